This design comes from an exercise in tuning for small area, a short achievable clock period and few clock cycles on the open sky130 flow, not from production work. The RTL was checked by simulation tests, not by an equivalence proof against the original design. The runs stand in the order in which they began. Some may have run side by side, so a run need not build on the results above it, and the first need not be the original design. Not every run is shown, and edits may drop behaviour that the tests do not exercise. Power figures rest on the tool's default switching activity, not on a simulated workload.

### run.sh
#!/bin/bash
# synth_recipe.tcl (not shown) runs the flow's synth.tcl, then flattens the netlist and writes it again
# the make line also repeats each setting of config.mk as NAME=value (left out here)
make -C /OpenROAD-flow-scripts/flow DESIGN_CONFIG=/design/flow/config.mk WORK_HOME=/design/flow/orfs CLKGATE_MAP_FILE= SYNTH_SCRIPT=/design/flow/synth_recipe.tcl finish
### config.mk
export PLATFORM = sky130hd
export DESIGN_NAME = cmdq_top
export DESIGN_NICKNAME = cmdq_top
export VERILOG_FILES = /design/flow/design.v
export SDC_FILE = /design/flow/constraint.sdc
export NUM_CORES = 4
export LEC_CHECK = 0
export CAP_MARGIN = 20
export CELL_PAD_IN_SITES_DETAIL_PLACEMENT = 1
export CELL_PAD_IN_SITES_GLOBAL_PLACEMENT = 2
export CORE_MARGIN = 2
export CORE_UTILIZATION = 35
export SLEW_MARGIN = 20
export SYNTH_MEMORY_MAX_BITS = 8192
### constraint.sdc
create_clock -name core_clock -period 8.0 [get_ports {clk}]
set_input_delay 1.6000 -clock core_clock [delete_from_list [all_inputs] [get_ports {clk}]]
set_output_delay 1.6000 -clock core_clock [all_outputs]
set_load 0.01 [all_outputs]
### design.v
`timescale 1ns/1ps
package cmdq_cmd_pkg;
localparam int CMD_WIDTH = 32;
localparam int MEM_ADDR_WIDTH = 8;
localparam int MEM_DATA_WIDTH = 16;
localparam int MEM_DEPTH = 1 << MEM_ADDR_WIDTH;
localparam int COPY_LEN_WIDTH = 6;
localparam logic [1:0] OP_STORE = 2'b01;
localparam logic [1:0] OP_COPY = 2'b10;
typedef union packed {
	struct packed {
		logic [1:0] opcode;
		logic [MEM_ADDR_WIDTH-1:0] addr;
		logic [5:0] unused;
		logic [MEM_DATA_WIDTH-1:0] data;
	} store;
	struct packed {
		logic [1:0] opcode;
		logic [MEM_ADDR_WIDTH-1:0] dst;
		logic [MEM_ADDR_WIDTH-1:0] src;
		logic [COPY_LEN_WIDTH-1:0] len;
		logic [7:0] unused;
	} copy;
} cmd_word_u;
endpackage
`timescale 1ns/1ps
package cmdq_apb_pkg;
localparam logic [11:0] REG_CMD = 12'h000;
localparam logic [11:0] REG_STATUS = 12'h004;
localparam logic [11:0] REG_DONE = 12'h008;
localparam logic [11:0] REG_BAD = 12'h00C;
localparam logic [11:0] WIN_BASE = 12'h400;
localparam int ST_EMPTY = 0;
localparam int ST_FULL = 1;
localparam int ST_ALMOST_FULL = 2;
localparam int ST_IDLE = 3;
localparam int COUNT_WIDTH = 16;
endpackage
`timescale 1ns/1ps
module block_ram #(
	parameter int ADDR_WIDTH = 8,
	parameter int DATA_WIDTH = 16,
	parameter int DEPTH = 256
) (
	input logic clk,
	input logic [ADDR_WIDTH-1:0] addr,
	input logic [DATA_WIDTH-1:0] i_data,
	input logic we,
	output logic [DATA_WIDTH-1:0] o_data
);
logic [DATA_WIDTH-1:0] mem [DEPTH];
always_ff @(posedge clk) begin
	if (we)
		mem[addr] <= i_data;
	o_data <= mem[addr];
end
endmodule
`timescale 1ns/1ps
module cmd_fifo #(
	parameter int DATA_WIDTH = 32,
	parameter int FIFO_DEPTH = 16,
	parameter int FIFO_ADDR_WIDTH = 4
) (
	input logic clk,
	input logic reset,
	input logic [DATA_WIDTH-1:0] wdata,
	input logic write_valid,
	output logic write_ready,
	output logic [DATA_WIDTH-1:0] rdata,
	output logic read_valid,
	input logic read_ready,
	output logic almost_full,
	output logic full,
	output logic empty
);
logic [FIFO_ADDR_WIDTH-1:0] write_ptr;
logic [FIFO_ADDR_WIDTH-1:0] read_ptr;
logic [FIFO_ADDR_WIDTH-1:0] write_ptr_next;
logic [FIFO_ADDR_WIDTH-1:0] read_ptr_next;
logic [FIFO_ADDR_WIDTH-1:0] ram_addr;
logic write_xfer;
logic read_xfer;
logic both_xfer;
logic has_data;
logic is_full;
block_ram #(
	.ADDR_WIDTH(FIFO_ADDR_WIDTH),
	.DATA_WIDTH(DATA_WIDTH),
	.DEPTH(FIFO_DEPTH)
) ram (
	.clk(clk),
	.addr(ram_addr),
	.i_data(wdata),
	.we(write_xfer),
	.o_data(rdata)
);
assign write_ready = write_valid && !is_full;
assign write_xfer = write_valid && write_ready;
assign read_xfer = read_valid && read_ready;
assign both_xfer = write_xfer && read_xfer;
assign ram_addr = write_xfer ? write_ptr : read_ptr;
assign write_ptr_next = (write_ptr == FIFO_DEPTH - 1) ? '0 : write_ptr + 1'b1;
assign read_ptr_next = (read_ptr == FIFO_DEPTH - 1) ? '0 : read_ptr + 1'b1;
assign almost_full = (write_ptr_next == read_ptr);
assign full = is_full;
assign empty = !has_data;
always_ff @(posedge clk) begin
	if (reset) begin
		write_ptr <= '0;
		read_ptr <= '0;
		has_data <= 1'b0;
		is_full <= 1'b0;
	end else begin
		if (write_xfer) begin
			write_ptr <= write_ptr_next;
			has_data <= 1'b1;
			if (almost_full)
				is_full <= 1'b1;
		end
		if (read_xfer) begin
			read_ptr <= read_ptr_next;
			is_full <= 1'b0;
			if (read_ptr_next == write_ptr && !both_xfer)
				has_data <= 1'b0;
		end
	end
end
always_ff @(posedge clk) begin
	if (reset) begin
		read_valid <= 1'b0;
	end else begin
		if (has_data && !read_valid && !write_xfer)
			read_valid <= 1'b1;
		if (read_xfer || write_xfer)
			read_valid <= 1'b0;
	end
end
endmodule
`timescale 1ns/1ps
module apb_regs (
	input logic clk,
	input logic reset,
	input logic [11:0] paddr,
	input logic psel,
	input logic penable,
	input logic pwrite,
	input logic [31:0] pwdata,
	output logic [31:0] prdata,
	output logic pready,
	output logic pslverr,
	output logic [cmdq_cmd_pkg::CMD_WIDTH-1:0] wdata,
	output logic write_valid,
	input logic write_ready,
	input logic empty,
	input logic full,
	input logic almost_full,
	input logic exec_idle,
	input logic cmd_done,
	input logic cmd_bad,
	output logic req,
	output logic we,
	output logic [cmdq_cmd_pkg::MEM_ADDR_WIDTH-1:0] addr,
	output logic [cmdq_cmd_pkg::MEM_DATA_WIDTH-1:0] mem_wdata,
	input logic gnt,
	input logic [cmdq_cmd_pkg::MEM_DATA_WIDTH-1:0] mem_rdata
);
logic access;
logic hit_cmd;
logic hit_status;
logic hit_done;
logic hit_bad;
logic hit_win;
logic bad_access;
logic win_rd_wait;
logic [cmdq_apb_pkg::COUNT_WIDTH-1:0] done_count;
logic [cmdq_apb_pkg::COUNT_WIDTH-1:0] bad_count;
assign access = psel && penable;
assign hit_cmd = (paddr == cmdq_apb_pkg::REG_CMD);
assign hit_status = (paddr == cmdq_apb_pkg::REG_STATUS);
assign hit_done = (paddr == cmdq_apb_pkg::REG_DONE);
assign hit_bad = (paddr == cmdq_apb_pkg::REG_BAD);
assign hit_win = (paddr[11:10] == cmdq_apb_pkg::WIN_BASE[11:10]);
assign bad_access = !(hit_cmd || hit_status || hit_done || hit_bad || hit_win) ||
	(pwrite && (hit_status || hit_done || hit_bad));
assign wdata = pwdata;
assign write_valid = access && pwrite && hit_cmd;
assign req = access && hit_win && !win_rd_wait;
assign we = pwrite;
assign addr = paddr[cmdq_cmd_pkg::MEM_ADDR_WIDTH+1:2];
assign mem_wdata = pwdata[cmdq_cmd_pkg::MEM_DATA_WIDTH-1:0];
always_comb begin
	pready = 1'b0;
	if (access) begin
		if (bad_access)
			pready = 1'b1;
		else if (hit_cmd)
			pready = pwrite ? write_ready : 1'b1;
		else if (hit_win)
			pready = pwrite ? gnt : win_rd_wait;
		else
			pready = 1'b1;
	end
end
assign pslverr = access && bad_access;
always_comb begin
	prdata = '0;
	if (hit_status) begin
		prdata[cmdq_apb_pkg::ST_EMPTY] = empty;
		prdata[cmdq_apb_pkg::ST_FULL] = full;
		prdata[cmdq_apb_pkg::ST_ALMOST_FULL] = almost_full;
		prdata[cmdq_apb_pkg::ST_IDLE] = empty && exec_idle;
	end else if (hit_done) begin
		prdata[cmdq_apb_pkg::COUNT_WIDTH-1:0] = done_count;
	end else if (hit_bad) begin
		prdata[cmdq_apb_pkg::COUNT_WIDTH-1:0] = bad_count;
	end else if (hit_win) begin
		prdata[cmdq_cmd_pkg::MEM_DATA_WIDTH-1:0] = mem_rdata;
	end
end
always_ff @(posedge clk) begin
	if (reset)
		win_rd_wait <= 1'b0;
	else if (win_rd_wait)
		win_rd_wait <= 1'b0;
	else if (req && gnt && !pwrite)
		win_rd_wait <= 1'b1;
end
always_ff @(posedge clk) begin
	if (reset) begin
		done_count <= '0;
		bad_count <= '0;
	end else begin
		if (cmd_done)
			done_count <= done_count + 1'b1;
		if (cmd_bad)
			bad_count <= bad_count + 1'b1;
	end
end
endmodule
`timescale 1ns/1ps
module mem_arbiter (
	input logic clk,
	input logic reset,
	input logic req_a,
	input logic we_a,
	input logic [cmdq_cmd_pkg::MEM_ADDR_WIDTH-1:0] addr_a,
	input logic [cmdq_cmd_pkg::MEM_DATA_WIDTH-1:0] wdata_a,
	output logic gnt_a,
	input logic req_b,
	input logic we_b,
	input logic [cmdq_cmd_pkg::MEM_ADDR_WIDTH-1:0] addr_b,
	input logic [cmdq_cmd_pkg::MEM_DATA_WIDTH-1:0] wdata_b,
	output logic gnt_b,
	output logic [cmdq_cmd_pkg::MEM_DATA_WIDTH-1:0] rdata,
	output logic [cmdq_cmd_pkg::MEM_ADDR_WIDTH-1:0] ram_addr,
	output logic [cmdq_cmd_pkg::MEM_DATA_WIDTH-1:0] ram_wdata,
	output logic ram_we,
	input logic [cmdq_cmd_pkg::MEM_DATA_WIDTH-1:0] ram_rdata
);
logic last_b;
assign gnt_a = req_a && (!req_b || last_b);
assign gnt_b = req_b && !gnt_a;
assign ram_addr = gnt_b ? addr_b : addr_a;
assign ram_wdata = gnt_b ? wdata_b : wdata_a;
assign ram_we = (gnt_a && we_a) || (gnt_b && we_b);
assign rdata = ram_rdata;
always_ff @(posedge clk) begin
	if (reset)
		last_b <= 1'b0;
	else if (gnt_a)
		last_b <= 1'b0;
	else if (gnt_b)
		last_b <= 1'b1;
end
endmodule
`timescale 1ns/1ps
module cmd_executor (
	input logic clk,
	input logic reset,
	input cmdq_cmd_pkg::cmd_word_u cmd,
	input logic read_valid,
	output logic read_ready,
	output logic req,
	output logic we,
	output logic [cmdq_cmd_pkg::MEM_ADDR_WIDTH-1:0] addr,
	output logic [cmdq_cmd_pkg::MEM_DATA_WIDTH-1:0] wdata,
	input logic gnt,
	input logic [cmdq_cmd_pkg::MEM_DATA_WIDTH-1:0] mem_rdata,
	output logic idle,
	output logic cmd_done,
	output logic cmd_bad
);
localparam logic [1:0] S_IDLE = 2'd0;
localparam logic [1:0] S_READ = 2'd1;
localparam logic [1:0] S_LATCH = 2'd2;
localparam logic [1:0] S_WRITE = 2'd3;
logic [1:0] state;
logic pop;
logic [cmdq_cmd_pkg::MEM_ADDR_WIDTH-1:0] src_addr;
logic [cmdq_cmd_pkg::MEM_ADDR_WIDTH-1:0] dst_addr;
logic [cmdq_cmd_pkg::COPY_LEN_WIDTH-1:0] remain;
logic [cmdq_cmd_pkg::MEM_DATA_WIDTH-1:0] data_word;
assign idle = (state == S_IDLE);
assign read_ready = idle;
assign pop = read_valid && read_ready;
assign req = (state == S_READ) || (state == S_WRITE);
assign we = (state == S_WRITE);
assign addr = (state == S_READ) ? src_addr : dst_addr;
assign wdata = data_word;
always_ff @(posedge clk) begin
	if (reset) begin
		state <= S_IDLE;
		cmd_done <= 1'b0;
		cmd_bad <= 1'b0;
	end else begin
		cmd_done <= 1'b0;
		cmd_bad <= 1'b0;
		case (state)
			S_IDLE: begin
				if (pop) begin
					if (cmd.store.opcode == cmdq_cmd_pkg::OP_STORE)
						state <= S_WRITE;
					else if (cmd.copy.opcode != cmdq_cmd_pkg::OP_COPY)
						cmd_bad <= 1'b1;
					else if (cmd.copy.len == '0)
						cmd_done <= 1'b1;
					else
						state <= S_READ;
				end
			end
			S_READ: begin
				if (gnt)
					state <= S_LATCH;
			end
			S_LATCH: begin
				state <= S_WRITE;
			end
			default: begin
				if (gnt) begin
					if (remain == 1) begin
						state <= S_IDLE;
						cmd_done <= 1'b1;
					end else begin
						state <= S_READ;
					end
				end
			end
		endcase
	end
end
always_ff @(posedge clk) begin
	if (pop) begin
		if (cmd.copy.opcode == cmdq_cmd_pkg::OP_COPY) begin
			dst_addr <= cmd.copy.dst;
			src_addr <= cmd.copy.src;
			remain <= cmd.copy.len;
		end else begin
			dst_addr <= cmd.store.addr;
			data_word <= cmd.store.data;
			remain <= 1;
		end
	end
	if (state == S_LATCH)
		data_word <= mem_rdata;
	if (state == S_WRITE && gnt) begin
		dst_addr <= dst_addr + 1'b1;
		src_addr <= src_addr + 1'b1;
		remain <= remain - 1'b1;
	end
end
endmodule
`timescale 1ns/1ps
module cmdq_top #(
	parameter int FIFO_DEPTH = 16,
	parameter int FIFO_ADDR_WIDTH = 4
) (
	input logic clk,
	input logic reset,
	input logic [11:0] paddr,
	input logic psel,
	input logic penable,
	input logic pwrite,
	input logic [31:0] pwdata,
	output logic [31:0] prdata,
	output logic pready,
	output logic pslverr
);
logic [cmdq_cmd_pkg::CMD_WIDTH-1:0] cmd_wdata;
logic cmd_write_valid;
logic cmd_write_ready;
logic [cmdq_cmd_pkg::CMD_WIDTH-1:0] cmd_rdata;
logic cmd_read_valid;
logic cmd_read_ready;
logic fifo_almost_full;
logic fifo_full;
logic fifo_empty;
logic exec_req;
logic exec_we;
logic [cmdq_cmd_pkg::MEM_ADDR_WIDTH-1:0] exec_addr;
logic [cmdq_cmd_pkg::MEM_DATA_WIDTH-1:0] exec_wdata;
logic exec_gnt;
logic exec_idle;
logic cmd_done;
logic cmd_bad;
logic win_req;
logic win_we;
logic [cmdq_cmd_pkg::MEM_ADDR_WIDTH-1:0] win_addr;
logic [cmdq_cmd_pkg::MEM_DATA_WIDTH-1:0] win_wdata;
logic win_gnt;
logic [cmdq_cmd_pkg::MEM_DATA_WIDTH-1:0] mem_rdata;
logic [cmdq_cmd_pkg::MEM_ADDR_WIDTH-1:0] ram_addr;
logic [cmdq_cmd_pkg::MEM_DATA_WIDTH-1:0] ram_wdata;
logic ram_we;
logic [cmdq_cmd_pkg::MEM_DATA_WIDTH-1:0] ram_rdata;
cmd_fifo #(
	.DATA_WIDTH(cmdq_cmd_pkg::CMD_WIDTH),
	.FIFO_DEPTH(FIFO_DEPTH),
	.FIFO_ADDR_WIDTH(FIFO_ADDR_WIDTH)
) fifo0 (
	.clk(clk),
	.reset(reset),
	.wdata(cmd_wdata),
	.write_valid(cmd_write_valid),
	.write_ready(cmd_write_ready),
	.rdata(cmd_rdata),
	.read_valid(cmd_read_valid),
	.read_ready(cmd_read_ready),
	.almost_full(fifo_almost_full),
	.full(fifo_full),
	.empty(fifo_empty)
);
apb_regs regs0 (
	.clk(clk),
	.reset(reset),
	.paddr(paddr),
	.psel(psel),
	.penable(penable),
	.pwrite(pwrite),
	.pwdata(pwdata),
	.prdata(prdata),
	.pready(pready),
	.pslverr(pslverr),
	.wdata(cmd_wdata),
	.write_valid(cmd_write_valid),
	.write_ready(cmd_write_ready),
	.empty(fifo_empty),
	.full(fifo_full),
	.almost_full(fifo_almost_full),
	.exec_idle(exec_idle),
	.cmd_done(cmd_done),
	.cmd_bad(cmd_bad),
	.req(win_req),
	.we(win_we),
	.addr(win_addr),
	.mem_wdata(win_wdata),
	.gnt(win_gnt),
	.mem_rdata(mem_rdata)
);
cmd_executor exec0 (
	.clk(clk),
	.reset(reset),
	.cmd(cmd_rdata),
	.read_valid(cmd_read_valid),
	.read_ready(cmd_read_ready),
	.req(exec_req),
	.we(exec_we),
	.addr(exec_addr),
	.wdata(exec_wdata),
	.gnt(exec_gnt),
	.mem_rdata(mem_rdata),
	.idle(exec_idle),
	.cmd_done(cmd_done),
	.cmd_bad(cmd_bad)
);
mem_arbiter arb0 (
	.clk(clk),
	.reset(reset),
	.req_a(exec_req),
	.we_a(exec_we),
	.addr_a(exec_addr),
	.wdata_a(exec_wdata),
	.gnt_a(exec_gnt),
	.req_b(win_req),
	.we_b(win_we),
	.addr_b(win_addr),
	.wdata_b(win_wdata),
	.gnt_b(win_gnt),
	.rdata(mem_rdata),
	.ram_addr(ram_addr),
	.ram_wdata(ram_wdata),
	.ram_we(ram_we),
	.ram_rdata(ram_rdata)
);
block_ram #(
	.ADDR_WIDTH(cmdq_cmd_pkg::MEM_ADDR_WIDTH),
	.DATA_WIDTH(cmdq_cmd_pkg::MEM_DATA_WIDTH),
	.DEPTH(cmdq_cmd_pkg::MEM_DEPTH)
) scratch0 (
	.clk(clk),
	.addr(ram_addr),
	.i_data(ram_wdata),
	.we(ram_we),
	.o_data(ram_rdata)
);
endmodule
==> results of run 1 <==
==> cell usage after synthesis, types with 34 or more instances <==
cell type	count
a211oi_1	483
a21oi_1	448
a221oi_1	160
a222oi_1	128
a311oi_1	295
a31oi_1	136
and3_1	526
buf_1	65
buf_2	308
buf_4	34
clkbuf_1	477
dfxtp_1	97
edfxtp_1	4646
mux2i_1	620
nand2_1	2285
nand3_1	491
nor2_1	361
nor3_1	71
nor4_1	148
o21ai_0	133
o22ai_1	112
o31ai_1	36
xor2_1	34
==> cell families (layout without fill, tap and decap cells) <==
family	after synthesis	count (layout)
other	1	39
AND/OR/NAND/NOR	4000	4000
AO/OA/AOI/OAI	2169	2169
flip-flops	4743	4743
XOR/XNOR	54	54
buffers and inverters	922	1868
adder cells (fa/ha/maj)	14	14
multiplexers	643	643
==> through the flow <==
stage	hold WS, ns	util [%]	TNS [ns]	power [uW]
final	0.506	41.0	0	60600
after global routing	0.545	41.0	0	62300
after CTS	0.514	41.0	0	61000
after detailed placement	0.507	37.8	-0.0160	37100
after global placement	0.485	37.8	-0.895	37000
after floorplan	0.463	-	0	32600
==> flip-flops by register name, summed over array words and instances (netlist names), 2 cells and up <==
name / flops
exec0.remain: 6
exec0.state: 2
scratch0.mem: 4096
regs0.bad_count: 16
exec0.dst_addr: 8
fifo0.read_ptr: 4
scratch0.o_data: 16
fifo0.ram.o_data: 32
regs0.done_count: 16
fifo0.write_ptr: 4
fifo0.ram.mem: 512
exec0.data_word: 16
exec0.src_addr: 8
==> cell type report <==
| type | instances | area share [%] |
|---|---|---|
| Multi-Input combinational cell | 6896 | 19.2 |
| Clock buffer | 695 | 6.58 |
| Tap cell | 6994 | 4.03 |
| Clock inverter | 268 | 1.21 |
| Antenna cell | 23 | 0.0265 |
| Inverter | 14 | 0.0242 |
| Timing Repair Buffer | 891 | 3.76 |
| Sequential cell | 4743 | 65.2 |
==> worst min-delay path by stage <==
stage	start	end
after floorplan	regs0.win_rd_wait$_SDFF_PP0_	regs0.win_rd_wait$_SDFF_PP0_
after global placement	regs0.done_count[9]$_SDFFE_PP0P_	regs0.done_count[9]$_SDFFE_PP0P_
after detailed placement	regs0.done_count[9]$_SDFFE_PP0P_	regs0.done_count[9]$_SDFFE_PP0P_
after CTS	regs0.done_count[9]$_SDFFE_PP0P_	regs0.done_count[9]$_SDFFE_PP0P_
after global routing	fifo0.ram.o_data[21]$_DFF_P_	exec0.src_addr[7]$_DFFE_PP_
final	regs0.done_count[9]$_SDFFE_PP0P_	regs0.done_count[9]$_SDFFE_PP0P_
==> power by group <==
| part | total [uW] | switching (uW) | leakage [uW] | internal, uW |
|---|---|---|---|---|
| registers | 27800 | 263 | 0.0426 | 27500 |
| clock network | 23900 | 10300 | 0.00819 | 13600 |
| logic | 8840 | 6470 | 0.0214 | 2380 |
| total | 60600 | 17100 | 0.0722 | 43500 |
==> routing by layer <==
metal | GRT usage [%] | wire [um] | vias to the layer above
met5 | 0 | 96 | -
met4 | 6.87 | 20600 | 14
met3 | 3.38 | 40800 | 860
met2 | 38.3 | 308000 | 3948
met1 | 33.6 | 290000 | 61900
li1 | - | - | 50000
==> worst min-delay path, stage by stage (launching register included) <==
cell	delay, ns
dfxtp_1	0.32
o21ai_0	0.08
a21oi_1	0.06
==> flow_summary.json, run 1 <==
{
  "status": "complete, no violations",
  "die_w_um": 734,
  "end_kind": "flop",
  "r2r-end": "scratch0.o_data[10]$_DFF_P_",
  "synth_area_sq_um": 186000,
  "final_nets": 13100,
  "placed_cells": 19500,
  "worstSetupPathType": "in2reg",
  "postSynthAreaPerCell_sq_um": 14.8,
  "final_design_area_no_fill_sq_um": 217000,
  "grt_pass1_wl_um": 925000,
  "synth_compound_area_share_pct": 8.44,
  "r2r_cells": 16,
  "multi_input_area_sq_um": 41600,
  "max_slew.worst_pin.slew_ns": 1.25,
  "reg2reg_slack_ns": 0.98,
  "power_density_nw_per_um2": 279,
  "synth-seq-cells": 4743,
  "vias": 117000,
  "yosys.area_share.adder_pct": 0.0940,
  "p_leak_uw": 0.0722,
  "synth_top_area_share_pct": 74.9,
  "min_period_ns": 7.03,
  "worst_clock_skew_ns": 0.0572,
  "final-hold-violation-count": 0,
  "grt_overflow": 0,
  "path_buf_inv": 7,
  "synth_warnings": 6,
  "io_buffer_count": 66,
  "yosys-top-cells-area": "edfxtp_1 (75%), nand2_1 (4.6%), mux2i_1 (3.3%), a211oi_1 (1.9%), and3_1 (1.8%)",
  "insertion_delay_ns": 1.09,
  "finalNonFillerCells": 20500,
  "cts-root-buf": "clkbuf_16",
  "gp_routability_congestion": 0.865,
  "mostFrequentLayoutCells": "edfxtp_1 (4646), nand2_1 (2250), buf_4 (718)",
  "cts_tree": "built",
  "numCtsBuffers": 536,
  "drt-total-wl_um": 660000,
  "fp.dieArea_sq_um": 538000,
  "maxCapViolCount": 0,
  "hp-class": "reg2reg",
  "cts_hold_buf": 0,
  "fmax_mhz": 142,
  "vdd_ir_drop_max_mv": 0.274,
  "ff_latch_area_sq_um": 141000,
  "cp_top_family": "buffers and inverters",
  "clkSinkCount": 4743,
  "crit_path_top_delay_cell": "o31ai_2",
  "grt_max_degree": 129,
  "vias_per_cell": 5.69,
  "drt-initial-drc-count": 12400,
  "ios": 83,
  "synth_top_cell_by_area": "edfxtp_1",
  "syn-instance-count": 12500,
  "crit_required_ns": 8.94,
  "path_depth": 16,
  "holdPathStages": 2,
  "synthSimpleGateAreaFrac_pct": 9.56,
  "syn_to_final_growth_pct": 16.5,
  "cp_slowest_stage_delay_ns": 0.87,
  "core_region_area_sq_um": 530000,
  "post_drt_wl_per_cell_um": 32.1,
  "htreeDepth": 6,
  "final-max-slew-violation-count": 0,
  "critPathCapture": "scratch0.o_data[10]$_DFF_P_",
  "grt_antenna_before_repair": 51,
  "drive_gt1_share_pct": 12.8,
  "synth_seq_area_share_pct": 75.9,
  "rsz0062_at_grt": "false",
  "drc": 0,
  "ctsLongestPathBuffers": 4,
  "slew_headroom_pct": 16.3,
  "fillers": 52600,
  "ctsResizeCount": 0,
  "rows": 267,
  "firstDrtPassIters": 9,
  "crit_arrival_ns": 7.97,
  "die_h_um": 734,
  "crit_start": "psel",
  "final_common_cell": "edfxtp_1",
  "synthMuxAreaShare_pct": 3.47,
  "synth_xor_area_share_pct": 0.254,
  "setup_viol": 0,
  "placed_area_sq_um": 200000,
  "globalRouteTotalUtil_pct": 23.8,
  "postCtsSetupBuffers": 0,
  "ant_nets": 0,
  "period_share_pct": 87.8,
  "setup_ws_ns": 0.972,
  "grt_pass1_vias": 118000,
  "path_clk_slew_ns": 0.06,
  "start_kind": "input port",
  "place_hpwl_um": 401000,
  "path_max_fanout": 64,
  "synthFlopType": "edfxtp_1",
  "dp_slack_ns": -0.0160,
  "start_util_pct": 35.2,
  "synth-async-reset-ratio_pct": 0,
  "crit_chain": "clkdlybuf4s50_1 -> nand2_1 -> buf_4 -> o31ai_4 -> buf_12 -> nand2_8 -> buf_12 -> buf_12 -> nand2_1 -> buf_4 -> o22ai_1 -> nor4_1 -> a31oi_1 -> o31ai_2 -> buf_4 -> o311ai_1",
  "synth_comb_area_leader": "simple AND/OR/NAND/NOR gates",
  "ys_types": 80,
  "r2r-start": "exec0.state[1]$_SDFFE_PP0P_",
  "synth_edf_count": 4646
}
Testbench counts, summed over its fixed seeds: cycles 48,161.
==> run 2: changes to the inputs <==
==> design.v (replaced) <==
`timescale 1ns/1ps
package cmdq_cmd_pkg;
localparam int CMD_WIDTH = 32;
localparam int MEM_ADDR_WIDTH = 8;
localparam int MEM_DATA_WIDTH = 16;
localparam int MEM_DEPTH = 1 << MEM_ADDR_WIDTH;
localparam int COPY_LEN_WIDTH = 6;
localparam logic [1:0] OP_STORE = 2'b01;
localparam logic [1:0] OP_COPY = 2'b10;
typedef union packed {
	struct packed {
		logic [1:0] opcode;
		logic [MEM_ADDR_WIDTH-1:0] addr;
		logic [5:0] unused;
		logic [MEM_DATA_WIDTH-1:0] data;
	} store;
	struct packed {
		logic [1:0] opcode;
		logic [MEM_ADDR_WIDTH-1:0] dst;
		logic [MEM_ADDR_WIDTH-1:0] src;
		logic [COPY_LEN_WIDTH-1:0] len;
		logic [7:0] unused;
	} copy;
} cmd_word_u;
endpackage
`timescale 1ns/1ps
package cmdq_apb_pkg;
localparam logic [11:0] REG_CMD = 12'h000;
localparam logic [11:0] REG_STATUS = 12'h004;
localparam logic [11:0] REG_DONE = 12'h008;
localparam logic [11:0] REG_BAD = 12'h00C;
localparam logic [11:0] WIN_BASE = 12'h400;
localparam int ST_EMPTY = 0;
localparam int ST_FULL = 1;
localparam int ST_ALMOST_FULL = 2;
localparam int ST_IDLE = 3;
localparam int COUNT_WIDTH = 16;
endpackage
`timescale 1ns/1ps
module block_ram #(
	parameter int K = 16,
	parameter int KW = 4,
	parameter int RW = 4,
	parameter int DATA_WIDTH = 16
) (
	input logic clk,
	input logic [K*RW-1:0] rd_row,
	output logic [K*DATA_WIDTH-1:0] rd_data,
	input logic [K-1:0] we,
	input logic [K*RW-1:0] wr_row,
	input logic [K*DATA_WIDTH-1:0] wr_data
);
for (genvar b = 0; b < K; b++) begin : bank
	logic [DATA_WIDTH-1:0] mem [1 << RW];
	always_ff @(posedge clk) begin
		if (we[b])
			mem[wr_row[b*RW +: RW]] <= wr_data[b*DATA_WIDTH +: DATA_WIDTH];
	end
	assign rd_data[b*DATA_WIDTH +: DATA_WIDTH] = mem[rd_row[b*RW +: RW]];
end
endmodule
`timescale 1ns/1ps
module cmd_fifo #(
	parameter int DATA_WIDTH = 26,
	parameter int FIFO_DEPTH = 8,
	parameter int FIFO_ADDR_WIDTH = 3
) (
	input logic clk,
	input logic reset,
	input logic push,
	input logic [DATA_WIDTH-1:0] wdata,
	input logic pop,
	output logic [DATA_WIDTH-1:0] head,
	output logic [FIFO_ADDR_WIDTH:0] count
);
logic [DATA_WIDTH-1:0] mem [FIFO_DEPTH];
logic [FIFO_ADDR_WIDTH-1:0] write_ptr;
logic [FIFO_ADDR_WIDTH-1:0] read_ptr;
assign head = mem[read_ptr];
always_ff @(posedge clk) begin
	if (reset) begin
		write_ptr <= '0;
		read_ptr <= '0;
		count <= '0;
	end else begin
		if (push)
			write_ptr <= write_ptr + 1'b1;
		if (pop)
			read_ptr <= read_ptr + 1'b1;
		if (push && !pop)
			count <= count + 1'b1;
		else if (pop && !push)
			count <= count - 1'b1;
	end
end
always_ff @(posedge clk) begin
	if (push)
		mem[write_ptr] <= wdata;
end
endmodule
`timescale 1ns/1ps
module apb_regs (
	input logic clk,
	input logic reset,
	input logic [11:0] paddr,
	input logic psel,
	input logic penable,
	input logic pwrite,
	input logic [31:0] pwdata,
	output logic [31:0] prdata,
	output logic pready,
	output logic pslverr,
	output logic push,
	output logic [25:0] push_data,
	input logic room_next,
	input logic idle_next,
	input logic empty_next,
	input logic full_next,
	input logic almost_full_next,
	input logic cmd_done,
	input logic cmd_bad,
	output logic win_req,
	output logic win_we,
	output logic [7:0] win_addr,
	output logic [15:0] win_data,
	input logic win_ack,
	input logic win_rvalid,
	input logic [15:0] win_rdata
);
logic setup;
logic access;
logic hit_cmd;
logic hit_status;
logic hit_done;
logic hit_bad;
logic hit_win;
logic ok;
logic [15:0] rd_val;
logic pready_q;
logic pslverr_q;
logic [15:0] prdata_q;
logic t_cmd;
logic t_win;
logic win_started;
logic [cmdq_apb_pkg::COUNT_WIDTH-1:0] done_count;
logic [cmdq_apb_pkg::COUNT_WIDTH-1:0] bad_count;
assign setup = psel && !penable;
assign access = psel && penable;
assign hit_cmd = (paddr == cmdq_apb_pkg::REG_CMD);
assign hit_status = (paddr == cmdq_apb_pkg::REG_STATUS);
assign hit_done = (paddr == cmdq_apb_pkg::REG_DONE);
assign hit_bad = (paddr == cmdq_apb_pkg::REG_BAD);
assign hit_win = (paddr[11:10] == cmdq_apb_pkg::WIN_BASE[11:10]);
assign ok = hit_cmd || hit_win || (!pwrite && (hit_status || hit_done || hit_bad));
always_comb begin
	rd_val = '0;
	if (hit_status) begin
		rd_val[cmdq_apb_pkg::ST_EMPTY] = empty_next;
		rd_val[cmdq_apb_pkg::ST_FULL] = full_next;
		rd_val[cmdq_apb_pkg::ST_ALMOST_FULL] = almost_full_next;
		rd_val[cmdq_apb_pkg::ST_IDLE] = idle_next;
	end else if (hit_done) begin
		rd_val = done_count;
	end else if (hit_bad) begin
		rd_val = bad_count;
	end
end
assign prdata = {16'h0, prdata_q};
assign pready = pready_q;
assign pslverr = pslverr_q;
assign push = access && pready_q && t_cmd;
assign win_req = t_win && !win_started;
always_ff @(posedge clk) begin
	push_data <= {pwdata[31:22], pwdata[31] ? {pwdata[21:8], 2'b00} : pwdata[15:0]};
end
always_ff @(posedge clk) begin
	if (setup) begin
		win_we <= pwrite;
		win_addr <= paddr[9:2];
		win_data <= pwdata[15:0];
	end
end
always_ff @(posedge clk) begin
	if (setup)
		prdata_q <= rd_val;
	else if (win_rvalid)
		prdata_q <= win_rdata;
end
always_ff @(posedge clk) begin
	if (reset) begin
		pready_q <= 1'b0;
		pslverr_q <= 1'b0;
		t_cmd <= 1'b0;
		t_win <= 1'b0;
		win_started <= 1'b0;
	end else begin
		pready_q <= 1'b0;
		if (setup) begin
			pslverr_q <= !ok;
			if (!ok)
				pready_q <= 1'b1;
			else if (hit_cmd && pwrite) begin
				t_cmd <= 1'b1;
				pready_q <= room_next;
			end else if (hit_win)
				t_win <= 1'b1;
			else
				pready_q <= 1'b1;
		end else if (access) begin
			if (pready_q) begin
				t_cmd <= 1'b0;
				t_win <= 1'b0;
				win_started <= 1'b0;
			end else begin
				if (t_cmd)
					pready_q <= room_next;
				if (win_ack && win_we)
					pready_q <= 1'b1;
				if (win_rvalid)
					pready_q <= 1'b1;
			end
		end
		if (win_ack)
			win_started <= 1'b1;
	end
end
always_ff @(posedge clk) begin
	if (reset) begin
		done_count <= '0;
		bad_count <= '0;
	end else begin
		if (cmd_done)
			done_count <= done_count + 1'b1;
		if (cmd_bad)
			bad_count <= bad_count + 1'b1;
	end
end
endmodule
`timescale 1ns/1ps
module mem_arbiter (
	input logic clk,
	input logic reset,
	input logic req_a,
	input logic we_a,
	input logic [cmdq_cmd_pkg::MEM_ADDR_WIDTH-1:0] addr_a,
	input logic [cmdq_cmd_pkg::MEM_DATA_WIDTH-1:0] wdata_a,
	output logic gnt_a,
	input logic req_b,
	input logic we_b,
	input logic [cmdq_cmd_pkg::MEM_ADDR_WIDTH-1:0] addr_b,
	input logic [cmdq_cmd_pkg::MEM_DATA_WIDTH-1:0] wdata_b,
	output logic gnt_b,
	output logic [cmdq_cmd_pkg::MEM_DATA_WIDTH-1:0] rdata,
	output logic [cmdq_cmd_pkg::MEM_ADDR_WIDTH-1:0] ram_addr,
	output logic [cmdq_cmd_pkg::MEM_DATA_WIDTH-1:0] ram_wdata,
	output logic ram_we,
	input logic [cmdq_cmd_pkg::MEM_DATA_WIDTH-1:0] ram_rdata
);
logic last_b;
assign gnt_a = req_a && (!req_b || last_b);
assign gnt_b = req_b && !gnt_a;
assign ram_addr = gnt_b ? addr_b : addr_a;
assign ram_wdata = gnt_b ? wdata_b : wdata_a;
assign ram_we = (gnt_a && we_a) || (gnt_b && we_b);
assign rdata = ram_rdata;
always_ff @(posedge clk) begin
	if (reset)
		last_b <= 1'b0;
	else if (gnt_a)
		last_b <= 1'b0;
	else if (gnt_b)
		last_b <= 1'b1;
end
endmodule
`timescale 1ns/1ps
module cmd_executor #(
	parameter int K = 16,
	parameter int KW = 4,
	parameter int RW = 4,
	parameter int FIFO_DEPTH = 8,
	parameter int FIFO_ADDR_WIDTH = 3
) (
	input logic clk,
	input logic reset,
	input logic [25:0] head,
	input logic [FIFO_ADDR_WIDTH:0] count,
	input logic push,
	output logic pop,
	input logic win_req,
	input logic win_we,
	input logic [7:0] win_addr,
	input logic [15:0] win_data,
	output logic win_ack,
	output logic win_rvalid,
	output logic [15:0] win_rdata,
	output logic cmd_done,
	output logic cmd_bad,
	output logic idle_next,
	output logic empty_next,
	output logic full_next,
	output logic almost_full_next,
	output logic room_next,
	output logic [K*RW-1:0] rd_row,
	input logic [K*16-1:0] rd_data,
	output logic [K-1:0] we,
	output logic [K*RW-1:0] wr_row,
	output logic [K*16-1:0] wr_data
);
localparam logic [1:0] C_COPY = 2'd0;
localparam logic [1:0] C_WR = 2'd1;
localparam logic [1:0] C_RD = 2'd2;
localparam logic [1:0] C_NOP = 2'd3;
logic c_valid;
logic [1:0] c_kind;
logic c_cnt_done;
logic c_cnt_bad;
logic [7:0] c_src;
logic [7:0] c_dst;
logic [5:0] c_rem;
logic [8:0] c_p;
logic [15:0] c_data;
logic b_valid;
logic b_rd;
logic [7:0] b_dst;
logic [KW:0] b_n;
logic [K-1:0] b_mask;
logic [KW-1:0] b_rot;
logic [K*16-1:0] rd_q;
logic [KW:0] lim;
logic [KW:0] n;
logic [7:0] d_sb;
logic [7:0] d_bs;
logic hz;
logic stall;
logic issue;
logic last;
logic free;
logic wload;
logic [FIFO_ADDR_WIDTH:0] count_next;
logic [1:0] h_op;
logic [7:0] h_dst;
logic [7:0] h_src;
logic [5:0] h_len;
logic [7:0] h_p;
assign h_op = head[25:24];
assign h_dst = head[23:16];
assign h_src = head[15:8];
assign h_len = head[7:2];
assign h_p = h_dst - h_src;
assign lim = (c_p < K) ? c_p[KW:0] : (KW+1)'(K);
assign n = ({1'b0, c_rem} < 7'(lim)) ? c_rem[KW:0] : lim;
assign d_sb = c_src - b_dst;
assign d_bs = b_dst - c_src;
assign hz = b_valid && ((d_sb < 8'(b_n)) || (d_bs[7:KW] == '0));
assign stall = c_valid && (c_kind == C_COPY) && hz;
assign issue = c_valid && !stall;
assign last = issue && ((c_kind != C_COPY) || ({1'b0, c_rem} <= 7'(lim)));
assign free = !c_valid || last;
assign pop = free && (count != 0);
assign wload = !c_valid && !b_valid && (count == 0) && win_req;
assign win_ack = wload;
assign cmd_done = last && c_cnt_done;
assign cmd_bad = last && c_cnt_bad;
assign count_next = count + push - pop;
assign idle_next = (count_next == 0) && !((c_valid && !last) || pop) &&
	!(issue && (c_kind == C_COPY || c_kind == C_WR));
assign empty_next = (count_next == 0);
assign full_next = (count_next == FIFO_DEPTH);
assign almost_full_next = (count_next >= FIFO_DEPTH - 1);
assign room_next = (count < FIFO_DEPTH) || pop;
always_ff @(posedge clk) begin
	if (reset) begin
		c_valid <= 1'b0;
	end else if (issue && !last) begin
		c_rem <= c_rem - n;
		c_dst <= c_dst + n;
		if (c_p < K)
			c_p <= {c_p[7:0], 1'b0};
		else
			c_src <= c_src + n;
	end else if (free) begin
		c_valid <= pop || wload;
		if (pop) begin
			c_dst <= h_dst;
			c_src <= h_src;
			c_rem <= h_len;
			c_data <= head[15:0];
			c_p <= (h_p == 0) ? 9'd256 : {1'b0, h_p};
			c_cnt_done <= (h_op == cmdq_cmd_pkg::OP_STORE) || (h_op == cmdq_cmd_pkg::OP_COPY);
			c_cnt_bad <= !((h_op == cmdq_cmd_pkg::OP_STORE) || (h_op == cmdq_cmd_pkg::OP_COPY));
			if (h_op == cmdq_cmd_pkg::OP_STORE)
				c_kind <= C_WR;
			else if (h_op == cmdq_cmd_pkg::OP_COPY && h_len != 0)
				c_kind <= C_COPY;
			else
				c_kind <= C_NOP;
		end else begin
			c_dst <= win_addr;
			c_src <= win_addr;
			c_data <= win_data;
			c_cnt_done <= 1'b0;
			c_cnt_bad <= 1'b0;
			c_kind <= win_we ? C_WR : C_RD;
		end
	end
end
for (genvar b = 0; b < K; b++) begin : rd
	assign rd_row[b*RW +: RW] = c_src[7:KW] + RW'(KW'(b) < c_src[KW-1:0]);
end
always_ff @(posedge clk) begin
	rd_q <= rd_data;
	if (c_kind == C_WR)
		rd_q[15:0] <= c_data;
	b_dst <= c_dst;
	if (c_kind == C_WR) begin
		b_n <= 1;
		b_rot <= c_dst[KW-1:0];
	end else if (c_kind == C_RD) begin
		b_n <= n;
		b_rot <= -c_src[KW-1:0];
	end else begin
		b_n <= n;
		b_rot <= c_dst[KW-1:0] - c_src[KW-1:0];
	end
	for (int b = 0; b < K; b++)
		b_mask[b] <= (KW'(KW'(b) - c_dst[KW-1:0]) < ((c_kind == C_WR) ? (KW+1)'(1) : n));
end
always_ff @(posedge clk) begin
	if (reset) begin
		b_valid <= 1'b0;
		b_rd <= 1'b0;
	end else begin
		b_valid <= issue && (c_kind == C_COPY || c_kind == C_WR);
		b_rd <= issue && (c_kind == C_RD);
	end
end
logic [K*16-1:0] rot [KW+1];
assign rot[0] = rd_q;
for (genvar s = 0; s < KW; s++) begin : rs
	for (genvar b = 0; b < K; b++) begin : rb
		assign rot[s+1][b*16 +: 16] = b_rot[s] ? rot[s][((b + K - (1 << s)) % K)*16 +: 16] :
			rot[s][b*16 +: 16];
	end
end
for (genvar b = 0; b < K; b++) begin : wr
	assign we[b] = b_valid && b_mask[b];
	assign wr_row[b*RW +: RW] = b_dst[7:KW] + RW'(KW'(b) < b_dst[KW-1:0]);
end
assign wr_data = rot[KW];
assign win_rvalid = b_rd;
assign win_rdata = rot[KW][15:0];
endmodule
`timescale 1ns/1ps
module cmdq_top #(
	parameter int FIFO_DEPTH = 4,
	parameter int FIFO_ADDR_WIDTH = 2,
	parameter int K = 32,
	parameter int KW = 5
) (
	input logic clk,
	input logic reset,
	input logic [11:0] paddr,
	input logic psel,
	input logic penable,
	input logic pwrite,
	input logic [31:0] pwdata,
	output logic [31:0] prdata,
	output logic pready,
	output logic pslverr
);
localparam int RW = cmdq_cmd_pkg::MEM_ADDR_WIDTH - KW;
logic push;
logic [25:0] push_data;
logic pop;
logic [25:0] head;
logic [FIFO_ADDR_WIDTH:0] count;
logic room_next;
logic idle_next;
logic empty_next;
logic full_next;
logic almost_full_next;
logic cmd_done;
logic cmd_bad;
logic win_req;
logic win_we;
logic [7:0] win_addr;
logic [15:0] win_data;
logic win_ack;
logic win_rvalid;
logic [15:0] win_rdata;
logic [K*RW-1:0] rd_row;
logic [K*16-1:0] rd_data;
logic [K-1:0] we;
logic [K*RW-1:0] wr_row;
logic [K*16-1:0] wr_data;
apb_regs regs0 (
	.clk(clk),
	.reset(reset),
	.paddr(paddr),
	.psel(psel),
	.penable(penable),
	.pwrite(pwrite),
	.pwdata(pwdata),
	.prdata(prdata),
	.pready(pready),
	.pslverr(pslverr),
	.push(push),
	.push_data(push_data),
	.room_next(room_next),
	.idle_next(idle_next),
	.empty_next(empty_next),
	.full_next(full_next),
	.almost_full_next(almost_full_next),
	.cmd_done(cmd_done),
	.cmd_bad(cmd_bad),
	.win_req(win_req),
	.win_we(win_we),
	.win_addr(win_addr),
	.win_data(win_data),
	.win_ack(win_ack),
	.win_rvalid(win_rvalid),
	.win_rdata(win_rdata)
);
cmd_fifo #(
	.DATA_WIDTH(26),
	.FIFO_DEPTH(FIFO_DEPTH),
	.FIFO_ADDR_WIDTH(FIFO_ADDR_WIDTH)
) fifo0 (
	.clk(clk),
	.reset(reset),
	.push(push),
	.wdata(push_data),
	.pop(pop),
	.head(head),
	.count(count)
);
cmd_executor #(
	.K(K),
	.KW(KW),
	.RW(RW),
	.FIFO_DEPTH(FIFO_DEPTH),
	.FIFO_ADDR_WIDTH(FIFO_ADDR_WIDTH)
) exec0 (
	.clk(clk),
	.reset(reset),
	.head(head),
	.count(count),
	.push(push),
	.pop(pop),
	.win_req(win_req),
	.win_we(win_we),
	.win_addr(win_addr),
	.win_data(win_data),
	.win_ack(win_ack),
	.win_rvalid(win_rvalid),
	.win_rdata(win_rdata),
	.cmd_done(cmd_done),
	.cmd_bad(cmd_bad),
	.idle_next(idle_next),
	.empty_next(empty_next),
	.full_next(full_next),
	.almost_full_next(almost_full_next),
	.room_next(room_next),
	.rd_row(rd_row),
	.rd_data(rd_data),
	.we(we),
	.wr_row(wr_row),
	.wr_data(wr_data)
);
block_ram #(
	.K(K),
	.KW(KW),
	.RW(RW),
	.DATA_WIDTH(cmdq_cmd_pkg::MEM_DATA_WIDTH)
) scratch0 (
	.clk(clk),
	.rd_row(rd_row),
	.rd_data(rd_data),
	.we(we),
	.wr_row(wr_row),
	.wr_data(wr_data)
);
endmodule
==> run 2 against run 1 <==
  * Still clean on timing, DRC and antenna
  * Clock skew up 0.047 ns
  * Maximum frequency up 19%
  * Critical path depth up 11
  * Die area up 14%
  * Global-route usage up 2.6 points
  * Routed wire length up 26%
  * Worst hold slack worse by 0.043 ns
  * Via count up 2.2%
  * Design area up 13%
  * Largest cell class unchanged
==> flow_summary.json, run 2 <==
{
  "postSynthAreaPerCell_sq_um": 18.5,
  "numCtsBuffers": 544,
  "finish.utilization_pct": 40.4,
  "globalRouteTotalUtil_pct": 26.4,
  "grt_max_degree": 213,
  "core_region_area_sq_um": 606000,
  "syn-instance-count": 11500,
  "insertion_delay_ns": 1.13,
  "holdPathStages": 0,
  "synthSimpleGateAreaFrac_pct": 2.72,
  "place_hpwl_um": 623000,
  "ios": 83,
  "start_util_pct": 35.1,
  "final_nets": 12300,
  "synth_edf_count": 4292,
  "hp-class": "reg2reg",
  "crit_required_ns": 8.94,
  "worstSetupPathType": "reg2reg",
  "yosys-top-cells-area": "edfxtp_1 (61%), mux4_2 (17%), dfxtp_1 (6.0%), mux2_2 (4.1%), mux2i_1 (3.7%)",
  "synth_xor_area_share_pct": 0.614,
  "slew_headroom_pct": 6.88,
  "setup_viol": 0,
  "synth_comb_area_leader": "multiplexers",
  "rsz0062_at_grt": "false",
  "mostFrequentLayoutCells": "edfxtp_1 (4292), mux4_2 (1566), mux2_2 (776)",
  "ys_top_cells_by_count": "edfxtp_1 (4292), mux4_2 (1566), mux2i_1 (783)",
  "grt_antenna_before_repair": 84,
  "period_share_pct": 74.1,
  "worstHoldStart": "regs0.push_data[2]$_DFF_P_",
  "largest_reg_flops": 4096,
  "ctsResizeCount": 0,
  "final-max-slew-violation-count": 0,
  "postCtsSetupBuffers": 0,
  "die_w_um": 783,
  "r2r-start": "exec0.c_src[0]$_DFFE_PP_",
  "setup_tns_ns": 0,
  "firstDrtPassIters": 6,
  "reg_top3": "scratch0.bank.mem x4096, exec0.rd_q x512, fifo0.mem x104",
  "max_slew.worst_pin.slew_ns": 1.39,
  "yosys.area_share.adder_pct": 1.61,
  "grt_pass1_wl_um": 1090000,
  "fmax_mhz": 169,
  "fp.dieArea_sq_um": 614000,
  "vias": 119000,
  "synth-seq-cells": 4930,
  "maxCapViolCount": 0,
  "drive_gt1_share_pct": 32.2,
  "ys_types": 72,
  "rows": 286,
  "cts_hold_buf": 0,
  "vias_per_cell": 5.78,
  "ant_nets": 0,
  "synthMuxAreaShare_pct": 24.5,
  "final-hold-violation-count": 0,
  "synth_seq_area_share_pct": 66.6,
  "holdPathEnd": "fifo0.mem[2][2]$_DFFE_PP_",
  "synth_most_common_cell": "edfxtp_1",
  "drc": 0,
  "synth_warnings": 5,
  "htreeDepth": 6,
  "final_common_cell": "edfxtp_1",
  "min_period_ns": 5.93,
  "die_h_um": 783,
  "synth_top_area_share_pct": 60.6,
  "r2r-end": "regs0.prdata_q[3]$_DFFE_PP_",
  "gp_routability_congestion": 0.990,
  "drt-initial-drc-count": 14700,
  "cts-root-buf": "clkbuf_16",
  "ctsLongestPathBuffers": 4,
  "grt_pass1_vias": 119000,
  "synthFlopType": "edfxtp_1",
  "start_kind": "flop",
  "path_max_fanout": 22,
  "syn_to_final_growth_pct": 15.3,
  "drt-total-wl_um": 828000,
  "r2r_cells": 27,
  "clkSinkCount": 4930,
  "synth_area_sq_um": 213000,
  "synth_top_cell_by_area": "edfxtp_1",
  "crit_arrival_ns": 6.87,
  "worst_clock_skew_ns": 0.104,
  "grt_overflow": 0,
  "status": "complete, no violations",
  "reg2reg_slack_ns": 2.07,
  "path_clk_slew_ns": 0.06,
  "top_register": "scratch0.bank.mem",
  "synth-async-reset-ratio_pct": 0,
  "io_buffer_count": 66,
  "end_kind": "flop",
  "cts_tree": "built",
  "post_drt_wl_per_cell_um": 40.2,
  "synth_compound_area_share_pct": 2.28
}
## run 2: cell types whose count changed after synthesis, moves of 247 or more
cell      change
nand2_1    -1594
mux4_2     +1566
mux2_2      +753
dfxtp_1     +541
and3_1      -509
a211oi_1    -479
o21ai_0     +461
nand3_1     -408
a21oi_1     -358
edfxtp_1    -354
a311oi_1    -294
ha_1        +247
## run 2: cells by family (layout without fill, tap and decap cells)
logic type / after synthesis / count (layout)
other: 1 / 105
adders and majority gates: 269 / 269
AOI/OAI and AO/OA: 859 / 859
DFF: 4930 / 4930
xor gates and xnor gates: 147 / 147
and+or+nand+nor: 1311 / 1311
buffers and inverters: 845 / 1787
muxes: 3150 / 3150
## run 2: through the flow
stage | cells | area (sq um) | worst slack [ns] | hold WS, ns
2_1_floorplan | 11500 | 213000 | 2.95 | 0.352
3_3_place_gp | 19500 | 226000 | 1.66 | 0.435
3_5_place_dp | 19500 | 226000 | 2.05 | 0.429
4_1_cts | 20500 | 245000 | 2.08 | 0.445
5_1_grt | 20600 | 245000 | 1.77 | 0.470
6_report | 20600 | 245000 | 2.07 | 0.463
## run 2: worst max-delay path: stages (launching register included)
cell and delay, ns:
edfxtp_1 0.58, inv_1 0.19, ha_1 0.22, inv_1 0.07, fa_1 0.40, a21oi_1 0.30
inv_1 0.09, a21oi_1 0.21, xnor2_1 0.16, ha_1 0.27, o2111a_1 0.14, o31ai_1 0.10
nand4_1 0.17, a311o_1 0.40, o21ai_4 0.11, nor2_2 0.08, buf_4 0.25, ha_1 0.40
inv_1 0.09, ha_1 0.13, inv_1 0.05, fa_1 0.39, xnor2_1 0.20, xnor2_1 0.17
nand4b_1 0.18, nor2_1 0.19, nand3_1 0.09, a31oi_1 0.20
## run 2: how the worst max path moves through the flow
stage / start / end / slack (ns) / cells after the start
final: exec0.c_src[0]$_DFFE_PP_ / regs0.prdata_q[3]$_DFFE_PP_ / 2.07 / 27
after global routing: exec0.c_src[0]$_DFFE_PP_ / regs0.prdata_q[3]$_DFFE_PP_ / 1.77 / 27
after CTS: exec0.c_src[0]$_DFFE_PP_ / regs0.prdata_q[3]$_DFFE_PP_ / 2.08 / 27
after detailed placement: exec0.c_src[0]$_DFFE_PP_ / regs0.prdata_q[3]$_DFFE_PP_ / 2.05 / 27
after global placement: exec0.c_src[0]$_DFFE_PP_ / regs0.prdata_q[3]$_DFFE_PP_ / 1.66 / 27
after floorplan: exec0.c_src[5]$_DFFE_PP_ / regs0.prdata_q[3]$_DFFE_PP_ / 2.95 / 21
## run 2: area by class of cell
cell class	instances	area, sq um
inverters	139	529
multi-input cells	5752	69000
flip-flops and latches	4930	142000
fillers	57900	361000
repair buffers	643	5310
clock inverters	247	3310
well taps	8064	10100
clock buffers	758	14900
diodes	89	223
## run 2: metal layers
metal  vias to the layer above  wire length [um]  track usage [%]
met5                         -               124                0
met4                        18             54200             14.4
met3                      1061             66200             5.31
met2                      5404            370000             40.1
met1                     65000            338000             35.9
li1                      47800                 -                -
Testbench counts for the RTL of run 2, summed over its fixed seeds: cycles 1,361.
Power of run 2 is not shown: default switching activity piles up to over one toggle a cycle in this logic, so the estimate is an artifact.
==> run 3: changes to the inputs <==
--- a/design.v
+++ b/design.v
@@ -322,21 +322,17 @@
 logic b_valid;
 logic b_rd;
 logic [7:0] b_dst;
-logic [KW:0] b_n;
 logic [K-1:0] b_mask;
 logic [KW-1:0] b_rot;
 logic [K*16-1:0] rd_q;
 logic [KW:0] lim;
 logic [KW:0] n;
-logic [7:0] d_sb;
-logic [7:0] d_bs;
 logic hz;
 logic stall;
 logic issue;
 logic last;
 logic free;
 logic wload;
-logic [FIFO_ADDR_WIDTH:0] count_next;
 logic [1:0] h_op;
 logic [7:0] h_dst;
 logic [7:0] h_src;
@@ -349,10 +345,29 @@
 assign h_p = h_dst - h_src;
 assign lim = (c_p < K) ? c_p[KW:0] : (KW+1)'(K);
 assign n = ({1'b0, c_rem} < 7'(lim)) ? c_rem[KW:0] : lim;
-assign d_sb = c_src - b_dst;
-assign d_bs = b_dst - c_src;
-assign hz = b_valid && ((d_sb < 8'(b_n)) || (d_bs[7:KW] == '0));
-assign stall = c_valid && (c_kind == C_COPY) && hz;
+logic hz_q;
+logic [KW:0] n_w;
+logic [7:0] d_hs;
+logic [7:0] d_sh;
+assign n_w = (c_kind == C_WR) ? (KW+1)'(1) : n;
+assign d_hs = h_src - c_dst;
+assign d_sh = c_dst - h_src;
+always_comb begin
+	hz = 1'b0;
+	if (issue && (c_kind == C_COPY || c_kind == C_WR)) begin
+		if (!last)
+			hz = (c_p < K) || (c_p < 9'(n) + K);
+		else
+			hz = (d_hs < 8'(n_w)) || (d_sh[7:KW] == '0);
+	end
+end
+always_ff @(posedge clk) begin
+	if (reset)
+		hz_q <= 1'b0;
+	else
+		hz_q <= hz;
+end
+assign stall = c_valid && (c_kind == C_COPY) && hz_q;
 assign issue = c_valid && !stall;
 assign last = issue && ((c_kind != C_COPY) || ({1'b0, c_rem} <= 7'(lim)));
 assign free = !c_valid || last;
@@ -361,12 +376,10 @@
 assign win_ack = wload;
 assign cmd_done = last && c_cnt_done;
 assign cmd_bad = last && c_cnt_bad;
-assign count_next = count + push - pop;
-assign idle_next = (count_next == 0) && !((c_valid && !last) || pop) &&
-	!(issue && (c_kind == C_COPY || c_kind == C_WR));
-assign empty_next = (count_next == 0);
-assign full_next = (count_next == FIFO_DEPTH);
-assign almost_full_next = (count_next >= FIFO_DEPTH - 1);
+assign idle_next = (count == 0) && !push && (!c_valid || c_kind == C_NOP);
+assign empty_next = (count == 0);
+assign full_next = (count == FIFO_DEPTH);
+assign almost_full_next = (count >= FIFO_DEPTH - 1);
 assign room_next = (count < FIFO_DEPTH) || pop;
 always_ff @(posedge clk) begin
 	if (reset) begin
@@ -412,16 +425,12 @@
 	if (c_kind == C_WR)
 		rd_q[15:0] <= c_data;
 	b_dst <= c_dst;
-	if (c_kind == C_WR) begin
-		b_n <= 1;
+	if (c_kind == C_WR)
 		b_rot <= c_dst[KW-1:0];
-	end else if (c_kind == C_RD) begin
-		b_n <= n;
+	else if (c_kind == C_RD)
 		b_rot <= -c_src[KW-1:0];
-	end else begin
-		b_n <= n;
+	else
 		b_rot <= c_dst[KW-1:0] - c_src[KW-1:0];
-	end
 	for (int b = 0; b < K; b++)
 		b_mask[b] <= (KW'(KW'(b) - c_dst[KW-1:0]) < ((c_kind == C_WR) ? (KW+1)'(1) : n));
 end
==> run 3 against run 2 <==
  * Still clean
  * Maximum frequency rose by 3.2%
  * Via count about the same
  * First-iteration DRC count fell by 6.6%
  * Design area about the same
  * Global-route usage grew 0.85 points
  * Cell count is essentially flat
  * Clock skew is 0.021 ns lower
  * Core utilization rose by 0.20 points
  * Largest cell class unchanged
==> flow_summary.json, run 3 <==
{
  "cts_hold_buf": 0,
  "grt_overflow": 0,
  "r2r-end": "exec0.c_rem[5]$_DFFE_PP_",
  "drt-initial-drc-count": 13700,
  "die_w_um": 782,
  "fp.dieArea_sq_um": 612000,
  "maxCapViolCount": 0,
  "ctsResizeCount": 0,
  "dp_slack_ns": 2.20,
  "syn-instance-count": 11500,
  "synthFlopType": "edfxtp_1",
  "clkSinkCount": 4925,
  "final-hold-violation-count": 0,
  "ctsLongestPathBuffers": 4,
  "crit_arrival_ns": 6.57,
  "gr-usage-met1_pct": 36.7,
  "ys_types": 75,
  "reg2reg_slack_ns": 2.25,
  "final_nets": 12300,
  "final_common_cell": "edfxtp_1",
  "crit_path_top_delay_cell": "o21ai_0",
  "critPathCapture": "exec0.c_rem[5]$_DFFE_PP_",
  "reg_top3": "scratch0.bank.mem x4096, exec0.rd_q x512, fifo0.mem x104",
  "setup_tns_ns": 0,
  "mostFrequentLayoutCells": "edfxtp_1 (4292), mux4_2 (1559), nand2_1 (777)",
  "end_kind": "flop",
  "min_period_ns": 5.75,
  "grt_pass1_wl_um": 1120000,
  "holdPathStages": 2,
  "drt-total-wl_um": 851000,
  "start_kind": "flop",
  "top_register": "scratch0.bank.mem",
  "firstDrtPassIters": 5,
  "synth_seq_area_share_pct": 66.7,
  "synth_top_area_share_pct": 60.8,
  "synth-seq-cells": 4925,
  "post_drt_wl_per_cell_um": 41.2,
  "cp_slowest_stage_delay_ns": 0.83,
  "rows": 285,
  "drive_gt1_share_pct": 31.9,
  "met3_usage_pct": 5.48,
  "worst_clock_skew_ns": 0.0833,
  "globalRouteTotalUtil_pct": 27.3,
  "yosys-top-cells-area": "edfxtp_1 (61%), mux4_2 (17%), dfxtp_1 (6.0%), mux2_2 (4.1%), mux2i_1 (3.7%)",
  "final-max-slew-violation-count": 0,
  "path_clk_slew_ns": 0.06,
  "setup_viol": 0,
  "setup_ws_ns": 2.25,
  "cts_tree": "built",
  "start_util_pct": 35.2,
  "path_max_fanout": 14,
  "synth_most_common_cell": "edfxtp_1",
  "htreeDepth": 6,
  "crit_required_ns": 8.83,
  "ys_top_cells_by_count": "edfxtp_1 (4292), mux4_2 (1559), mux2i_1 (790)",
  "r2r_cells": 18,
  "grt_pass1_vias": 119000,
  "place_hpwl_um": 642000,
  "ant_nets": 0,
  "largest_reg_flops": 4096,
  "worstSetupPathType": "reg2reg",
  "status": "complete, no violations",
  "grt_max_degree": 182,
  "synth_edf_count": 4292,
  "cts-root-buf": "clkbuf_16",
  "grt_antenna_before_repair": 95,
  "insertion_delay_ns": 1.12,
  "postCtsSetupBuffers": 0,
  "period_share_pct": 71.8,
  "die_h_um": 782,
  "vias": 119000,
  "crit_chain": "or4_4 -> inv_2 -> and2_1 -> inv_1 -> ha_1 -> and4_1 -> o21a_1 -> nor2_1 -> o21ai_0 -> inv_1 -> ha_1 -> nor2b_1 -> o21ai_0 -> o221a_2 -> o211ai_1 -> o211ai_1 -> or2_2 -> a21oi_1",
  "drc": 0,
  "rsz0062_at_grt": "false",
  "io_buffer_count": 66,
  "numCtsBuffers": 553,
  "postSynthAreaPerCell_sq_um": 18.4,
  "met2_usage_pct": 41.8,
  "slew_headroom_pct": 5.94,
  "core_region_area_sq_um": 603000,
  "r2r-start": "exec0.c_p[7]$_DFFE_PP_",
  "max_slew.worst_pin.slew_ns": 1.40,
  "hp-class": "reg2reg",
  "gp_routability_congestion": 1.04,
  "synth_top_cell_by_area": "edfxtp_1",
  "crit_start": "exec0.c_p[7]$_DFFE_PP_",
  "synth-async-reset-ratio_pct": 0,
  "fmax_mhz": 174,
  "vias_per_cell": 5.78,
  "synth_area_sq_um": 212000,
  "ios": 83,
  "syn_to_final_growth_pct": 15.6,
  "synth_warnings": 5,
  "gr-max-usage-layer": "met2"
}
==> run 3: cell types whose count changed after synthesis, sizes merged, moves of 22 or more <==
cell    change
nand2      +87
nor2       +64
mux2       -33
inv        -31
o211ai     +31
nand3      -25
a31oi      +22
nor3       -22
==> run 3: final cells by class <==
class | count | area, sq um
clock buffer | 772 | 15300
timing repair buffer | 597 | 5100
fill | 57700 | 358000
antenna | 122 | 305
tap | 8036 | 10100
multi-input combinational | 5820 | 69100
sequential | 4925 | 142000
inverter | 106 | 405
clock inverter | 253 | 3290
==> run 3: through the flow <==
step / area [sq um] / std cells / hold slack, ns / utilization [%]
global route: 245000 / 20600 / 0.491 / 40.6
finish: 245000 / 20600 / 0.464 / 40.6
floorplan: 212000 / 11500 / 0.404 / -
CTS: 244000 / 20500 / 0.469 / 40.5
detailed placement: 226000 / 19500 / 0.456 / 37.4
global placement: 225000 / 19400 / 0.446 / 37.4
==> run 3: kinds of logic (layout without fill, tap and decap cells) <==
family / count (synthesis) / count (layout) / share of synthesized area, %
buffers and inverters: 803 / 1728 / 1.52
AND/OR/NAND/NOR: 1383 / 1383 / 2.77
flip-flops: 4925 / 4925 / 66.7
XOR/XNOR: 179 / 179 / 0.743
multiplexers: 3119 / 3119 / 24.4
AO/OA/AOI/OAI: 855 / 855 / 2.22
adder cells (fa/ha/maj): 268 / 268 / 1.61
other: 1 / 138 / 0.00177
==> run 3: routing by layer <==
layer / wire length [um] / part of all wire (%)
met4: 57400 / 6.7
met2: 381000 / 45
met1: 344000 / 40
met5: 127 / 0.015
met3: 68700 / 8.1
==> run 3: worst min-delay path by stage <==
stage,startpoint,end
global route,regs0.push_data[16]$_DFF_P_,fifo0.mem[3][16]$_DFFE_PP_
detailed placement,regs0.pslverr_q$_SDFFE_PP0P_,regs0.pslverr_q$_SDFFE_PP0P_
global placement,regs0.push_data[7]$_DFF_P_,fifo0.mem[3][7]$_DFFE_PP_
floorplan,exec0.c_dst[5]$_DFFE_PP_,exec0.b_dst[5]$_DFF_P_
CTS,regs0.push_data[18]$_DFF_P_,fifo0.mem[0][18]$_DFFE_PP_
finish,regs0.pslverr_q$_SDFFE_PP0P_,regs0.pslverr_q$_SDFFE_PP0P_
==> run 3: critical path: cells and delay by family (launching register included) <==
family | cells | cell delay (ns)
DFF | 1 | 0.42
and+or+nand+nor | 6 | 1.63
AOI/OAI and AO/OA | 7 | 2.14
adders and majority gates | 2 | 0.63
buffers and inverters | 3 | 0.66
Testbench counts for the RTL of run 3, summed over its fixed seeds: cycles 1,361.
Power of run 3 is left out for the same reason.
==> run 4: changes to the inputs <==
--- a/design.v
+++ b/design.v
@@ -50,13 +50,24 @@
 	input logic [K*RW-1:0] wr_row,
 	input logic [K*DATA_WIDTH-1:0] wr_data
 );
+localparam int R = 1 << RW;
 for (genvar b = 0; b < K; b++) begin : bank
-	logic [DATA_WIDTH-1:0] mem [1 << RW];
-	always_ff @(posedge clk) begin
-		if (we[b])
-			mem[wr_row[b*RW +: RW]] <= wr_data[b*DATA_WIDTH +: DATA_WIDTH];
+	logic [DATA_WIDTH-1:0] word [R];
+	logic [R-1:0] rsel;
+	logic [DATA_WIDTH-1:0] rd;
+	for (genvar r = 0; r < R; r++) begin : row
+		assign rsel[r] = (rd_row[b*RW +: RW] == RW'(r));
+		always_ff @(posedge clk) begin
+			if (we[b] && wr_row[b*RW +: RW] == RW'(r))
+				word[r] <= wr_data[b*DATA_WIDTH +: DATA_WIDTH];
+		end
+	end
+	always_comb begin
+		rd = '0;
+		for (int r = 0; r < R; r++)
+			rd = rd | ({DATA_WIDTH{rsel[r]}} & word[r]);
 	end
-	assign rd_data[b*DATA_WIDTH +: DATA_WIDTH] = mem[rd_row[b*RW +: RW]];
+	assign rd_data[b*DATA_WIDTH +: DATA_WIDTH] = rd;
 end
 endmodule
 `timescale 1ns/1ps
@@ -181,10 +192,7 @@
 	end
 end
 always_ff @(posedge clk) begin
-	if (setup)
-		prdata_q <= rd_val;
-	else if (win_rvalid)
-		prdata_q <= win_rdata;
+	prdata_q <= setup ? rd_val : win_rdata;
 end
 always_ff @(posedge clk) begin
 	if (reset) begin
@@ -317,7 +325,9 @@
 logic [7:0] c_src;
 logic [7:0] c_dst;
 logic [5:0] c_rem;
-logic [8:0] c_p;
+logic [KW:0] c_lim;    
+logic c_near;          
+logic [KW-1:0] c_rot;  
 logic [15:0] c_data;
 logic b_valid;
 logic b_rd;
@@ -325,14 +335,17 @@
 logic [K-1:0] b_mask;
 logic [KW-1:0] b_rot;
 logic [K*16-1:0] rd_q;
-logic [KW:0] lim;
-logic [KW:0] n;
 logic hz;
+logic hz_q;
 logic stall;
 logic issue;
 logic last;
 logic free;
 logic wload;
+logic [KW:0] n;
+logic [5:0] n_w;
+logic [7:0] d_hs;
+logic [7:0] d_sh;
 logic [1:0] h_op;
 logic [7:0] h_dst;
 logic [7:0] h_src;
@@ -343,20 +356,25 @@
 assign h_src = head[15:8];
 assign h_len = head[7:2];
 assign h_p = h_dst - h_src;
-assign lim = (c_p < K) ? c_p[KW:0] : (KW+1)'(K);
-assign n = ({1'b0, c_rem} < 7'(lim)) ? c_rem[KW:0] : lim;
-logic hz_q;
-logic [KW:0] n_w;
-logic [7:0] d_hs;
-logic [7:0] d_sh;
-assign n_w = (c_kind == C_WR) ? (KW+1)'(1) : n;
+assign stall = c_valid && (c_kind == C_COPY) && hz_q;
+assign issue = c_valid && !stall;
+assign last = issue && ((c_kind != C_COPY) || ({1'b0, c_rem} <= 7'(c_lim)));
+assign free = !c_valid || last;
+assign pop = free && (count != 0);
+assign wload = !c_valid && !b_valid && (count == 0) && win_req;
+assign win_ack = wload;
+assign cmd_done = last && c_cnt_done;
+assign cmd_bad = last && c_cnt_bad;
+assign n = (c_kind == C_WR) ? (KW+1)'(1) :
+	({1'b0, c_rem} <= 7'(c_lim)) ? c_rem[KW:0] : c_lim;
+assign n_w = (c_kind == C_WR) ? 6'd1 : c_rem;
 assign d_hs = h_src - c_dst;
 assign d_sh = c_dst - h_src;
 always_comb begin
 	hz = 1'b0;
 	if (issue && (c_kind == C_COPY || c_kind == C_WR)) begin
 		if (!last)
-			hz = (c_p < K) || (c_p < 9'(n) + K);
+			hz = c_near;
 		else
 			hz = (d_hs < 8'(n_w)) || (d_sh[7:KW] == '0);
 	end
@@ -367,15 +385,6 @@
 	else
 		hz_q <= hz;
 end
-assign stall = c_valid && (c_kind == C_COPY) && hz_q;
-assign issue = c_valid && !stall;
-assign last = issue && ((c_kind != C_COPY) || ({1'b0, c_rem} <= 7'(lim)));
-assign free = !c_valid || last;
-assign pop = free && (count != 0);
-assign wload = !c_valid && !b_valid && (count == 0) && win_req;
-assign win_ack = wload;
-assign cmd_done = last && c_cnt_done;
-assign cmd_bad = last && c_cnt_bad;
 assign idle_next = (count == 0) && !push && (!c_valid || c_kind == C_NOP);
 assign empty_next = (count == 0);
 assign full_next = (count == FIFO_DEPTH);
@@ -385,12 +394,14 @@
 	if (reset) begin
 		c_valid <= 1'b0;
 	end else if (issue && !last) begin
-		c_rem <= c_rem - n;
-		c_dst <= c_dst + n;
-		if (c_p < K)
-			c_p <= {c_p[7:0], 1'b0};
-		else
-			c_src <= c_src + n;
+		c_rem <= c_rem - 6'(c_lim);
+		c_dst <= c_dst + 8'(c_lim);
+		if (c_lim[KW]) begin
+			c_src <= c_src + 8'(K);
+		end else begin
+			c_lim <= c_lim[KW-1] ? (KW+1)'(K) : {c_lim[KW-1:0], 1'b0};
+			c_rot <= c_rot + c_lim[KW-1:0];
+		end
 	end else if (free) begin
 		c_valid <= pop || wload;
 		if (pop) begin
@@ -398,7 +409,9 @@
 			c_src <= h_src;
 			c_rem <= h_len;
 			c_data <= head[15:0];
-			c_p <= (h_p == 0) ? 9'd256 : {1'b0, h_p};
+			c_lim <= (h_p == 0 || h_p[7:KW] != 0) ? (KW+1)'(K) : (KW+1)'(h_p);
+			c_near <= (h_p != 0) && (h_p[7:KW+1] == 0);
+			c_rot <= (h_op == cmdq_cmd_pkg::OP_STORE) ? h_dst[KW-1:0] : h_p[KW-1:0];
 			c_cnt_done <= (h_op == cmdq_cmd_pkg::OP_STORE) || (h_op == cmdq_cmd_pkg::OP_COPY);
 			c_cnt_bad <= !((h_op == cmdq_cmd_pkg::OP_STORE) || (h_op == cmdq_cmd_pkg::OP_COPY));
 			if (h_op == cmdq_cmd_pkg::OP_STORE)
@@ -411,6 +424,7 @@
 			c_dst <= win_addr;
 			c_src <= win_addr;
 			c_data <= win_data;
+			c_rot <= win_we ? win_addr[KW-1:0] : -win_addr[KW-1:0];
 			c_cnt_done <= 1'b0;
 			c_cnt_bad <= 1'b0;
 			c_kind <= win_we ? C_WR : C_RD;
@@ -425,14 +439,9 @@
 	if (c_kind == C_WR)
 		rd_q[15:0] <= c_data;
 	b_dst <= c_dst;
-	if (c_kind == C_WR)
-		b_rot <= c_dst[KW-1:0];
-	else if (c_kind == C_RD)
-		b_rot <= -c_src[KW-1:0];
-	else
-		b_rot <= c_dst[KW-1:0] - c_src[KW-1:0];
+	b_rot <= c_rot;
 	for (int b = 0; b < K; b++)
-		b_mask[b] <= (KW'(KW'(b) - c_dst[KW-1:0]) < ((c_kind == C_WR) ? (KW+1)'(1) : n));
+		b_mask[b] <= ((KW+1)'(KW'(KW'(b) - c_dst[KW-1:0])) < n);
 end
 always_ff @(posedge clk) begin
 	if (reset) begin
--- a/config.mk
+++ b/config.mk
@@ -5,10 +5,14 @@
 export SDC_FILE = /design/flow/constraint.sdc
 export NUM_CORES = 4
 export LEC_CHECK = 0
+export ABC_CLOCK_PERIOD_IN_PS = 3400
 export CAP_MARGIN = 20
 export CELL_PAD_IN_SITES_DETAIL_PLACEMENT = 1
 export CELL_PAD_IN_SITES_GLOBAL_PLACEMENT = 2
 export CORE_MARGIN = 2
-export CORE_UTILIZATION = 35
+export CORE_UTILIZATION = 55
+export CTS_CLUSTER_DIAMETER = 80
+export CTS_CLUSTER_SIZE = 25
+export SETUP_SLACK_MARGIN = 4.6
 export SLEW_MARGIN = 20
 export SYNTH_MEMORY_MAX_BITS = 8192
==> run 4 against run 3 <==
  * Critical path depth is 9 lower
  * Via count is 13% higher
  * Clock skew rose by 0.0030 ns
  * Cell count shrank 11%
  * Still clean
  * Design area decreased by 7.2%
  * Register-to-register slack improved by 2.2 ns
  * Global-route usage is 18 points higher
  * Critical path type unchanged
  * Highest routed layer unchanged
==> flow_summary.json, run 4 <==
{
  "crit_required_ns": 8.71,
  "globalRouteTotalUtil_pct": 45.3,
  "drt-total-wl_um": 865000,
  "setup_viol": 0,
  "grt_antenna_before_repair": 110,
  "fillers": 32500,
  "slew_headroom_pct": 13.6,
  "synthFlopType": "edfxtp_1",
  "crit_arrival_ns": 4.29,
  "largest_reg_flops": 4096,
  "ctsLongestPathBuffers": 4,
  "grt_pass1_vias": 130000,
  "die_h_um": 613,
  "gp_routability_congestion": 1.09,
  "postSynthAreaPerCell_sq_um": 15.9,
  "drive_gt1_share_pct": 20.7,
  "critPathCapture": "exec0.rd_q[315]$_DFF_P_",
  "timing.critical_path.mode_cell": "ha_1",
  "drc": 0,
  "reg_top3": "scratch0.bank.word x4096, exec0.rd_q x512, fifo0.mem x104",
  "place_hpwl_um": 634000,
  "grt_max_degree": 172,
  "hp-class": "reg2reg",
  "insertion_delay_ns": 1.03,
  "final_nets": 13400,
  "synth_edf_count": 4279,
  "period_share_pct": 44.7,
  "io_buffer_count": 66,
  "fin_hold_ws_ns": 0.413,
  "core_region_area_sq_um": 369000,
  "crit_start": "exec0.c_src[2]$_DFFE_PP_",
  "r2r-start": "exec0.c_src[2]$_DFFE_PP_",
  "final-max-slew-violation-count": 0,
  "maxCapViolCount": 0,
  "mostFrequentLayoutCells": "edfxtp_1 (4279), a22oi_1 (1941), nand2_1 (857)",
  "reg2reg_slack_ns": 4.42,
  "synth_most_common_cell": "edfxtp_1",
  "drt-initial-drc-count": 22100,
  "htreeDepth": 4,
  "end_kind": "flop",
  "path_clk_slew_ns": 0.10,
  "ant_nets": 0,
  "post_drt_wl_per_cell_um": 47.0,
  "synth_area_sq_um": 204000,
  "synth-seq-cells": 4928,
  "grt_pass1_wl_um": 1140000,
  "firstDrtPassIters": 8,
  "cts_hold_buf": 0,
  "rows": 223,
  "cts-root-buf": "clkbuf_16",
  "max_slew.worst_pin.slew_ns": 1.29,
  "r2r-end": "exec0.rd_q[315]$_DFF_P_",
  "worst_clock_skew_ns": 0.0863,
  "clkSinkCount": 4928,
  "crit_chain": "buf_12 -> o21ai_0 -> inv_1 -> ha_1 -> ha_1 -> xor2_2 -> nor2_4 -> a22oi_1 -> nand4_1",
  "ys_top_cells_by_count": "edfxtp_1 (4279), a22oi_1 (1953), nand2_1 (879)",
  "syn-instance-count": 12800,
  "start_util_pct": 55.3,
  "top_register": "scratch0.bank.word",
  "path_max_fanout": 16,
  "final-hold-violation-count": 0,
  "synth_top_cell_by_area": "edfxtp_1",
  "final_common_cell": "edfxtp_1",
  "worstSetupPathType": "reg2reg",
  "rsz0062_at_grt": "true",
  "crit_path_top_delay_cell": "o21ai_0",
  "ios": 83,
  "fmax_mhz": 280,
  "setup_tns_ns": 0,
  "synth_warnings": 37,
  "start_kind": "flop",
  "syn_to_final_growth_pct": 11.5,
  "status": "complete, no violations",
  "r2r_cells": 9,
  "die_w_um": 613,
  "synth_top_area_share_pct": 63.0,
  "numCtsBuffers": 233,
  "fp.dieArea_sq_um": 376000,
  "grt_overflow": 0,
  "synth_seq_area_share_pct": 69.3,
  "vias_per_cell": 7.35,
  "cp_slowest_stage_delay_ns": 0.54,
  "yosys-top-cells-area": "edfxtp_1 (63%), a22oi_1 (7.2%), mux4_2 (6.8%), dfxtp_1 (6.4%), mux2i_1 (3.5%)",
  "vias": 135000,
  "min_period_ns": 3.58,
  "cts_tree": "built",
  "ys_types": 78,
  "synth-async-reset-ratio_pct": 0
}
[run 4: cells by family (layout without fill, tap and decap cells)]
logic type / Yosys count / in the layout / synth area share [%]
compound gates: 2736 / 2736 / 9.42
buf+inv: 809 / 1254 / 1.65
flops: 4928 / 4928 / 69.3
fa+ha+maj: 262 / 262 / 1.63
simple gates: 2302 / 2302 / 5.32
mux: 1598 / 1598 / 11.8
other cells: 1 / 147 / 0.00184
xor+xnor: 205 / 205 / 0.887
[run 4: worst min path at each step]
stage                                         from                      to  slack [ns]  cells after the start
final                     exec0.c_rot[3]$_DFFE_PP_  exec0.b_rot[3]$_DFF_P_        0.41                      0
after global routing      exec0.c_rot[3]$_DFFE_PP_  exec0.b_rot[3]$_DFF_P_        0.41                      0
after global placement    exec0.c_rot[3]$_DFFE_PP_  exec0.b_rot[3]$_DFF_P_        0.37                      0
after floorplan           exec0.c_rot[0]$_DFFE_PP_  exec0.b_rot[0]$_DFF_P_        0.35                      0
after CTS                 exec0.c_rot[3]$_DFFE_PP_  exec0.b_rot[3]$_DFF_P_        0.41                      0
after detailed placement  exec0.c_rot[3]$_DFFE_PP_  exec0.b_rot[3]$_DFF_P_        0.39                      0
[run 4: critical path: cells and delay by family, from the launching register on]
kind                     cells  cell delay (ns)
flip-flops                   1             0.43
AND/OR/NAND/NOR              2             0.70
AO/OA/AOI/OAI                2             0.87
adder cells (fa/ha/maj)      2             0.48
buffers and inverters        2             0.33
XOR/XNOR                     1             0.46
[run 4: stage by stage]
stage	area, sq um	std cells	util (%)	setup slack (ns)
4_1_cts	225000	18200	60.9	4.44
3_5_place_dp	214000	17700	58.0	3.20
3_3_place_gp	214000	17600	58.0	3.15
5_1_grt	227000	18300	61.6	4.37
6_report	228000	18400	61.6	4.42
2_1_floorplan	204000	12900	-	4.36
[run 4: area by class of cell]
class | instances | area (sq um) | area share, %
diodes | 131 | 328 | 0.144
well taps | 4950 | 6190 | 2.72
flip-flops and latches | 4928 | 142000 | 62.2
clock buffers | 397 | 6550 | 2.88
clock inverters | 36 | 723 | 0.318
inverters | 93 | 380 | 0.167
multi-input cells | 7119 | 64900 | 28.5
repair buffers | 726 | 6890 | 3.03
repair inverters | 2 | 13.8 | 0.00605
[run 4: timing repair]
| item | CTS | global route |
|---|---|---|
| endpoints found under the hold margin | 0 | 0 |
| pin swaps | 48 | 54 |
| setup buffers | 77 | 70 |
| cloned | 11 | 3 |
| resized for setup | 595 | 336 |
| endpoints found under the setup margin | 6083 | 1831 |
[run 4: per-layer routing]
layer	part of all wire, %	GRT usage (%)
met2	43	65.6
met3	14	15.0
met1	34	57.2
met4	8.9	33.3
met5	0.051	0
Testbench counts for the RTL of run 4, summed over its fixed seeds: cycles 1,361.
Power of run 4 is left out for the same reason.
==> run 5: changes to the inputs <==
--- a/design.v
+++ b/design.v
@@ -44,7 +44,7 @@
 	parameter int DATA_WIDTH = 16
 ) (
 	input logic clk,
-	input logic [K*RW-1:0] rd_row,
+	input logic [K*(1<<RW)-1:0] rd_sel,
 	output logic [K*DATA_WIDTH-1:0] rd_data,
 	input logic [K-1:0] we,
 	input logic [K*RW-1:0] wr_row,
@@ -54,9 +54,9 @@
 for (genvar b = 0; b < K; b++) begin : bank
 	logic [DATA_WIDTH-1:0] word [R];
 	logic [R-1:0] rsel;
+	assign rsel = rd_sel[b*R +: R];
 	logic [DATA_WIDTH-1:0] rd;
 	for (genvar r = 0; r < R; r++) begin : row
-		assign rsel[r] = (rd_row[b*RW +: RW] == RW'(r));
 		always_ff @(posedge clk) begin
 			if (we[b] && wr_row[b*RW +: RW] == RW'(r))
 				word[r] <= wr_data[b*DATA_WIDTH +: DATA_WIDTH];
@@ -181,16 +181,10 @@
 assign pslverr = pslverr_q;
 assign push = access && pready_q && t_cmd;
 assign win_req = t_win && !win_started;
-always_ff @(posedge clk) begin
-	push_data <= {pwdata[31:22], pwdata[31] ? {pwdata[21:8], 2'b00} : pwdata[15:0]};
-end
-always_ff @(posedge clk) begin
-	if (setup) begin
-		win_we <= pwrite;
-		win_addr <= paddr[9:2];
-		win_data <= pwdata[15:0];
-	end
-end
+assign push_data = {pwdata[31:22], pwdata[31] ? {pwdata[21:8], 2'b00} : pwdata[15:0]};
+assign win_we = pwrite;
+assign win_addr = paddr[9:2];
+assign win_data = pwdata[15:0];
 always_ff @(posedge clk) begin
 	prdata_q <= setup ? rd_val : win_rdata;
 end
@@ -308,7 +302,7 @@
 	output logic full_next,
 	output logic almost_full_next,
 	output logic room_next,
-	output logic [K*RW-1:0] rd_row,
+	output logic [K*(1<<RW)-1:0] rd_sel,
 	input logic [K*16-1:0] rd_data,
 	output logic [K-1:0] we,
 	output logic [K*RW-1:0] wr_row,
@@ -322,7 +316,9 @@
 logic [1:0] c_kind;
 logic c_cnt_done;
 logic c_cnt_bad;
-logic [7:0] c_src;
+logic [(1<<RW)-1:0] c_row;
+logic [(1<<RW)-1:0] c_row1;
+logic [K-1:0] c_ahead;
 logic [7:0] c_dst;
 logic [5:0] c_rem;
 logic [KW:0] c_lim;    
@@ -397,7 +393,8 @@
 		c_rem <= c_rem - 6'(c_lim);
 		c_dst <= c_dst + 8'(c_lim);
 		if (c_lim[KW]) begin
-			c_src <= c_src + 8'(K);
+			c_row <= {c_row[(1<<RW)-2:0], c_row[(1<<RW)-1]};
+			c_row1 <= {c_row1[(1<<RW)-2:0], c_row1[(1<<RW)-1]};
 		end else begin
 			c_lim <= c_lim[KW-1] ? (KW+1)'(K) : {c_lim[KW-1:0], 1'b0};
 			c_rot <= c_rot + c_lim[KW-1:0];
@@ -406,7 +403,10 @@
 		c_valid <= pop || wload;
 		if (pop) begin
 			c_dst <= h_dst;
-			c_src <= h_src;
+			c_row <= (1<<RW)'(1) << h_src[7:KW];
+			c_row1 <= (1<<RW)'(1) << RW'(h_src[7:KW] + 1'b1);
+			for (int b = 0; b < K; b++)
+				c_ahead[b] <= (KW'(b) < h_src[KW-1:0]);
 			c_rem <= h_len;
 			c_data <= head[15:0];
 			c_lim <= (h_p == 0 || h_p[7:KW] != 0) ? (KW+1)'(K) : (KW+1)'(h_p);
@@ -422,7 +422,10 @@
 				c_kind <= C_NOP;
 		end else begin
 			c_dst <= win_addr;
-			c_src <= win_addr;
+			c_row <= (1<<RW)'(1) << win_addr[7:KW];
+			c_row1 <= (1<<RW)'(1) << RW'(win_addr[7:KW] + 1'b1);
+			for (int b = 0; b < K; b++)
+				c_ahead[b] <= (KW'(b) < win_addr[KW-1:0]);
 			c_data <= win_data;
 			c_rot <= win_we ? win_addr[KW-1:0] : -win_addr[KW-1:0];
 			c_cnt_done <= 1'b0;
@@ -432,12 +435,13 @@
 	end
 end
 for (genvar b = 0; b < K; b++) begin : rd
-	assign rd_row[b*RW +: RW] = c_src[7:KW] + RW'(KW'(b) < c_src[KW-1:0]);
+	assign rd_sel[b*(1<<RW) +: (1<<RW)] = c_ahead[b] ? c_row1 : c_row;
 end
+logic [K*16-1:0] rd_w;
+assign rd_w[K*16-1:16] = rd_data[K*16-1:16];
+assign rd_w[15:0] = (c_kind == C_WR) ? c_data : rd_data[15:0];
 always_ff @(posedge clk) begin
-	rd_q <= rd_data;
-	if (c_kind == C_WR)
-		rd_q[15:0] <= c_data;
+	rd_q <= c_rot[0] ? {rd_w[K*16-17:0], rd_w[K*16-1 -: 16]} : rd_w;
 	b_dst <= c_dst;
 	b_rot <= c_rot;
 	for (int b = 0; b < K; b++)
@@ -452,9 +456,9 @@
 		b_rd <= issue && (c_kind == C_RD);
 	end
 end
-logic [K*16-1:0] rot [KW+1];
-assign rot[0] = rd_q;
-for (genvar s = 0; s < KW; s++) begin : rs
+logic [K*16-1:0] rot [1:KW];
+assign rot[1] = rd_q;
+for (genvar s = 1; s < KW; s++) begin : rs
 	for (genvar b = 0; b < K; b++) begin : rb
 		assign rot[s+1][b*16 +: 16] = b_rot[s] ? rot[s][((b + K - (1 << s)) % K)*16 +: 16] :
 			rot[s][b*16 +: 16];
@@ -506,7 +510,7 @@
 logic win_ack;
 logic win_rvalid;
 logic [15:0] win_rdata;
-logic [K*RW-1:0] rd_row;
+logic [K*(1<<RW)-1:0] rd_sel;
 logic [K*16-1:0] rd_data;
 logic [K-1:0] we;
 logic [K*RW-1:0] wr_row;
@@ -579,7 +583,7 @@
 	.full_next(full_next),
 	.almost_full_next(almost_full_next),
 	.room_next(room_next),
-	.rd_row(rd_row),
+	.rd_sel(rd_sel),
 	.rd_data(rd_data),
 	.we(we),
 	.wr_row(wr_row),
@@ -592,7 +596,7 @@
 	.DATA_WIDTH(cmdq_cmd_pkg::MEM_DATA_WIDTH)
 ) scratch0 (
 	.clk(clk),
-	.rd_row(rd_row),
+	.rd_sel(rd_sel),
 	.rd_data(rd_data),
 	.we(we),
 	.wr_row(wr_row),
--- a/config.mk
+++ b/config.mk
@@ -10,7 +10,7 @@
 export CELL_PAD_IN_SITES_DETAIL_PLACEMENT = 1
 export CELL_PAD_IN_SITES_GLOBAL_PLACEMENT = 2
 export CORE_MARGIN = 2
-export CORE_UTILIZATION = 55
+export CORE_UTILIZATION = 45
 export CTS_CLUSTER_DIAMETER = 80
 export CTS_CLUSTER_SIZE = 25
 export SETUP_SLACK_MARGIN = 4.6
==> run 5 against run 4 <==
  * Synthesized area grew 1.3%
  * Via count decreased by 3.2%
  * Sequential share of layout area increased by 0.14 points
  * First-iteration DRC count grew 0.23%
  * Count of clock-buffer cells in the layout fell by 73
  * Register-to-register slack improved by 0.07 ns
  * Cell count down 0.73%
  * Synthesized cell count is 8.0% lower
  * Critical path depth is 2 lower
  * Setup slack improved by 0.065 ns
  * Design area decreased by 0.32%
  * Critical path type unchanged
  * Highest routed layer unchanged
==> flow_summary.json, run 5 <==
{
  "status": "complete, no violations",
  "final-hold-violation-count": 0,
  "numCtsBuffers": 267,
  "post_drt_wl_per_cell_um": 51.0,
  "cts-root-buf": "clkbuf_16",
  "synth_comb_area_leader": "multiplexers",
  "synth_seq_area_share_pct": 68.3,
  "largest_reg_flops": 4096,
  "synthSimpleGateAreaFrac_pct": 3.49,
  "worstSetupPathType": "reg2reg",
  "start_kind": "flop",
  "grt_max_degree": 190,
  "start_util_pct": 45.3,
  "period_share_pct": 43.9,
  "path_clk_slew_ns": 0.09,
  "postSynthAreaPerCell_sq_um": 17.5,
  "final_common_cell": "edfxtp_1",
  "crit_chain": "buf_4 -> buf_4 -> mux2_2 -> a22o_1 -> a221oi_1 -> and3_1 -> mux2i_1",
  "drt-total-wl_um": 930000,
  "path_max_fanout": 16,
  "final_nets": 12100,
  "synth_top_cell_by_area": "edfxtp_1",
  "worst_clock_skew_ns": 0.0629,
  "synthMuxAreaShare_pct": 15.3,
  "timing.critical_path.mode_cell": "buf_4",
  "min_period_ns": 3.51,
  "syn-instance-count": 11800,
  "globalRouteTotalUtil_pct": 39.2,
  "synth_compound_area_share_pct": 9.48,
  "synth_area_sq_um": 207000,
  "ys_top_cells_by_count": "edfxtp_1 (4293), a22oi_1 (1071), mux4_2 (1046)",
  "die_w_um": 682,
  "syn_to_final_growth_pct": 9.66,
  "yosys-top-cells-area": "edfxtp_1 (62%), mux4_2 (11%), dfxtp_1 (6.0%), a22oi_1 (3.9%), mux2i_1 (2.4%)",
  "ys_types": 78,
  "reg_top3": "scratch0.bank.word x4096, exec0.rd_q x512, fifo0.mem x104",
  "drt-initial-drc-count": 22200,
  "fp.dieArea_sq_um": 465000,
  "core_region_area_sq_um": 457000,
  "synth_most_common_cell": "edfxtp_1",
  "gp_routability_congestion": 1.01,
  "slew_headroom_pct": 15.3,
  "place_hpwl_um": 688000,
  "yosys.area_share.adder_pct": 1.23,
  "grt_pass1_wl_um": 1200000,
  "ant_nets": 0,
  "htreeDepth": 5,
  "io_buffer_count": 66,
  "cts_hold_buf": 0,
  "die_h_um": 682,
  "maxCapViolCount": 0,
  "crit_required_ns": 8.76,
  "drc": 0,
  "end_kind": "flop",
  "hp-class": "reg2reg",
  "rsz0062_at_grt": "true",
  "grt_antenna_before_repair": 168,
  "fillers": 41800,
  "crit_path_top_delay_cell": "and3_1",
  "r2r_cells": 7,
  "grt_pass1_vias": 124000,
  "cts_tree": "built",
  "vias": 131000,
  "synthFlopType": "edfxtp_1",
  "insertion_delay_ns": 1.00,
  "setup_ws_ns": 4.49,
  "setup_viol": 0,
  "dp_slack_ns": 3.67,
  "synth_xor_area_share_pct": 0.561,
  "top_register": "scratch0.bank.word",
  "crit_arrival_ns": 4.27,
  "synth_top_area_share_pct": 62.3,
  "synth_warnings": 37,
  "drive_gt1_share_pct": 20.5,
  "vias_per_cell": 7.17,
  "final-max-slew-violation-count": 0,
  "rows": 248,
  "synth-seq-cells": 4915,
  "ios": 83,
  "setup_tns_ns": 0,
  "firstDrtPassIters": 6,
  "grt_overflow": 0,
  "ctsLongestPathBuffers": 4,
  "cp_slowest_stage_delay_ns": 0.83,
  "synth_edf_count": 4293,
  "max_slew.worst_pin.slew_ns": 1.27,
  "synth-async-reset-ratio_pct": 0,
  "clkSinkCount": 4915,
  "holdPathStages": 2,
  "mostFrequentLayoutCells": "edfxtp_1 (4293), a22oi_1 (1071), mux4_2 (1046)",
  "fmax_mhz": 285
}
==> run 5: kinds of logic after synthesis <==
group,count (synthesis)
compound gates,2544
xor+xnor,131
fa+ha+maj,199
buf+inv,846
flops,4915
mux,1815
other cells,1
simple gates,1367
==> run 5: worst max-delay path: cells and delay by family (launching register included) <==
family | cells | cell delay, ns
muxes | 2 | 0.82
DFF | 1 | 0.58
buffers and inverters | 2 | 0.55
and+or+nand+nor | 1 | 0.83
AOI/OAI and AO/OA | 2 | 0.47
==> run 5: timing repair <==
| item | in CTS | in global routing |
|---|---|---|
| resized for setup | 114 | 99 |
| setup endpoints to repair | 2070 | 740 |
| gates cloned | 2 | 5 |
| setup buffers | 62 | 32 |
| hold endpoints to repair | 0 | 0 |
| pin swaps | 13 | 44 |
==> run 5: worst paths after layout <==
kind / start / slack, ns / to
hold reg to reg: regs0.win_started$_SDFFE_PP0P_ / 0.48 / regs0.win_started$_SDFFE_PP0P_
setup reg to reg: exec0.c_row1[1]$_DFFE_PP_ / 4.49 / exec0.rd_q[438]$_DFF_P_
setup / recovery: exec0.c_row1[1]$_DFFE_PP_ / 4.49 / exec0.rd_q[438]$_DFF_P_
hold / removal: regs0.win_started$_SDFFE_PP0P_ / 0.48 / regs0.win_started$_SDFFE_PP0P_
==> run 5: cell type report <==
type / count / area [sq um] / area share, %
Sequential cell: 4915 / 141000 / 62.3
Multi-Input combinational cell: 6072 / 63700 / 28.1
Inverter: 99 / 417 / 0.184
Antenna cell: 82 / 205 / 0.0905
Timing Repair Buffer: 536 / 4990 / 2.20
Clock buffer: 324 / 7180 / 3.17
Timing Repair inverter: 1 / 11.3 / 0.00496
Clock inverter: 94 / 1210 / 0.536
Tap cell: 6125 / 7660 / 3.38
==> run 5: layer usage <==
metal	track usage (%)	vias to the layer above	wire length (um)
met5	0	-	195
li1	-	49900	-
met1	51.9	70800	347000
met3	11.6	1422	112000
met4	24.5	32	70000
met2	56.9	8638	401000
==> run 5: through the flow <==
| stage | hold slack, ns | utilization (%) | area, sq um | instances |
|---|---|---|---|---|
| finish | 0.483 | 49.6 | 227000 | 18200 |
| global route | 0.506 | 49.6 | 227000 | 18200 |
| CTS | 0.471 | 49.4 | 226000 | 18100 |
| detailed placement | 0.449 | 47.3 | 216000 | 17600 |
| global placement | 0.444 | 47.3 | 216000 | 17600 |
| floorplan | 0.355 | - | 207000 | 11800 |
Testbench counts for the RTL of run 5, summed over its fixed seeds: cycles 1,361.
Power of run 5 is not shown: the default activity estimate is doubtful for this run.
==> run 6: changes to the inputs <==
--- a/design.v
+++ b/design.v
@@ -110,7 +110,10 @@
 end
 endmodule
 `timescale 1ns/1ps
-module apb_regs (
+module apb_regs #(
+	parameter int K = 32,
+	parameter int KW = 5
+) (
 	input logic clk,
 	input logic reset,
 	input logic [11:0] paddr,
@@ -122,7 +125,7 @@
 	output logic pready,
 	output logic pslverr,
 	output logic push,
-	output logic [25:0] push_data,
+	output logic [32:0] push_data,
 	input logic room_next,
 	input logic idle_next,
 	input logic empty_next,
@@ -181,7 +184,41 @@
 assign pslverr = pslverr_q;
 assign push = access && pready_q && t_cmd;
 assign win_req = t_win && !win_started;
-assign push_data = {pwdata[31:22], pwdata[31] ? {pwdata[21:8], 2'b00} : pwdata[15:0]};
+logic [7:0] q_dst;
+logic [7:0] q_src;
+logic [5:0] q_len;
+logic [7:0] q_p;
+logic [7:0] q_d1;
+logic [7:0] q_d2;
+logic q_hz;
+logic px_valid;
+logic [7:0] px_start;
+logic [KW:0] px_w;
+assign q_dst = pwdata[29:22];
+assign q_src = pwdata[21:14];
+assign q_len = pwdata[13:8];
+assign q_p = q_dst - q_src;
+assign q_d1 = q_src - px_start;
+assign q_d2 = px_start - q_src;
+assign q_hz = px_valid && ((q_d1 < 8'(px_w)) || (q_d2[7:KW] == '0));
+assign push_data = {pwdata[31:30], q_dst, pwdata[31] ? {q_src, q_len, q_p, q_hz} : {7'b0, pwdata[15:0]}};
+always_ff @(posedge clk) begin
+	if (reset) begin
+		px_valid <= 1'b0;
+	end else if (push) begin
+		if (pwdata[31:30] == cmdq_cmd_pkg::OP_STORE) begin
+			px_valid <= 1'b1;
+			px_start <= q_dst;
+			px_w <= 1;
+		end else if (pwdata[31:30] == cmdq_cmd_pkg::OP_COPY) begin
+			px_valid <= (q_len != 0);
+			px_start <= (q_len > K) ? q_dst + 8'(q_len - K) : q_dst;
+			px_w <= (q_len > K) ? (KW+1)'(K) : (KW+1)'(q_len);
+		end else begin
+			px_valid <= 1'b0;
+		end
+	end
+end
 assign win_we = pwrite;
 assign win_addr = paddr[9:2];
 assign win_data = pwdata[15:0];
@@ -284,7 +321,7 @@
 ) (
 	input logic clk,
 	input logic reset,
-	input logic [25:0] head,
+	input logic [32:0] head,
 	input logic [FIFO_ADDR_WIDTH:0] count,
 	input logic push,
 	output logic pop,
@@ -339,19 +376,18 @@
 logic free;
 logic wload;
 logic [KW:0] n;
-logic [5:0] n_w;
-logic [7:0] d_hs;
-logic [7:0] d_sh;
 logic [1:0] h_op;
 logic [7:0] h_dst;
 logic [7:0] h_src;
 logic [5:0] h_len;
 logic [7:0] h_p;
-assign h_op = head[25:24];
-assign h_dst = head[23:16];
-assign h_src = head[15:8];
-assign h_len = head[7:2];
-assign h_p = h_dst - h_src;
+logic h_hz;
+assign h_op = head[32:31];
+assign h_dst = head[30:23];
+assign h_src = head[22:15];
+assign h_len = head[14:9];
+assign h_p = head[8:1];
+assign h_hz = head[0];
 assign stall = c_valid && (c_kind == C_COPY) && hz_q;
 assign issue = c_valid && !stall;
 assign last = issue && ((c_kind != C_COPY) || ({1'b0, c_rem} <= 7'(c_lim)));
@@ -363,17 +399,10 @@
 assign cmd_bad = last && c_cnt_bad;
 assign n = (c_kind == C_WR) ? (KW+1)'(1) :
 	({1'b0, c_rem} <= 7'(c_lim)) ? c_rem[KW:0] : c_lim;
-assign n_w = (c_kind == C_WR) ? 6'd1 : c_rem;
-assign d_hs = h_src - c_dst;
-assign d_sh = c_dst - h_src;
 always_comb begin
 	hz = 1'b0;
-	if (issue && (c_kind == C_COPY || c_kind == C_WR)) begin
-		if (!last)
-			hz = c_near;
-		else
-			hz = (d_hs < 8'(n_w)) || (d_sh[7:KW] == '0);
-	end
+	if (issue && (c_kind == C_COPY || c_kind == C_WR))
+		hz = last ? h_hz : c_near;
 end
 always_ff @(posedge clk) begin
 	if (reset)
@@ -492,9 +521,9 @@
 );
 localparam int RW = cmdq_cmd_pkg::MEM_ADDR_WIDTH - KW;
 logic push;
-logic [25:0] push_data;
+logic [32:0] push_data;
 logic pop;
-logic [25:0] head;
+logic [32:0] head;
 logic [FIFO_ADDR_WIDTH:0] count;
 logic room_next;
 logic idle_next;
@@ -515,7 +544,10 @@
 logic [K-1:0] we;
 logic [K*RW-1:0] wr_row;
 logic [K*16-1:0] wr_data;
-apb_regs regs0 (
+apb_regs #(
+	.K(K),
+	.KW(KW)
+) regs0 (
 	.clk(clk),
 	.reset(reset),
 	.paddr(paddr),
@@ -544,7 +576,7 @@
 	.win_rdata(win_rdata)
 );
 cmd_fifo #(
-	.DATA_WIDTH(26),
+	.DATA_WIDTH(33),
 	.FIFO_DEPTH(FIFO_DEPTH),
 	.FIFO_ADDR_WIDTH(FIFO_ADDR_WIDTH)
 ) fifo0 (
==> run 6 against run 5 <==
  * The layout now fails its checks (antenna rules)
  * Global-route usage fell by 0.77 points
  * Critical endpoint is now exec0.rd_q[342]$_DFF_P_
  * Register-to-register slack got worse by 0.04 ns
  * First-iteration DRC count fell by 3.1%
  * Critical path type unchanged
  * Core utilization fell by 0.064 points
  * Die area rose by 0.96%
  * Via count rose by 0.52%
  * Routed wire length fell by 0.91%
  * Count of clock-buffer cells in the layout rose by 1
  * Design area rose by 1.2%
  * Synthesized cell count rose by 1.1%
  * Sequential share of layout area fell by 0.15 points
  * Non-clock buffer count fell by 13
==> flow_summary.json, run 6 <==
{
  "status": "finished with violations",
  "so.violations": "antenna rules",
  "start_kind": "flop",
  "vias_per_cell": 7.12,
  "fp.dieArea_sq_um": 470000,
  "ctsLongestPathBuffers": 4,
  "slew_headroom_pct": 16.2,
  "hp-class": "reg2reg",
  "post_drt_wl_per_cell_um": 49.9,
  "largest_reg_flops": 4096,
  "fmax_mhz": 282,
  "yosys-top-cells-area": "edfxtp_1 (62%), mux4_2 (11%), dfxtp_1 (6.0%), a22oi_1 (3.9%), mux2i_1 (2.4%)",
  "postSynthAreaPerCell_sq_um": 17.5,
  "final-max-slew-violation-count": 0,
  "max_slew.worst_pin.slew_ns": 1.22,
  "final-hold-violation-count": 0,
  "grt_pass1_wl_um": 1200000,
  "htreeDepth": 5,
  "path_depth": 6,
  "cts_tree": "built",
  "ys_top_cells_by_count": "edfxtp_1 (4335), a22oi_1 (1072), mux4_2 (1053)",
  "cp_slowest_stage_delay_ns": 0.86,
  "clkSinkCount": 4958,
  "setup_viol": 0,
  "start_util_pct": 45.1,
  "r2r_cells": 6,
  "gp_routability_congestion": 1.03,
  "synth_area_sq_um": 209000,
  "dr_wl_met2_um": 395000,
  "ys_types": 77,
  "synth-seq-cells": 4958,
  "crit_chain": "buf_12 -> mux2_2 -> a22o_1 -> a221oi_1 -> and3_1 -> mux2i_1",
  "grt_overflow": 0,
  "vias": 131000,
  "insertion_delay_ns": 1.01,
  "wl_met3_um": 113000,
  "path_clk_slew_ns": 0.10,
  "drt-initial-drc-count": 21500,
  "min_period_ns": 3.55,
  "crit_required_ns": 8.76,
  "setup_tns_ns": 0,
  "synth_edf_count": 4335,
  "synth_seq_area_share_pct": 68.3,
  "holdPathStages": 0,
  "synth_most_common_cell": "edfxtp_1",
  "ant_nets": 2,
  "end_kind": "flop",
  "final_nets": 12300,
  "fillers": 42200,
  "synth-async-reset-ratio_pct": 0,
  "synth_top_cell_by_area": "edfxtp_1",
  "drc": 0,
  "synth_warnings": 37,
  "drive_gt1_share_pct": 20.6,
  "reg_top3": "scratch0.bank.word x4096, exec0.rd_q x512, fifo0.mem x132",
  "rows": 250,
  "core_region_area_sq_um": 463000,
  "final_common_cell": "edfxtp_1",
  "cts_hold_buf": 0,
  "place_hpwl_um": 669000,
  "syn-instance-count": 11900,
  "numCtsBuffers": 269,
  "firstDrtPassIters": 6,
  "finish.utilization_pct": 49.6,
  "mostFrequentLayoutCells": "edfxtp_1 (4335), a22oi_1 (1072), mux4_2 (1053)",
  "top_register": "scratch0.bank.word",
  "globalRouteTotalUtil_pct": 38.4,
  "worstSetupPathType": "reg2reg",
  "path_buf_inv": 1,
  "die_h_um": 685,
  "grt_antenna_before_repair": 135,
  "maxCapViolCount": 0,
  "grt_pass1_vias": 124000,
  "drt-total-wl_um": 922000,
  "synth_top_area_share_pct": 62.3,
  "syn_to_final_growth_pct": 9.87,
  "grt_max_degree": 148,
  "met1_length_um": 343000,
  "maxUsedRoutingLayer": "met5",
  "path_max_fanout": 54,
  "synthFlopType": "edfxtp_1",
  "rsz0062_at_grt": "true",
  "crit_path_top_delay_cell": "and3_1",
  "worst_clock_skew_ns": 0.0567,
  "crit_arrival_ns": 4.31,
  "die_w_um": 685,
  "period_share_pct": 44.4,
  "cts-root-buf": "clkbuf_16",
  "ios": 83,
  "io_buffer_count": 66,
  "cp_top_family": "multiplexers"
}
==> run 6: changes by cell type after synthesis, moves of 30 or more <==
cell	previous run	this run
a21oi_1	214	125
a41oi_1	2	32
clkbuf_1	594	556
edfxtp_1	4293	4335
inv_1	93	135
nand2_1	236	271
nor2_1	233	273
==> run 6: final cells by class <==
class	instances	area (sq um)	area share, %
Antenna cell	116	290	0.127
Clock buffer	325	7220	3.15
Sequential cell	4958	143000	62.2
Inverter	140	592	0.258
Timing Repair Buffer	523	4910	2.14
Multi-Input combinational cell	6114	64700	28.2
Timing Repair inverter	2	32.5	0.0142
Clock inverter	106	1320	0.574
Tap cell	6174	7720	3.37
==> run 6: per-stage QoR <==
stage          hold WS (ns)  std cells  area, sq um  setup WS, ns
2_1_floorplan         0.352      12000       209000          4.43
3_3_place_gp          0.373      17800       218000          3.43
3_5_place_dp          0.373      17800       218000          3.51
4_1_cts               0.391      18300       228000          4.44
5_1_grt               0.399      18400       229000          4.47
6_report              0.395      18500       229000          4.45
==> run 6: cell families (layout without fill, tap and decap cells) <==
group	count (synthesis)	in the layout	share of synthesized area, %
compound gates	2470	2470	9.23
xor+xnor	146	146	0.612
fa+ha+maj	207	207	1.27
buf+inv	891	1096	1.77
flops	4958	4958	68.3
mux	1813	1814	15.2
other cells	1	132	0.00180
simple gates	1458	1461	3.65
==> run 6: routing by layer <==
| layer | GRT usage (%) | vias to the layer above |
|---|---|---|
| met5 | 0 | - |
| met3 | 12.1 | 1615 |
| li1 | - | 50300 |
| met1 | 50.6 | 70900 |
| met2 | 55.1 | 8635 |
| met4 | 24.7 | 16 |
==> run 6: timing repair <==
action / in CTS / in global routing
setup endpoints to repair: 4633 / 968
setup buffers: 46 / 40
gates cloned: 8 / 5
pin swaps: 37 / 21
resized for setup: 158 / 103
==> run 6: path summary, 6_finish.rpt <==
kind	slack (ns)	endpoint	start
max	4.45	exec0.rd_q[342]$_DFF_P_	exec0.c_row[1]$_DFFE_PP_
min	0.40	exec0.b_dst[5]$_DFF_P_	exec0.c_dst[5]$_DFFE_PP_
max reg2reg	4.45	exec0.rd_q[342]$_DFF_P_	exec0.c_row[1]$_DFFE_PP_
min reg2reg	0.40	exec0.b_dst[5]$_DFF_P_	exec0.c_dst[5]$_DFFE_PP_
Testbench counts for the RTL of run 6, summed over its fixed seeds: cycles 1,363.
Power of run 6 is not shown: the default activity estimate is doubtful for this run.
==> run 7: changes to the inputs <==
--- a/config.mk
+++ b/config.mk
@@ -10,9 +10,9 @@
 export CELL_PAD_IN_SITES_DETAIL_PLACEMENT = 1
 export CELL_PAD_IN_SITES_GLOBAL_PLACEMENT = 2
 export CORE_MARGIN = 2
-export CORE_UTILIZATION = 45
+export CORE_UTILIZATION = 50
 export CTS_CLUSTER_DIAMETER = 80
 export CTS_CLUSTER_SIZE = 25
-export SETUP_SLACK_MARGIN = 4.6
+export SETUP_SLACK_MARGIN = 4.4
 export SLEW_MARGIN = 20
 export SYNTH_MEMORY_MAX_BITS = 8192
==> run 7 against run 6 <==
  * Still fails the layout checks on antenna rules
  * Setup slack worse by 0.13 ns
  * Design area shrank 1.5%
  * Sequential cell count is the same
  * Synthesized cell count did not move
  * Synthesized area stayed put
  * Clock skew rose by 0.054 ns
  * Sequential share of layout area rose by 0.94 points
  * Core utilization increased by 4.7 points
  * Cell count shrank 4.1%
  * Highest routed layer unchanged
==> flow_summary.json, run 7 <==
{
  "placed_cells": 17100,
  "synth-seq-cells": 4958,
  "insertion_delay_ns": 1.10,
  "path_max_fanout": 16,
  "syn-instance-count": 11900,
  "start_util_pct": 50.2,
  "vias": 133000,
  "ios": 83,
  "worstSetupPathType": "reg2reg",
  "drc": 0,
  "synth_top_cell_by_area": "edfxtp_1",
  "grt_overflow": 0,
  "max_slew.worst_pin.slew_ns": 1.38,
  "synth_top_area_share_pct": 62.3,
  "final-hold-violation-count": 0,
  "rsz0062_at_grt": "true",
  "final-max-slew-violation-count": 0,
  "setup_viol": 0,
  "cts-root-buf": "clkbuf_16",
  "final_common_cell": "edfxtp_1",
  "io_buffer_count": 66,
  "synth_area_sq_um": 209000,
  "min_period_ns": 3.68,
  "core_region_area_sq_um": 416000,
  "clkSinkCount": 4958,
  "so.violations": "antenna rules",
  "die_w_um": 650,
  "top_register": "scratch0.bank.word",
  "maxCapViolCount": 0,
  "synth-async-reset-ratio_pct": 0,
  "crit_chain": "buf_4 -> mux2_2 -> a22o_1 -> a221oi_1 -> and3_1 -> mux2i_1",
  "cp_slowest_stage_delay_ns": 0.86,
  "setup_ws_ns": 4.32,
  "crit_required_ns": 8.88,
  "grt_pass1_vias": 125000,
  "rows": 237,
  "crit_path_top_delay_cell": "edfxtp_1",
  "cts_hold_buf": 0,
  "ant_nets": 2,
  "worst_clock_skew_ns": 0.110,
  "r2r_cells": 6,
  "fp.dieArea_sq_um": 423000,
  "reg_top3": "scratch0.bank.word x4096, exec0.rd_q x512, fifo0.mem x132",
  "synth_warnings": 37,
  "finalNonFillerCells": 17700,
  "ys_top_cells_by_count": "edfxtp_1 (4335), a22oi_1 (1072), mux4_2 (1053)",
  "cts_tree": "built",
  "slew_headroom_pct": 8.05,
  "crit_arrival_ns": 4.56,
  "synth_seq_area_share_pct": 68.3,
  "synth_edf_count": 4335,
  "synth_most_common_cell": "edfxtp_1",
  "firstDrtPassIters": 6,
  "globalRouteTotalUtil_pct": 41.9,
  "grt_pass1_wl_um": 1170000,
  "gp_routability_congestion": 1.06,
  "dp_slack_ns": 3.35,
  "grt_max_degree": 166,
  "end_kind": "flop",
  "htreeDepth": 4,
  "numCtsBuffers": 244,
  "drive_gt1_share_pct": 18.8,
  "status": "finished with violations",
  "largest_reg_flops": 4096,
  "drt-initial-drc-count": 24300,
  "die_h_um": 650,
  "grt_antenna_before_repair": 163,
  "ctsLongestPathBuffers": 4,
  "start_kind": "flop",
  "post_drt_wl_per_cell_um": 51.0,
  "synthFlopType": "edfxtp_1",
  "hp-class": "reg2reg",
  "vias_per_cell": 7.50,
  "place_hpwl_um": 662000,
  "postSynthAreaPerCell_sq_um": 17.5,
  "drt-total-wl_um": 903000,
  "final_nets": 12200,
  "yosys-top-cells-area": "edfxtp_1 (62%), mux4_2 (11%), dfxtp_1 (6.0%), a22oi_1 (3.9%), mux2i_1 (2.4%)",
  "fmax_mhz": 272,
  "setup_tns_ns": 0,
  "period_share_pct": 46.0,
  "path_clk_slew_ns": 0.10,
  "syn_to_final_growth_pct": 8.23,
  "ys_types": 77,
  "holdPathStages": 0,
  "mostFrequentLayoutCells": "edfxtp_1 (4335), a22oi_1 (1072), mux4_2 (1053)"
}
==> run 7: cell counts after synthesis <==
Identical to the previous run, type by type.
==> run 7: worst paths after layout <==
kind                                           startpoint                     end  slack (ns)
worst min register to register   exec0.c_dst[7]$_DFFE_PP_  exec0.b_dst[7]$_DFF_P_        0.42
worst max register to register  exec0.c_row1[4]$_DFFE_PP_  exec0.rd_q[52]$_DFF_P_        4.32
worst max-delay path            exec0.c_row1[4]$_DFFE_PP_  exec0.rd_q[52]$_DFF_P_        4.32
worst min-delay path             exec0.c_dst[7]$_DFFE_PP_  exec0.b_dst[7]$_DFF_P_        0.42
==> run 7: cells by family after synthesis <==
logic type | Yosys count | share of synthesized area, %
AO/OA/AOI/OAI | 2470 | 9.23
XOR/XNOR | 146 | 0.612
adder cells (fa/ha/maj) | 207 | 1.27
buffers and inverters | 891 | 1.77
flip-flops | 4958 | 68.3
multiplexers | 1813 | 15.2
other | 1 | 0.00180
AND/OR/NAND/NOR | 1458 | 3.65
==> run 7: critical path, delay by kind of cell (launching register included) <==
family | cells | cell delay (ns)
muxes | 2 | 1.41
DFF | 1 | 0.86
buffers and inverters | 1 | 0.58
and+or+nand+nor | 1 | 0.37
AOI/OAI and AO/OA | 2 | 0.26
==> run 7: area by class of cell <==
class	count	area (sq um)
timing repair inverter	2	27.5
inverter	140	563
multi-input combinational	6114	63700
fill	37100	190000
antenna	86	215
clock inverter	63	908
clock buffer	373	6780
tap	5497	6880
timing repair buffer	465	4210
sequential	4958	143000
==> run 7: per-layer routing <==
layer  global-route usage (%)  wire length [um]  vias up
met2                     59.1            381000    10000
met1                     54.4            320000    70900
met3                     15.3            129000     1804
met5                    0.125               302        -
li1                         -                 -    50100
met4                     27.7             73000       36
==> run 7: repair_timing <==
item	in CTS	in global routing
pin swaps	3	13
endpoints found under the setup margin	2015	890
cloned	6	4
setup buffers	10	19
gates resized for setup	51	49
==> run 7: per-stage QoR <==
stage          util (%)  hold WS [ns]  area, sq um
2_1_floorplan         -         0.352       209000
3_3_place_gp       52.2         0.391       217000
3_5_place_dp       52.2         0.401       217000
4_1_cts            54.1         0.424       225000
5_1_grt            54.2         0.437       226000
6_report           54.3         0.421       226000
Power of run 7 is not shown: the default activity estimate is doubtful for this run.
==> run 8: changes to the inputs <==
==> design.v: back to that of run 5 <==
--- a/config.mk
+++ b/config.mk
@@ -10,9 +10,10 @@
 export CELL_PAD_IN_SITES_DETAIL_PLACEMENT = 1
 export CELL_PAD_IN_SITES_GLOBAL_PLACEMENT = 2
 export CORE_MARGIN = 2
-export CORE_UTILIZATION = 50
+export CORE_UTILIZATION = 45
 export CTS_CLUSTER_DIAMETER = 80
 export CTS_CLUSTER_SIZE = 25
-export SETUP_SLACK_MARGIN = 4.4
+export SETUP_SLACK_MARGIN = 4.6
 export SLEW_MARGIN = 20
 export SYNTH_MEMORY_MAX_BITS = 8192
+export TNS_END_PERCENT = 20
==> run 8 against run 7 <==
  * The run now finishes clean
  * Synthesized area down 0.95%
  * Die area up 10%
  * First-iteration DRC count down 11%
  * Global-route usage down 3.2 points
  * Synthesized cell count down 1.1%
  * Via count down 2.4%
  * Non-clock buffer count up 47
  * Routed wire length up 1.2%
==> flow_summary.json, run 8 <==
{
  "grt_pass1_vias": 123000,
  "insertion_delay_ns": 1.01,
  "rsz0062_at_grt": "true",
  "cts_tree": "built",
  "die_w_um": 682,
  "ys_types": 78,
  "grt_antenna_before_repair": 134,
  "syn-instance-count": 11800,
  "worstSetupPathType": "reg2reg",
  "status": "complete, no violations",
  "grt_max_degree": 141,
  "maxCapViolCount": 0,
  "ant_nets": 0,
  "htreeDepth": 5,
  "synth_top_cell_by_area": "edfxtp_1",
  "postSynthAreaPerCell_sq_um": 17.5,
  "post_drt_wl_per_cell_um": 50.3,
  "cts_hold_buf": 0,
  "rows": 248,
  "drive_gt1_share_pct": 20.3,
  "fp.dieArea_sq_um": 465000,
  "core_region_area_sq_um": 457000,
  "top_register": "scratch0.bank.word",
  "max_slew.worst_pin.slew_ns": 1.23,
  "final-hold-violation-count": 0,
  "place_hpwl_um": 679000,
  "cts-root-buf": "clkbuf_16",
  "largest_reg_flops": 4096,
  "globalRouteTotalUtil_pct": 38.6,
  "end_kind": "flop",
  "reg_top3": "scratch0.bank.word x4096, exec0.rd_q x512, fifo0.mem x104",
  "setup_tns_ns": 0,
  "fmax_mhz": 270,
  "drt-total-wl_um": 914000,
  "slew_headroom_pct": 18.1,
  "synth_top_area_share_pct": 62.3,
  "vias_per_cell": 7.13,
  "start_kind": "flop",
  "syn_to_final_growth_pct": 9.39,
  "ios": 83,
  "ys_top_cells_by_count": "edfxtp_1 (4293), a22oi_1 (1071), mux4_2 (1046)",
  "synth_warnings": 37,
  "drc": 0,
  "yosys-top-cells-area": "edfxtp_1 (62%), mux4_2 (11%), dfxtp_1 (6.0%), a22oi_1 (3.9%), mux2i_1 (2.4%)",
  "setup_viol": 0,
  "path_max_fanout": 24,
  "vias": 130000,
  "synth_area_sq_um": 207000,
  "numCtsBuffers": 270,
  "gp_routability_congestion": 1.04,
  "ctsLongestPathBuffers": 4,
  "mostFrequentLayoutCells": "edfxtp_1 (4293), a22oi_1 (1071), mux4_2 (1046)",
  "final_common_cell": "edfxtp_1",
  "final_nets": 12100,
  "hp-class": "reg2reg",
  "io_buffer_count": 66,
  "grt_pass1_wl_um": 1190000,
  "min_period_ns": 3.71,
  "synth_edf_count": 4293,
  "synth-async-reset-ratio_pct": 0,
  "die_h_um": 682,
  "synth_seq_area_share_pct": 68.3,
  "grt_overflow": 0,
  "firstDrtPassIters": 6,
  "clkSinkCount": 4915,
  "drt-initial-drc-count": 21800,
  "final-max-slew-violation-count": 0,
  "crit_arrival_ns": 4.55,
  "crit_required_ns": 8.84,
  "worst_clock_skew_ns": 0.0777,
  "path_clk_slew_ns": 0.10,
  "period_share_pct": 46.4,
  "start_util_pct": 45.3,
  "synthFlopType": "edfxtp_1",
  "synth_most_common_cell": "edfxtp_1",
  "synth-seq-cells": 4915,
  "reg2reg_slack_ns": 4.29
}
[run 8: cell type report]
type / instances / area (sq um)
clock inverter: 103 / 1240
timing repair inverter: 2 / 17.5
inverter: 99 / 402
tap: 6125 / 7660
multi-input combinational: 6072 / 63700
timing repair buffer: 512 / 4560
clock buffer: 316 / 7150
antenna: 50 / 125
sequential: 4915 / 141000
fill: 41700 / 231000
[run 8: worst paths after layout]
check	depth (start not counted)	from	to
worst max-delay path	6	exec0.c_row[5]$_DFFE_PP_	exec0.rd_q[225]$_DFF_P_
worst min-delay path	0	exec0.c_rot[3]$_DFFE_PP_	exec0.b_rot[3]$_DFF_P_
worst max register to register	6	exec0.c_row[5]$_DFFE_PP_	exec0.rd_q[225]$_DFF_P_
worst min register to register	0	exec0.c_rot[3]$_DFFE_PP_	exec0.b_rot[3]$_DFF_P_
[run 8: routing by layer]
metal  vias to the layer above  GRT usage, %  part of all wire, %
li1                      49800             -                    -
met1                     70000          52.1                   38
met2                      8433          54.2                   42
met3                      1392          11.1                   12
met4                        18          26.1                  8.3
met5                         -             0                0.013
[run 8: what timing repair did]
action / CTS / global route
gates resized for setup: 78 / 104
pin swaps: 12 / 43
cloned: 2 / 4
setup endpoints to repair: 2881 / 2362
setup buffers: 41 / 25
[run 8: per-stage QoR]
step	hold WS [ns]	util (%)	std cells	setup WS, ns	cell area, sq um
after floorplan	0.355	-	11800	4.43	207000
after global placement	0.405	47.3	17600	3.51	216000
after detailed placement	0.410	47.3	17700	3.73	216000
after CTS	0.433	49.3	18100	4.33	225000
after global routing	0.449	49.5	18100	4.34	226000
final	0.429	49.5	18200	4.29	226000
[run 8: worst max-delay path: stages, from the launching register on]
cell	delay [ns]
edfxtp_1	0.36
buf_4	0.51
buf_4	0.57
mux2_2	0.61
a22oi_1	0.18
and3_1	0.55
mux2i_1	0.69
[run 8: cell families (layout without fill, tap and decap cells)]
group	Yosys count	count (layout)	synth area share [%]
DFF	4915	4915	68.3
AOI/OAI and AO/OA	2544	2544	9.48
muxes	1815	1815	15.3
and+or+nand+nor	1367	1367	3.49
buffers and inverters	846	1032	1.62
adders and majority gates	199	199	1.23
xor gates and xnor gates	131	131	0.561
other	1	66	0.00181
Testbench counts for the RTL of run 8, summed over its fixed seeds: cycles 1,361.
Power of run 8 is not shown: the default activity estimate is doubtful for this run.
==> run 9: changes to the inputs <==
--- a/config.mk
+++ b/config.mk
@@ -13,7 +13,6 @@
 export CORE_UTILIZATION = 45
 export CTS_CLUSTER_DIAMETER = 80
 export CTS_CLUSTER_SIZE = 25
-export SETUP_SLACK_MARGIN = 4.6
+export SETUP_SLACK_MARGIN = 4.9
 export SLEW_MARGIN = 20
 export SYNTH_MEMORY_MAX_BITS = 8192
-export TNS_END_PERCENT = 20
==> run 9 against run 8 <==
  * Highest routed layer unchanged
  * Critical path type unchanged
  * Via count grew 0.34%
  * Cell count is 0.77% higher
  * Synthesized area is the same
  * Design area is 1.5% higher
  * Setup slack better by 0.29 ns
  * Maximum frequency up 8.6%
  * Sequential share of layout area decreased by 0.92 points
  * Core utilization is 0.74 points higher
  * Global-route usage increased by 0.55 points
  * Synthesized cell count unchanged
  * Clock skew decreased by 0.022 ns
==> flow_summary.json, run 9 <==
{
  "firstDrtPassIters": 6,
  "fmax_mhz": 293,
  "reg_top3": "scratch0.bank.word x4096, exec0.rd_q x512, fifo0.mem x104",
  "globalRouteTotalUtil_pct": 39.2,
  "ant_nets": 0,
  "gp_routability_congestion": 1.03,
  "crit_required_ns": 8.69,
  "syn-instance-count": 11800,
  "postSynthAreaPerCell_sq_um": 17.5,
  "synth-async-reset-ratio_pct": 0,
  "final_common_cell": "edfxtp_1",
  "rows": 248,
  "grt_pass1_wl_um": 1200000,
  "path_clk_slew_ns": 0.10,
  "insertion_delay_ns": 1.01,
  "crit_arrival_ns": 4.10,
  "final_design_area_no_fill_sq_um": 230000,
  "synth_top_cell_by_area": "edfxtp_1",
  "start_kind": "flop",
  "top_register": "scratch0.bank.word",
  "vias": 130000,
  "largest_reg_flops": 4096,
  "synth-seq-cells": 4915,
  "cts-root-buf": "clkbuf_16",
  "holdPathStages": 0,
  "core_region_area_sq_um": 457000,
  "synth_area_sq_um": 207000,
  "drc": 0,
  "placed_cells": 17700,
  "slew_headroom_pct": 16.5,
  "reg2reg_slack_ns": 4.58,
  "cts_hold_buf": 0,
  "numCtsBuffers": 265,
  "ys_top_cells_by_count": "edfxtp_1 (4293), a22oi_1 (1071), mux4_2 (1046)",
  "place_hpwl_um": 678000,
  "end_kind": "flop",
  "syn_to_final_growth_pct": 11.0,
  "ios": 83,
  "path_max_fanout": 7,
  "grt_overflow": 0,
  "hp-class": "reg2reg",
  "r2r-end": "exec0.c_lim[5]$_DFFE_PP_",
  "maxCapViolCount": 0,
  "post_drt_wl_per_cell_um": 50.6,
  "die_h_um": 682,
  "ctsLongestPathBuffers": 4,
  "grt_antenna_before_repair": 141,
  "finalNonFillerCells": 18300,
  "setup_viol": 0,
  "placed_area_sq_um": 216000,
  "grt_max_degree": 157,
  "ff_latch_area_sq_um": 141000,
  "synth_most_common_cell": "edfxtp_1",
  "min_period_ns": 3.42,
  "fp.dieArea_sq_um": 465000,
  "drt-initial-drc-count": 20800,
  "drive_gt1_share_pct": 23.8,
  "fillers": 41500,
  "drt-total-wl_um": 928000,
  "synth_top_area_share_pct": 62.3,
  "worstSetupPathType": "reg2reg",
  "vias_per_cell": 7.09,
  "synthFlopType": "edfxtp_1",
  "rsz0062_at_grt": "true",
  "mostFrequentLayoutCells": "edfxtp_1 (4293), a22oi_1 (1070), mux4_2 (1046)",
  "worst_clock_skew_ns": 0.0552,
  "holdPathEnd": "exec0.b_dst[7]$_DFF_P_",
  "multi_input_area_sq_um": 65300,
  "final-max-slew-violation-count": 0,
  "synth_warnings": 37,
  "start_util_pct": 45.3,
  "final_nets": 12200,
  "max_slew.worst_pin.slew_ns": 1.25,
  "io_buffer_count": 66,
  "dp_slack_ns": 3.63,
  "final-hold-violation-count": 0,
  "synth_edf_count": 4293,
  "clkSinkCount": 4915,
  "status": "complete, no violations",
  "synth_seq_area_share_pct": 68.3,
  "period_share_pct": 42.7,
  "die_w_um": 682,
  "worstHoldStart": "exec0.c_dst[7]$_DFFE_PP_",
  "cts_tree": "built",
  "htreeDepth": 5,
  "setup_ws_ns": 4.58,
  "grt_pass1_vias": 123000,
  "ys_types": 78,
  "yosys-top-cells-area": "edfxtp_1 (62%), mux4_2 (11%), dfxtp_1 (6.0%), a22oi_1 (3.9%), mux2i_1 (2.4%)",
  "setup_tns_ns": 0,
  "r2r_cells": 14
}
## run 9: cell count changes in the layout (fill, tap and decap cells not counted), moves of 22 or more
cell	delta
diode_2	+27
buf_4	+36
ha_1	-23
a21oi_2	+38
and3_2	+123
buf_12	+25
ha_4	+22
and3_1	-134
buf_6	+43
nand3_1	-22
a21oi_1	-38
## run 9: worst max-delay path by stage
| stage | from | to | depth (start not counted) |
|---|---|---|---|
| finish | flop | exec0.c_lim[5]$_DFFE_PP_ | 14 |
| global route | flop | exec0.hz_q$_SDFF_PP0_ | 15 |
| CTS | flop | exec0.hz_q$_SDFF_PP0_ | 15 |
| detailed placement | paddr[2] | regs0.prdata_q[0]$_DFF_P_ | 8 |
| global placement | exec0.b_dst[3]$_DFF_P_ | scratch0.bank[20].word[5][12]$_DFFE_PP_ | 9 |
| floorplan | reset | exec0.c_ahead[0]$_DFFE_PP_ | 3 |
## run 9: per-stage QoR
| step | hold WS (ns) | utilization, % |
|---|---|---|
| 2_1_floorplan | 0.355 | - |
| 3_3_place_gp | 0.452 | 47.3 |
| 3_5_place_dp | 0.444 | 47.4 |
| 4_1_cts | 0.474 | 49.9 |
| 5_1_grt | 0.476 | 50.2 |
| 6_report | 0.484 | 50.2 |
## run 9: final cells by class
class / instances / area share [%]
multi-input combinational: 6074 / 28.4
inverter: 99 / 0.181
sequential: 4915 / 61.6
timing repair inverter: 2 / 0.00763
clock buffer: 322 / 3.12
clock inverter: 95 / 0.567
tap: 6125 / 3.34
antenna: 77 / 0.0839
timing repair buffer: 626 / 2.69
## run 9: logic make-up (layout without fill, tap and decap cells)
group	count (synthesis)	after routing	share of synthesized area [%]
flops	4915	4915	68.3
compound gates	2544	2544	9.48
mux	1815	1815	15.3
simple gates	1367	1369	3.49
buf+inv	846	1144	1.62
fa+ha+maj	199	199	1.23
xor+xnor	131	131	0.561
other cells	1	93	0.00181
## run 9: layer usage
metal  routed length [um]  up-vias  track usage, %
li1                     -    50000               -
met1               344000    70100            51.1
met2               397000     8426            56.6
met3               113000     1448            12.5
met4                73500       30            25.1
met5                  379        -           0.115
## run 9: worst max-delay path, cell delays in order, from the launching register on
cell and delay, ns:
dfxtp_2 0.37, buf_12 0.14, buf_4 0.11, buf_6 0.10, mux4_2 0.58, inv_2 0.10, ha_4 0.13, inv_2 0.03
fa_2 0.36, a211oi_2 0.25, o21ai_2 0.12, a2111oi_4 0.44, nand3_2 0.16, o31ai_4 0.13, a21oi_2 0.08
## run 9: repair_timing
action | CTS | global route
gates resized for setup | 508 | 210
setup buffers | 123 | 49
cloned | 14 | 4
endpoints found under the setup margin | 7624 | 1615
pin swaps | 87 | 99
Power of run 9 is not shown: the default activity estimate is doubtful for this run.

## afterwards: timing with drivers on the ports
How much do the figures lean on ideal ports? The routed layouts below were timed once more, with nothing changed but the port constraints. Step 1, drivers: a clkbuf_16 drives clk and a buf_2 each remaining input, both assumed. Step 2 times the ports against the registers' clock, not the clock port: input delays grow and output delays shrink by t, the midpoint of the rising clock arrivals with the driver on. Slacks: no drivers / after step 1 / after step 2; pairs: no drivers / after step 1.
run | t (ns) | slack for setup (ns) | hold slack, ns | cell pins on the clock port's net
run 1 | 1.185 | 0.972 / 0.983 / -0.113 | 0.506 / 0.506 / 0.506 | 1
run 2 | 1.210 | 2.069 / 2.069 / 2.069 | 0.463 / 0.463 / 0.463 | 1
run 3 | 1.225 | 2.253 / 2.253 / 2.253 | 0.464 / 0.464 / 0.464 | 1
run 4 | 1.119 | 4.422 / 4.422 / 3.839 | 0.413 / 0.413 / 0.413 | 1
run 5 | 1.096 | 4.487 / 4.487 / 3.812 | 0.483 / 0.483 / 0.483 | 1
run 6 | 1.122 | 4.450 / 4.450 / 3.774 | 0.395 / 0.395 / 0.395 | 1
run 7 | 1.158 | 4.320 / 4.320 / 3.487 | 0.421 / 0.421 / 0.421 | 1
run 8 | 1.100 | 4.292 / 4.292 / 3.684 | 0.429 / 0.429 / 0.429 | 1
run 9 | 1.107 | 4.585 / 4.585 / 4.026 | 0.484 / 0.484 / 0.484 | 1
Met with ideal ports but missed after step 2: setup timing in run 1. For run 1, which loses most, drivers alone change the setup slack by +0.011 ns; drivers and shift together by -1.085 ns.
